Background: an optimization exercise with open tools, aiming at small area and a short achievable clock period. Do not read the settings as production practice. RTL that was checked went through simulation tests only; none was proved equivalent to the original. The runs stand in the order in which they began. Some may have run side by side, so a run need not build on the results above it, and the first need not be the original design. The series may have gaps, and a smaller design here may also do less where the tests do not look. Only the layout flow was run in runs 9 and 10; the RTL was not checked for function there. No activity file was given, so power comes from the tool's default toggle rates. The clock port is modelled as an ideal driver; clocking choices that lean on that would not hold on a real chip.

### design/flow/design.v
module window_3x3 #(
    parameter int N       = 8,
    parameter int CHANNEL = 3,
    parameter int SIZE    = 32,
    parameter int PADDING = 1
) (
    input  logic                     clk,
    input  logic                     rst,
    input  logic                     din_vld,
    input  logic [CHANNEL*N-1:0]     din,
    output logic [9*CHANNEL*N-1:0]   win_dout,
    output logic                     win_vld,
    output logic                     win_end
);
    localparam int P  = CHANNEL * N;
    localparam int W  = SIZE + 2 * PADDING;
    localparam int CW = $clog2(W);
    localparam int L  = 2 * W + 2;               
    localparam logic [CW-1:0] W_M1 = CW'(W - 1);
    logic [P-1:0]  px_q;
    logic          px_vld_q;
    logic [P-1:0]  chain_q [L];
    logic [CW-1:0] col_q, row_q;
    logic          col_ge2_q, row_ge2_q;
    logic          win_vld_q, win_end_q;
    logic          col_last, row_last;
    always_ff @(posedge clk) begin
        px_q     <= din;
        px_vld_q <= din_vld;
    end
    always_ff @(posedge clk) begin
        if (px_vld_q) begin
            chain_q[0] <= px_q;
            for (int i = 1; i < L; i++) chain_q[i] <= chain_q[i-1];
        end
    end
    assign col_last = (col_q == W_M1);
    assign row_last = (row_q == W_M1);
    always_ff @(posedge clk) begin
        if (rst) begin
            col_q     <= '0;
            row_q     <= '0;
            col_ge2_q <= 1'b0;
            row_ge2_q <= 1'b0;
            win_vld_q <= 1'b0;
            win_end_q <= 1'b0;
        end else begin
            win_vld_q <= din_vld && col_ge2_q && row_ge2_q;
            win_end_q <= din_vld && col_last && row_last;
            if (din_vld) begin
                if (col_last) begin
                    col_q     <= '0;
                    col_ge2_q <= 1'b0;
                    if (row_last) begin
                        row_q     <= '0;
                        row_ge2_q <= 1'b0;
                    end else begin
                        row_q     <= row_q + 1'b1;
                        if (row_q == CW'(1)) row_ge2_q <= 1'b1;
                    end
                end else begin
                    col_q <= col_q + 1'b1;
                    if (col_q == CW'(1)) col_ge2_q <= 1'b1;
                end
            end
        end
    end
    for (genvar k = 0; k < 9; k++) begin : g_tap
        localparam int D = (2 - k / 3) * W + (2 - k % 3);
        if (D == 0) begin : g_new
            assign win_dout[k*P +: P] = px_q;
        end else begin : g_old
            assign win_dout[k*P +: P] = chain_q[D-1];
        end
    end
    assign win_vld = win_vld_q;
    assign win_end = win_end_q;
endmodule
### design/flow/run.sh
#!/bin/bash
# synth_recipe.tcl (not shown) runs the flow's synth.tcl, then flattens the netlist and writes it again
# the make line also repeats each setting of config.mk as NAME=value (left out here)
make -C /OpenROAD-flow-scripts/flow DESIGN_CONFIG=/design/flow/config.mk WORK_HOME=/design/flow/orfs CLKGATE_MAP_FILE= SYNTH_SCRIPT=/design/flow/synth_recipe.tcl finish
### design/flow/constraint.sdc
create_clock -name core_clock -period 4.6 [get_ports {clk}]
set_input_delay 0.9200 -clock core_clock [delete_from_list [all_inputs] [get_ports {clk}]]
set_output_delay 0.9200 -clock core_clock [all_outputs]
set_load 0.01 [all_outputs]
### design/flow/config.mk
export PLATFORM = sky130hd
export DESIGN_NAME = window_3x3
export DESIGN_NICKNAME = window_3x3
export VERILOG_FILES = /design/flow/design.v
export SDC_FILE = /design/flow/constraint.sdc
export NUM_CORES = 4
export LEC_CHECK = 0
export CAP_MARGIN = 20
export CORE_MARGIN = 2
export CORE_UTILIZATION = 40
export SLEW_MARGIN = 20
==> results.txt, run 1 <==
Setup path:
- Data on the critical path is required at its endpoint by 3680 ps.
- STA classifies the critical path startpoint as a flop.
- The category of the critical setup timing path is reg2out.
- Walking the worst path, the cells encountered are clkdlybuf4s50_1.
- STA classifies the critical path endpoint as an output port.
- The register-to-register setup slack is 2500 ps.
- The critical path's slowest cell is sky130_fd_sc_hd__clkdlybuf4s50_1.
- The arrival time of data at the critical path endpoint is 1720 ps.
- The number of buffers and inverters on the critical path is 1.
- In this design, the stage delay of the slowest critical-path cell is 560 ps.
- Grouping stages by cell kind, the critical path spends the most delay in buffers and inverters.
- The maximum fanout count along the critical path is 2.

Finish:
- The net count of the finished layout is 2258.
- The number of filler cells placed in the layout is 10200.
- The antenna diode instance count is 0.
- The post-route netlist has 11.6% of its cells at a drive strength greater than 1.
- From synthesis to final layout, the design area changed by 19.9%.
- The post-route cell area is 62000 um2.

Clocking:
- The clock input transition at the sequential cells of the worst setup and hold paths is 60 ps.
- The total clock sinks is 1721.
- For the worst-skew pair, the clock arrives at the later sink with an insertion delay of 760 ps.
- Buffers added to address setup during post-CTS repair amount to 0.
- The maximum number of buffers from clock root to sink is 3.
- The H-tree depth reported by CTS is 4.
- TritonCTS built the clock tree.
- The tree is rooted in a sky130_fd_sc_hd__clkbuf_16.
- The total of hold buffers inserted after clock tree synthesis is 0.
- The post-cts repair resize count is 0.
- The number of buffers added by the clock tree synthesis step is 171.

Flow run:
- Max-cap violations in this run came to 0.

Drt:
- The antenna violation net count after detailed routing is 0.
- The routed layout has 17800 vias.
- The wire length on met1 is 27200 um.
- The length of the first detailed-routing pass in iterations is 5.
- Signal routing reaches up to met4.
- The DRC marker count from the first detailed-route iteration is 1702.
- The met3 wire length is 3640 um.
- The wire length on met2 is 26300 um.
- The post-route DRC violation count is 0.
- Dividing the detail-routed wire length by the instance count gives 14.8 um.
- For this block, the routed nets add up to 59400 um of wire.
- After detailed routing, the number of vias per cell comes to 4.43.

Placed design:
- The count of buffers added on input and output ports is 244.
- The estimated wirelength of the detail-placed design is 27300 um.
- The last weighted congestion value of the routability-driven placer is 0.720.
- At the placement stage, the worst setup path has a slack of 1980 ps.
- Once placement finished, the instance area stood at 56600 um2.

Synth:
- Of all flip-flops after synthesis, the portion carrying an async set or reset was 0%.
- In this run, synthesis produced a sequential element count of 1721.
- The net count after synthesis is 1818.
- For this run, the number of Yosys warnings is 2.
- The mean instance size in the synthesized netlist is 28.9 um2.
- The most used flip-flop cell after synthesis is sky130_fd_sc_hd__edfxtp_1.
- In this run, distinct cell masters in the synthesized netlist total 35.
- Summing every instance area after synthesis gives 51700 um2.
- The number of flops mapped to enable cells by yosys is 1680.
- Counting every instance in the synthesized netlist gives 1787.
- Summing the sequential cell areas from Yosys gives 99.2% of the chip area.

Min path:
- The type of the most critical hold path is reg2reg.

STA:
- The final setup slack of the worst path is 1960 ps.
- Setup repair after global routing left no endpoint under its margin.
- The clock arrives with 22.1 ps of skew.
- The routed design could run at a clock period as short as 2640 ps.
- The number of hold violations in the final report is 0.
- The final number of setup-violating endpoints is 0.
- For the pin with the worst max-slew slack, the measured transition is 890 ps.
- After routing, the total negative slack on setup checks comes to 0 ps.
- Headroom to the max-slew limit came out at 39.9%.
- Based on the critical path, the design can be clocked at up to 0.379 GHz.
- The worst hold-check slack is 401 ps.
- The post-route clock period utilization is 57.4%.
- The final max-slew violation count came to 0.

Power and ir drop:
- The worst-case IR drop observed on VDD is 0.000377 V.
- After layout, the design draws a total of 32.4 mW.
- The static leakage power is 20.7 nW.
- In this run the power density over the cells is 522 nW/um2.

Floorplanning:
- The area of the core is 128000 um2.
- 245 I/O pins were placed.
- After floorplanning, the core was divided into 131 placement rows.
- The floorplan die area is 132000 um2.
- For this configuration, the core starts out at a cell density of 40.4%.
- The height of the chip is 364 um.
- The floorplan step set the die width to 364 um.

Run status:
- The run finished with no timing, DRC or antenna violations.

GRT:
- Global routing consumed, over all layers together, 8.95% of the routing resources.
- Global routing finished with a remaining overflow of 0.
- The wire length of the first global-routing pass is 95600 um.
- The number of global-route vias before repair is 18200.
- The pin count of the biggest net entering global routing is 166.
- The initial antenna violation count is 0.
routing by layer:
layer | GRT usage, % | vias to the layer above
li1 | - | 8186
met1 | 12.0 | 9011
met2 | 12.7 | 452
met3 | 3.18 | 199
met4 | 4.90 | 0
met5 | 0 | -
state kept, by name, summed over array words and instances (netlist names):
signal     count
row_q          6
row_ge2_q      1
col_q          6
win_vld_q      1
chain_q     1680
px_vld_q       1
col_ge2_q      1
px_q          24
win_end_q      1
layout by cell type (no fill, tap or decap), types with 4 or more instances in the layout:
cell / n
sky130_fd_sc_hd__buf_4: 16
sky130_fd_sc_hd__ha_1: 4
sky130_fd_sc_hd__clkdlybuf4s50_1: 244
sky130_fd_sc_hd__clkbuf_1: 36
sky130_fd_sc_hd__bufinv_16: 11
sky130_fd_sc_hd__clkinv_1: 34
sky130_fd_sc_hd__nor2_1: 8
sky130_fd_sc_hd__dfxtp_1: 40
sky130_fd_sc_hd__clkbuf_8: 10
sky130_fd_sc_hd__clkinvlp_4: 8
sky130_fd_sc_hd__nand2_1: 7
sky130_fd_sc_hd__buf_12: 11
sky130_fd_sc_hd__a21oi_1: 7
sky130_fd_sc_hd__clkinv_2: 22
sky130_fd_sc_hd__clkinv_8: 4
sky130_fd_sc_hd__clkbuf_16: 172
sky130_fd_sc_hd__edfxtp_1: 1680
sky130_fd_sc_hd__inv_6: 7
final timing paths:
kind / endpoint / depth (start not counted) / startpoint
max reg2reg: chain_q[69][14]$_DFFE_PP_ / 1 / px_vld_q$_DFF_P_
min reg2reg: chain_q[28][22]$_DFFE_PP_ / 0 / chain_q[27][22]$_DFFE_PP_
max: win_dout[166] / 1 / chain_q[1][22]$_DFFE_PP_
min: chain_q[28][22]$_DFFE_PP_ / 0 / chain_q[27][22]$_DFFE_PP_
cell usage after synthesis (all sizes together), types with 2 or more instances:
cell type | count | area [um2]
edfxtp | 1680 | 50400
nor4b | 2 | 32.5
nand4 | 3 | 18.8
nor2 | 8 | 30.0
inv | 3 | 11.3
nand3 | 2 | 15.0
or3 | 3 | 18.8
or4 | 2 | 15.0
dfxtp | 41 | 821
xor2 | 3 | 26.3
nand2 | 7 | 26.3
and3 | 3 | 18.8
ha | 4 | 50.1
a21oi | 7 | 35.0
buf | 3 | 16.3
stage by stage:
step	utilization [%]	std cells
finish	48.5	4027
global route	48.5	4027
CTS	48.5	4027
detailed placement	44.2	3716
global placement	44.2	3716
floorplan	-	1787
cell type report:
class / count / area [um2] / share of cell area [%]
inverter: 3 / 11.3 / 0.0182
timing repair buffer: 271 / 2780 / 4.49
multi-input combinational: 59 / 408 / 0.658
sequential: 1721 / 51300 / 82.7
clock inverter: 93 / 871 / 1.40
tap: 1662 / 2080 / 3.35
clock buffer: 218 / 4580 / 7.38
cells by family (layout without fill, tap and decap cells):
family | Yosys count | count (layout) | share of synthesized area [%]
AND/OR/NAND/NOR | 35 | 35 | 0.407
flip-flops | 1721 | 1721 | 99.2
adder cells (fa/ha/maj) | 4 | 4 | 0.0968
multiplexers | 1 | 1 | 0.0218
AO/OA/AOI/OAI | 16 | 16 | 0.213
buffers and inverters | 7 | 585 | 0.0605
XOR/XNOR | 3 | 3 | 0.0508
report_power, final:
part,internal [mW],switching (mW),leakage (nW),total [mW]
logic,0.225,0.372,1.29,0.597
registers,18.2,0.248,16.8,18.4
clock network,7.69,5.63,2.64,13.3
total,26.1,6.25,20.7,32.4
==> run 2: changes to the inputs <==
==> design/flow/flow/run.sh (new file) <==
#!/bin/bash
# Standard ORFS layout with two changes: port buffers use buf_1 instead of the default
# delay buffer, and CTS uses larger sink clusters without dummy loads.
set -euo pipefail
bash standard.sh \
  "BUFFER_PORTS_ARGS=-buffer_cell sky130_fd_sc_hd__buf_1" \
  "CTS_ARGS=-sink_clustering_enable -repair_clock_nets -dont_use_dummy_load -sink_clustering_size 30 -sink_clustering_max_diameter 100 -buf_list sky130_fd_sc_hd__clkbuf_16" \
  finish > make.log 2>&1
==> design/flow/standard.sh (new file) <==
#!/bin/bash
# synth_recipe.tcl (not shown) runs the flow's synth.tcl, then flattens the netlist and writes it again
# the make line also repeats each setting of config.mk as NAME=value (left out here)
make -C /OpenROAD-flow-scripts/flow DESIGN_CONFIG=/design/flow/config.mk WORK_HOME=/design/flow/orfs CLKGATE_MAP_FILE= SYNTH_SCRIPT=/design/flow/synth_recipe.tcl "${@:-finish}"
--- a/design/flow/config.mk
+++ b/design/flow/config.mk
@@ -8,4 +8,4 @@
 export CAP_MARGIN = 20
 export CORE_MARGIN = 2
-export CORE_UTILIZATION = 40
+export CORE_UTILIZATION = 60
 export SLEW_MARGIN = 20
removed: design/flow/run.sh
==> results.txt, run 2 <==
Floorplanning:
- The floorplan die area is 88500 um2 (-33%).
- The horizontal die dimension is 298 um (-18%).
- The area of the core is 85300 um2 (-33%).
- The number of rows in the core area is 107 (-18%).
- The height of the chip is 298 um (-18%).
- The count of pins on the block boundary was 245 (unchanged).
- The initial standard-cell utilization of the core is 60.6% (+20 points).

Setup path:
- The sort of element at the end of the critical path is a flop.
- STA classifies the critical path startpoint as a flop.
- The maximum fanout count along the critical path was 59 (+57).
- The category of the critical setup timing path is reg2reg.
- The arrival time of data at the critical path endpoint came to 2530 ps (+810 ps).
- The startpoint identified for the worst register-to-register timing path is px_vld_q$_DFF_P_.
- The register-to-register setup slack is 2320 ps (-180 ps).
- In this run the critical register-to-register path is captured at chain_q[44][1]$_DFFE_PP_.
- The number of cell instances on the worst register-to-register path is 2 (+1).
- The required time at the endpoint of the critical path is 4850 ps (+1170 ps).

GRT:
- The total congestion overflow after global routing came to 0 (unchanged).
- The initial antenna violation count is 0 (unchanged).
- The global routing stage identified its most utilized layer as met1.
- The met1 track utilization from global routing is 19.4% (+7.4 points).
- The number of global-route vias before repair came to 16100 (-12%).
- The pin count of the biggest net entering global routing is 185 (+11%).
- The global routing usage on met3 is 2.59% (-0.60 points).
- The overall track demand over capacity in global routing is 12.2% (+3.3 points).
- The met2 track utilization from global routing is 17.6% (+4.9 points).
- The wire length of the first global-routing pass is 87800 um (-8.2%).

Power and ir drop:
- The power per cell area came to 456 nW/um2 (-13%).
- The static leakage power is 18.2 nW (-12%).
- The proportion of power drawn by combinational gates is 1.7% (about the same).
- The total design power is 25.6 mW (-21%).
- The share of power burned in registers is 72.1% (+15 points).
- The switching share of power was 18.3% (-1.0 points).
- The peak ir drop on the vdd network is 0.000391 V (+3.7%).
- The clock network fraction of design power came to 26.2% (-15 points).
- The switching power total is 4.68 mW (-25%).
- The cell-internal power is 20.9 mW (-20%).

Synth:
- The number of instances in the synthesized netlist is 1787 (unchanged).
- The flip-flop cell with the highest count after synthesis is sky130_fd_sc_hd__edfxtp_1.
- The largest area contributor in the netlist is sky130_fd_sc_hd__edfxtp_1.
- The share of flip-flops with an asynchronous set or reset is 0% (unchanged).
- The number of warnings reported in the yosys synthesis log is 2 (unchanged).
- The mean instance size in the synthesized netlist came to 28.9 um2 (unchanged).
- The number of flops mapped to enable cells by yosys was 1680 (unchanged).
- The commonest cells after synthesis are 1680 x sky130_fd_sc_hd__edfxtp_1, 41 x sky130_fd_sc_hd__dfxtp_1, 8 x sky130_fd_sc_hd__nor2_1, 7 x sky130_fd_sc_hd__a21oi_1, 7 x sky130_fd_sc_hd__nand2_1.
- The net count after synthesis came to 1818 (unchanged).
- The area of the mapped netlist is 51700 um2 (unchanged).
- The proportion of synthesized chip area in sequential cells is 99.2% (unchanged).
- The most common cell in the netlist is sky130_fd_sc_hd__edfxtp_1.
- The fraction of synthesized cell area taken by the top area cell type is 97.6% (unchanged).
- The flip-flop and latch count after synthesis is 1721 (unchanged).
- The post-synthesis cell type count is 35 (unchanged).
- Ranked by total cell area, the synthesized netlist is headed by sky130_fd_sc_hd__edfxtp_1 98%, sky130_fd_sc_hd__dfxtp_1 1.6%, sky130_fd_sc_hd__ha_1 0.097%.

STA:
- The final number of setup-violating endpoints came to 0 (unchanged).
- The transition time at the pin with the least slew margin is 1010 ps (+122 ps).
- Setup repair after global routing left no endpoint under its margin.
- The worst hold-check slack is 371 ps (-30.2 ps).
- The final total negative setup slack is 0 ps (unchanged).
- The final setup slack of the worst path is 2320 ps (+361 ps).
- The clock skew after layout is 43.2 ps (+21.1 ps).
- The time the worst path needs with I/O delays and setup is 2280 ps (-361 ps).
- The achievable frequency is 0.439 GHz (+16%).
- The headroom to the max-slew limit was 32.5% (-7.3 points).
- The final max-slew violation count was 0 (unchanged).
- The number of hold violations in the final report came to 0 (unchanged).
- The post-route clock period utilization is 49.5% (-7.8 points).

Clocking:
- The total of hold buffers inserted after clock tree synthesis is 0 (unchanged).
- The number of buffers added by the clock tree synthesis step is 67 (-61%).
- The post-cts repair resize count came to 0 (unchanged).
- The count of buffers added by post-CTS timing repair for setup was 0 (unchanged).
- The maximum number of buffers from clock root to sink is 3 (unchanged).
- The H-tree depth reported by CTS is 3 (-1).
- The clock input transition at the sequential cells of the worst setup and hold paths is 100 ps (+40 ps).
- The CTS root buffer is sky130_fd_sc_hd__clkbuf_16.
- The clock tree from TritonCTS is built.
- The total clock sinks came to 1721 (unchanged).
- The clock network latency to the later pin of the worst-skew pair is 630 ps (-130 ps).

Placed design:
- The last weighted congestion value of the routability-driven placer came to 0.718 (-0.28%).
- The estimated wirelength of the detail-placed design is 27000 um (-1.1%).
- The number of port buffers is 244 (unchanged).
- The worst setup slack before clock tree synthesis is 2270 ps (+294 ps).
- The placed instance count is 3198 (-14%).

Finish:
- Leaving out fill and tap cells, the most frequent cells in the layout are 1680 x sky130_fd_sc_hd__edfxtp_1, 244 x sky130_fd_sc_hd__buf_1, 67 x sky130_fd_sc_hd__clkbuf_16.
- The top register by number of flip-flops is chain_q.
- The most common cell after layout, fill and taps aside is sky130_fd_sc_hd__edfxtp_1.
- The antenna diode instance count is 0 (unchanged).
- The share of cells above drive strength 1 is 4.76% (-6.9 points).
- The number of filler cells placed in the layout is 5427 (-47%).
- The largest registers in the layout are chain_q: 1680 flops, px_q: 24 flops.
- The area added between synthesis and finish is 8.34%.
- The flip-flop count of the largest register after layout is 1680 (unchanged).
- The final-stage net count is 2154 (-4.6%).
- The final standard cell count with taps included and fillers excluded is 3265 (-19%).

Drt:
- The length of the first detailed-routing pass in iterations is 4 (-1).
- The number of vias per cell is 5.17 (+17%).
- The DRC marker count from the first detailed-route iteration came to 1610 (-5.4%).
- The total wire length came to 55000 um (-7.5%).
- The average detailed-routed wire length per instance is 16.8 um (+14%).
- The antenna violation net count after detailed routing was 0 (unchanged).
- The post-route DRC violation count was 0 (unchanged).
- The number of vias after detailed routing is 16900 (-5.5%).

Min path:
- The cell count of the worst hold path is 0 (unchanged).
- The path class of the tightest hold or removal check is reg2reg.
- In this run the most critical hold path is launched from chain_q[8][20]$_DFFE_PP_.
- The worst hold path terminates at chain_q[9][20]$_DFFE_PP_.

Run status:
- The flow ran to the end and the layout has no timing, DRC or antenna violations.

Flow run:
- The reported max-cap violation count is 0 (unchanged).
## run 2: cell counts after synthesis
No cell type changed its count.
## run 2: critical path, cell delays in order (launching register included)
cell	delay [ps]
sky130_fd_sc_hd__dfxtp_4	840
sky130_fd_sc_hd__buf_12	370
sky130_fd_sc_hd__buf_4	650
## run 2: power by group through the flow
| stage | Combinational, mW | Sequential (mW) | Clock (mW) |
|---|---|---|---|
| floorplan | 0.0115 | 19.2 | 0 |
| global placement | 0.438 | 18.8 | 0 |
| detailed placement | 0.455 | 18.8 | 0 |
| CTS | 0.452 | 18.5 | 7.03 |
| global route | 0.489 | 18.5 | 7.51 |
| finish | 0.441 | 18.4 | 6.70 |
## run 2: worst max-delay path by stage
stage / endpoint / cells past startpoint / slack [ps] / start
6_report: chain_q[44][1]$_DFFE_PP_ / 2 / 2320 / px_vld_q$_DFF_P_
4_1_cts: chain_q[44][1]$_DFFE_PP_ / 2 / 2280 / px_vld_q$_DFF_P_
3_5_place_dp: chain_q[50][1]$_DFFE_PP_ / 2 / 2270 / px_vld_q$_DFF_P_
3_3_place_gp: chain_q[44][1]$_DFFE_PP_ / 2 / 2350 / px_vld_q$_DFF_P_
5_1_grt: chain_q[44][1]$_DFFE_PP_ / 2 / 2140 / px_vld_q$_DFF_P_
2_1_floorplan: chain_q[0][0]$_DFFE_PP_ / 0 / -7660 / px_vld_q$_DFF_P_
## run 2: cells by family (layout without fill, tap and decap cells)
family                     count (synthesis)  in the layout  synth area share, %
AOI/OAI and AO/OA                         16             16                0.213
and+or+nand+nor                           35             35                0.407
xor gates and xnor gates                   3              3               0.0508
DFF                                     1721           1721                 99.2
adders and majority gates                  4              4               0.0968
muxes                                      1              1               0.0218
buffers and inverters                      7            341               0.0605
## run 2: layer usage
metal	wire length [um]	share of wire, %	up-vias
met4	1150	2.1	0
met1	27000	49	8683
met5	0	0	-
met3	2350	4.3	81
li1	-	-	7813
met2	24500	44	287
## run 2: final cells by class
class / instances / area, um2 / area share (%)
Sequential cell: 1721 / 51300 / 91.5
Clock buffer: 67 / 1680 / 2.99
Tap cell: 1144 / 1430 / 2.56
Timing Repair Buffer: 271 / 1220 / 2.18
Multi-Input combinational cell: 59 / 408 / 0.728
Inverter: 3 / 11.3 / 0.0201
## run 2: metrics by stage
step	instance area [um2]	util, %
finish	56000	65.7
global route	56000	65.7
CTS	56000	65.7
detailed placement	54300	63.7
global placement	54300	63.7
floorplan	51700	-
==> run 3: changes to the inputs <==
--- a/design/flow/config.mk
+++ b/design/flow/config.mk
@@ -8,4 +8,5 @@
 export CAP_MARGIN = 20
 export CORE_MARGIN = 2
-export CORE_UTILIZATION = 60
+export CORE_UTILIZATION = 40
+export SETUP_SLACK_MARGIN = 2.6
 export SLEW_MARGIN = 20
==> results.txt, run 3 <==
Clocking:
- The clock input transition at the sequential cells of the worst setup and hold paths is 110 ps (about the same).
- The maximum number of buffers from clock root to sink was 3 (unchanged).
- The total clock sinks is 1721 (unchanged).
- The total of hold buffers inserted after clock tree synthesis is 0 (unchanged).
- The CTS root buffer is sky130_fd_sc_hd__clkbuf_16.
- The H-tree depth reported by CTS is 3 (unchanged).
- The number of buffers added by the clock tree synthesis step was 68 (+1.5%).
- The clock network latency to the later pin of the worst-skew pair came to 660 ps (+30 ps).
- The clock tree from TritonCTS is built.

STA:
- The number of hold violations in the final report is 0 (unchanged).
- Setup repair after global routing could not meet its margin everywhere.
- The final total negative setup slack was 0 ps (unchanged).
- The final number of setup-violating endpoints is 0 (unchanged).
- The worst hold-check slack is 337 ps (-33.1 ps).
- The headroom to the max-slew limit came to 46.7% (+14 points).
- The time the worst path needs with I/O delays and setup came to 2170 ps (-104 ps).
- The post-route clock period utilization is 47.2% (-2.3 points).
- The final max-slew violation count is 0 (unchanged).
- The clock skew after layout came to 71.4 ps (+28.2 ps).
- The achievable frequency is 0.460 GHz (+4.8%).
- The transition time at the pin with the least slew margin is 799 ps (-213 ps).

Setup path:
- The category of the critical setup timing path is reg2out.
- The number of buffer and inverter instances along the worst setup path is 1 (-1).
- The required time at the endpoint of the critical path is 3680 ps (-1170 ps).
- Among all stages on the critical path, the largest delay is contributed by sky130_fd_sc_hd__edfxtp_1.
- The critical path goes through clkbuf_2.
- The maximum cell stage delay along the critical path was 440 ps (-400 ps).
- STA classifies the critical path startpoint as a flop.
- The worst setup path is captured at an output port.
- The maximum fanout count along the critical path is 2 (-97%).
- The arrival time of data at the critical path endpoint is 1250 ps (-1280 ps).
- The category of cells accounting for the largest share of critical-path delay is flip-flops.

Synth:
- The multiplexer share of the synthesized area is 0.0218% (unchanged).
- The net count after synthesis is 1818 (unchanged).
- The synthesized design spends more area on one cell type than any other, namely sky130_fd_sc_hd__edfxtp_1.
- The number of flops mapped to enable cells by yosys is 1680 (unchanged).
- The flip-flop and latch count after synthesis came to 1721 (unchanged).
- The area of the mapped netlist is 51700 um2 (unchanged).
- The area share of fa/ha/maj cells after synthesis is 0.0968% (unchanged).
- The number of instances in the synthesized netlist is 1787 (unchanged).
- The mean instance size in the synthesized netlist is 28.9 um2 (unchanged).
- After synthesis, the largest family of logic cells by area is simple AND/OR/NAND/NOR gates.
- By count the netlist is led by 1680 x sky130_fd_sc_hd__edfxtp_1, 41 x sky130_fd_sc_hd__dfxtp_1, 8 x sky130_fd_sc_hd__nor2_1, 7 x sky130_fd_sc_hd__a21oi_1, 7 x sky130_fd_sc_hd__nand2_1.
- The post-synthesis cell type count is 35 (unchanged).
- The share of flip-flops with an asynchronous set or reset was 0% (unchanged).
- sky130_fd_sc_hd__edfxtp_1 is the most common cell in the netlist.
- The proportion of synthesized chip area in sequential cells is 99.2% (unchanged).
- The number of warnings reported in the yosys synthesis log came to 2 (unchanged).
- The simple-gate share of the synthesized area is 0.407% (unchanged).
- The most used flip-flop cell after synthesis is sky130_fd_sc_hd__edfxtp_1.
- The compound-cell area share of the yosys netlist was 0.213% (unchanged).
- Ranked by total cell area, the synthesized netlist is headed by sky130_fd_sc_hd__edfxtp_1 98%, sky130_fd_sc_hd__dfxtp_1 1.6%, sky130_fd_sc_hd__ha_1 0.097%.
- The fraction of synthesized cell area taken by the top area cell type is 97.6% (unchanged).
- The xor/xnor share of the synthesized area is 0.0508% (unchanged).

GRT:
- The pin count of the biggest net entering global routing is 160 (-14%).
- The initial antenna violation count is 0 (unchanged).
- The total congestion overflow after global routing is 0 (unchanged).
- The wire length of the first global-routing pass is 91400 um (+4.1%).
- The number of global-route vias before repair came to 16900 (+5.3%).
- The overall track demand over capacity in global routing is 8.49% (-3.8 points).

Flow run:
- The reported max-cap violation count is 0 (unchanged).

Drt:
- The uppermost signal routing layer after detailed routing is met4.
- The total wire length is 58300 um (+6.0%).
- The DRC marker count from the first detailed-route iteration is 1867 (+16%).
- The met3 wire length is 2480 um (+5.6%).
- The number of vias after detailed routing came to 17400 (+3.3%).
- The average detailed-routed wire length per instance came to 14.9 um (-12%).
- The post-route DRC violation count was 0 (unchanged).
- The wire length on met2 came to 26700 um (+9.1%).
- The number of vias per cell is 4.44 (-14%).
- The length of the first detailed-routing pass in iterations was 4 (unchanged).
- The antenna violation net count after detailed routing is 0 (unchanged).
- The wire length on met1 is 27400 um (+1.2%).

Finish:
- The total area of multi-input combinational cells was 414 um2 (+1.5%).
- The area added between synthesis and finish is 12.6%.
- The flip-flop count of the largest register after layout came to 1680 (unchanged).
- The top register by number of flip-flops is chain_q.
- The antenna diode instance count is 0 (unchanged).
- The final-stage net count is 2292 (+6.4%).
- The share of cells above drive strength 1 is 20.1% (+15 points).
- Leaving out fill and tap cells, the most frequent cell in the layout is sky130_fd_sc_hd__edfxtp_1.
- The post-route cell area is 58200 um2 (+4.0%).
- The area of all sequential standard cells is 51300 um2 (about the same).
- In the layout the commonest cells are 1680 x sky130_fd_sc_hd__edfxtp_1, 160 x sky130_fd_sc_hd__clkbuf_2, 149 x sky130_fd_sc_hd__buf_4.
- In the final layout, the registers with the most flip-flops are chain_q: 1680 flops, px_q: 24 flops.
- The number of filler cells placed in the layout is 10400 (+92%).

Floorplanning:
- The height of the chip is 364 um (+22%).
- The count of pins on the block boundary is 245 (unchanged).
- The initial standard-cell utilization of the core came to 40.4% (-20 points).
- The horizontal die dimension is 364 um (+22%).
- The number of rows in the core area is 131 (+22%).
- The floorplan die area is 132000 um2 (+49%).
- The area of the core was 128000 um2 (+50%).

Placed design:
- The estimated wirelength of the detail-placed design was 27200 um (+0.76%).
- The cell area after placement was 55100 um2 (+1.3%).
- The number of port buffers is 244 (unchanged).
- The last weighted congestion value of the routability-driven placer was 0.734 (+2.3%).

Power and ir drop:
- The power per cell area is 444 nW/um2 (-2.6%).
- The static leakage power came to 19.5 nW (+7.2%).
- The total design power is 25.9 mW (+1.2%).
- The peak ir drop on the vdd network is 0.000338 V (-14%).

Run status:
- The run finished with no timing, DRC or antenna violations.

Min path:
- The min-delay analysis places its worst path in the category in2reg.
==> run 3: cell counts after synthesis <==
Identical to the previous run, type by type.
==> run 3: path summary, 6_finish.rpt <==
path                              from                         to  slack [ps]  cells past startpoint
max          chain_q[33][11]$_DFFE_PP_              win_dout[131]        2430                      1
min                            din[16]           px_q[16]$_DFF_P_         340                      1
max reg2reg           px_vld_q$_DFF_P_  chain_q[53][12]$_DFFE_PP_        2740                      1
min reg2reg   chain_q[47][8]$_DFFE_PP_   chain_q[48][8]$_DFFE_PP_         350                      0
==> run 3: cell families after synthesis <==
family          count (synthesis)
flops                        1721
simple gates                   35
compound gates                 16
buf+inv                         7
fa+ha+maj                       4
xor+xnor                        3
mux                             1
==> run 3: layout make-up <==
type                       instances  area share, %
tap                             1662           3.57
multi-input combinational         59          0.711
clock buffer                      68           2.92
timing repair buffer             408           4.68
sequential                      1721           88.1
inverter                           3         0.0193
==> run 3: repair_timing <==
action | CTS | global route
setup buffers | 82 | 52
gates resized for setup | 79 | 163
setup endpoints to repair | 1520 | 223
cloned | 0 | 0
==> run 3: power breakdown <==
group / switching [mW] / total [mW] / internal [mW]
registers: 0.249 / 18.4 / 18.2
clock network: 4.19 / 6.87 / 2.68
logic: 0.397 / 0.591 / 0.194
==> run 3: per-stage QoR <==
stage | setup slack (ps) | utilization, % | cells
3_5_place_dp | 2320 | 43.1 | 3719
3_3_place_gp | 2330 | 43.1 | 3719
2_1_floorplan | -7660 | - | 1787
5_1_grt | 2330 | 45.6 | 3921
4_1_cts | 2340 | 45.1 | 3869
6_report | 2430 | 45.6 | 3921
==> run 3: per-layer routing <==
| metal | up-vias | GRT usage (%) |
|---|---|---|
| met1 | 8906 | 12.1 |
| met5 | - | 0 |
| li1 | 8084 | - |
| met4 | 0 | 3.13 |
| met3 | 90 | 2.13 |
| met2 | 334 | 12.7 |
==> run 4: changes to the inputs <==
--- a/design/flow/config.mk
+++ b/design/flow/config.mk
@@ -11,2 +11,3 @@
 export SETUP_SLACK_MARGIN = 2.6
 export SLEW_MARGIN = 20
+export TNS_END_PERCENT = 100
==> results.txt, run 4 <==
Clocking:
- The number of buffers added by the clock tree synthesis step is 68 (unchanged).
- The H-tree depth reported by CTS came to 3 (unchanged).
- The total clock sinks is 1721 (unchanged).
- The maximum number of buffers from clock root to sink is 3 (unchanged).
- The clock input transition at the sequential cells of the worst setup and hold paths was 110 ps (about the same).
- The clock tree from TritonCTS is built.
- The CTS root buffer is sky130_fd_sc_hd__clkbuf_16.
- The clock network latency to the later pin of the worst-skew pair came to 660 ps (about the same).

STA:
- The final max-slew violation count is 0 (unchanged).
- The clock skew after layout is 71.4 ps (unchanged).
- The time the worst path needs with I/O delays and setup came to 2170 ps (unchanged).
- The final number of setup-violating endpoints is 0 (unchanged).
- The final setup slack of the worst path is 2430 ps (unchanged).
- The transition time at the pin with the least slew margin was 799 ps (unchanged).
- The number of hold violations in the final report came to 0 (unchanged).
- Setup repair after global routing could not meet its margin everywhere.
- The post-route clock period utilization is 47.2% (unchanged).
- The headroom to the max-slew limit was 46.7% (unchanged).
- The final total negative setup slack is 0 ps (unchanged).
- The achievable frequency is 0.460 GHz (unchanged).

Finish:
- The largest registers in the layout are chain_q: 1680 flops, px_q: 24 flops.
- The area added between synthesis and finish was 12.6% (unchanged).
- The flip-flop count of the largest register after layout came to 1680 (unchanged).
- The register with the most flip-flops in the final layout is chain_q.
- The share of cells above drive strength 1 was 20.1% (unchanged).
- The library cell used most frequently in the layout, excluding fill and tap cells, is sky130_fd_sc_hd__edfxtp_1.
- The antenna diode instance count is 0 (unchanged).
- The final-stage net count was 2292 (unchanged).
- The final standard cell count with taps included and fillers excluded is 3921 (unchanged).
- The post-route cell area is 58200 um2 (unchanged).
- The top cell types in the final layout, fill and taps aside, are 1680 x sky130_fd_sc_hd__edfxtp_1, 160 x sky130_fd_sc_hd__clkbuf_2, 149 x sky130_fd_sc_hd__buf_4.

Power and ir drop:
- The switching power total is 4.83 mW (unchanged).
- The peak ir drop on the vdd network is 0.000338 V (unchanged).
- The power per cell area is 444 nW/um2 (unchanged).
- The share of power burned in registers was 71.2% (about the same).
- The static leakage power is 19.5 nW (unchanged).
- The clock network fraction of design power is 26.6% (about the same).
- The cell-internal power was 21.0 mW (unchanged).
- The total design power is 25.9 mW (unchanged).
- The proportion of power drawn by combinational gates was 2.3% (about the same).
- The switching share of power is 18.7% (unchanged).

Min path:
- The type of the most critical hold path is in2reg.
- The cell count of the worst hold path was 1 (unchanged).
- The endpoint of the worst hold-timing path is px_q[16]$_DFF_P_.
- The startpoint identified for the worst hold timing path is din[16].

Drt:
- The total wire length is 58300 um (unchanged).
- The number of vias per cell is 4.44 (unchanged).
- The number of vias after detailed routing is 17400 (unchanged).
- The DRC marker count from the first detailed-route iteration was 1867 (unchanged).
- The post-route DRC violation count is 0 (unchanged).
- The length of the first detailed-routing pass in iterations came to 4 (unchanged).
- The average detailed-routed wire length per instance was 14.9 um (unchanged).
- The antenna violation net count after detailed routing is 0 (unchanged).

Setup path:
- Grouping stages by cell kind, the critical path spends the most delay in flip-flops.
- The reg-to-reg critical path startpoint is px_vld_q$_DFF_P_.
- The number of buffer and inverter instances along the worst setup path is 1 (unchanged).
- The required time at the endpoint of the critical path is 3680 ps (about the same).
- The category of the critical setup timing path is reg2out.
- The maximum cell stage delay along the critical path is 440 ps (about the same).
- The critical path's slowest cell is sky130_fd_sc_hd__edfxtp_1.
- The arrival time of data at the critical path endpoint is 1250 ps (about the same).
- The endpoint of the worst register-to-register path is chain_q[53][12]$_DFFE_PP_.
- The register-to-register setup slack is 2740 ps (about the same).
- STA classifies the critical path startpoint as a flop.
- The number of cell instances on the worst register-to-register path is 1 (unchanged).
- The sort of element at the end of the critical path is an output port.
- The maximum fanout count along the critical path came to 2 (unchanged).
- The signal on the critical path passes through clkbuf_2.

Synth:
- The net count after synthesis was 1818 (unchanged).
- The mean instance size in the synthesized netlist is 28.9 um2 (unchanged).
- The largest area contributor in the netlist is sky130_fd_sc_hd__edfxtp_1.
- The number of flops mapped to enable cells by yosys was 1680 (unchanged).
- The most common cell in the netlist is sky130_fd_sc_hd__edfxtp_1.
- The flip-flop and latch count after synthesis came to 1721 (unchanged).
- The fraction of synthesized cell area taken by the top area cell type was 97.6% (unchanged).
- The area of the mapped netlist is 51700 um2 (unchanged).
- The post-synthesis cell type count is 35 (unchanged).
- The commonest cells after synthesis are 1680 x sky130_fd_sc_hd__edfxtp_1, 41 x sky130_fd_sc_hd__dfxtp_1, 8 x sky130_fd_sc_hd__nor2_1, 7 x sky130_fd_sc_hd__a21oi_1, 7 x sky130_fd_sc_hd__nand2_1.
- The number of warnings reported in the yosys synthesis log is 2 (unchanged).
- Sorting the synthesized cells by area gives the leading types as sky130_fd_sc_hd__edfxtp_1 98%, sky130_fd_sc_hd__dfxtp_1 1.6%, sky130_fd_sc_hd__ha_1 0.097%.
- The share of flip-flops with an asynchronous set or reset is 0% (unchanged).
- The number of instances in the synthesized netlist is 1787 (unchanged).
- The flip-flop cell with the highest count after synthesis is sky130_fd_sc_hd__edfxtp_1.
- The proportion of synthesized chip area in sequential cells is 99.2% (unchanged).

Placed design:
- The cell area after placement came to 55100 um2 (unchanged).
- The estimated wirelength of the detail-placed design is 27200 um (unchanged).
- The placed instance count is 3719 (unchanged).
- The worst setup slack before clock tree synthesis came to 2320 ps (unchanged).
- The last weighted congestion value of the routability-driven placer was 0.734 (unchanged).
- The number of port buffers is 244 (unchanged).

GRT:
- The number of global-route vias before repair came to 16900 (unchanged).
- The met2 track utilization from global routing was 12.7% (unchanged).
- The global routing usage on met3 is 2.13% (unchanged).
- The initial antenna violation count is 0 (unchanged).
- The overall track demand over capacity in global routing is 8.49% (unchanged).
- The global routing stage identified its most utilized layer as met2.
- The total congestion overflow after global routing is 0 (unchanged).
- The met1 track utilization from global routing is 12.1% (unchanged).
- The wire length of the first global-routing pass is 91400 um (unchanged).
- The pin count of the biggest net entering global routing is 160 (unchanged).

Floorplanning:
- The horizontal die dimension is 364 um (unchanged).
- The count of pins on the block boundary came to 245 (unchanged).
- The area of the core is 128000 um2 (unchanged).
- The height of the chip is 364 um (unchanged).
- The number of rows in the core area is 131 (unchanged).
- The floorplan die area was 132000 um2 (unchanged).
- The initial standard-cell utilization of the core is 40.4% (unchanged).

Flow run:
- The reported max-cap violation count is 0 (unchanged).

Run status:
- The flow ran to the end and the layout has no timing, DRC or antenna violations.
==> run 4: stage by stage <==
step	util, %	hold slack (ps)
finish	45.6	337
global route	45.6	262
CTS	45.1	252
detailed placement	43.1	405
global placement	43.1	400
floorplan	-	400
==> run 4: worst max-delay path by stage <==
stage / to / slack (ps) / cells after the start / start
after floorplan: chain_q[0][0]$_DFFE_PP_ / -7660 / 0 / px_vld_q$_DFF_P_
after global placement: chain_q[32][2]$_DFFE_PP_ / 2330 / 1 / px_vld_q$_DFF_P_
after detailed placement: chain_q[34][5]$_DFFE_PP_ / 2320 / 1 / px_vld_q$_DFF_P_
after CTS: win_dout[131] / 2340 / 1 / chain_q[33][11]$_DFFE_PP_
after global routing: win_dout[131] / 2330 / 1 / chain_q[33][11]$_DFFE_PP_
final: win_dout[131] / 2430 / 1 / chain_q[33][11]$_DFFE_PP_
==> run 4: power by group through the flow <==
stage / Clock (mW) / Combinational (mW) / Sequential (mW)
floorplan: 0 / 0.0115 / 19.2
global placement: 0 / 0.438 / 18.7
detailed placement: 0 / 0.460 / 18.8
CTS: 7.27 / 0.547 / 18.4
global route: 7.73 / 0.650 / 18.5
finish: 6.87 / 0.591 / 18.4
==> run 4: layout make-up <==
class | count | area, um2
Multi-Input combinational cell | 59 | 414
Timing Repair Buffer | 408 | 2720
Tap cell | 1662 | 2080
Sequential cell | 1721 | 51300
Inverter | 3 | 11.3
Fill cell | 10400 | 69600
Clock buffer | 68 | 1700
==> run 4: cell families after synthesis <==
kind of cell,count (synthesis),share of synthesized area [%]
compound gates,16,0.213
xor+xnor,3,0.0508
fa+ha+maj,4,0.0968
buf+inv,7,0.0605
flops,1721,99.2
mux,1,0.0218
simple gates,35,0.407
==> run 4: layer usage <==
metal  share of wire (%)  vias to the layer above
met1                  47                     8906
met2                  46                      334
met4                 3.0                        0
met5                   0                        -
met3                 4.3                       90
li1                    -                     8084
==> run 4: timing repair <==
item | CTS | global route
hold buffers | 0 | 0
setup buffers | 82 | 52
endpoints found under the setup margin | 1520 | 223
cloned | 0 | 0
resized for setup | 79 | 163
==> run 5: changes to the inputs <==
--- a/design/flow/config.mk
+++ b/design/flow/config.mk
@@ -9,5 +9,3 @@
 export CORE_MARGIN = 2
 export CORE_UTILIZATION = 40
-export SETUP_SLACK_MARGIN = 2.6
 export SLEW_MARGIN = 20
-export TNS_END_PERCENT = 100
==> results.txt, run 5 <==
Placed design:
- The number of port buffers is 244 (unchanged).
- The last weighted congestion value of the routability-driven placer is 0.734 (unchanged).
- The worst setup slack before clock tree synthesis came to 2320 ps (unchanged).
- The estimated wirelength of the detail-placed design is 27200 um (unchanged).
- The placed instance count is 3719 (unchanged).

Synth:
- The multiplexer share of the synthesized area is 0.0218% (unchanged).
- The fraction of synthesized cell area taken by the top area cell type is 97.6% (unchanged).
- The simple-gate share of the synthesized area was 0.407% (unchanged).
- The xor/xnor share of the synthesized area is 0.0508% (unchanged).
- The commonest cells after synthesis are 1680 x sky130_fd_sc_hd__edfxtp_1, 41 x sky130_fd_sc_hd__dfxtp_1, 8 x sky130_fd_sc_hd__nor2_1, 7 x sky130_fd_sc_hd__a21oi_1, 7 x sky130_fd_sc_hd__nand2_1.
- After synthesis, the largest family of logic cells by area is simple AND/OR/NAND/NOR gates.
- The number of flops mapped to enable cells by yosys is 1680 (unchanged).
- The flip-flop and latch count after synthesis was 1721 (unchanged).
- The compound-cell area share of the yosys netlist is 0.213% (unchanged).
- The post-synthesis cell type count is 35 (unchanged).
- The net count after synthesis came to 1818 (unchanged).
- The most used flip-flop cell after synthesis is sky130_fd_sc_hd__edfxtp_1.
- Ranked by total cell area, the synthesized netlist is headed by sky130_fd_sc_hd__edfxtp_1 98%, sky130_fd_sc_hd__dfxtp_1 1.6%, sky130_fd_sc_hd__ha_1 0.097%.
- The area of the mapped netlist is 51700 um2 (unchanged).
- The proportion of synthesized chip area in sequential cells is 99.2% (unchanged).
- The largest area contributor in the netlist is sky130_fd_sc_hd__edfxtp_1.
- The number of warnings reported in the yosys synthesis log came to 2 (unchanged).
- The share of flip-flops with an asynchronous set or reset is 0% (unchanged).
- The area share of fa/ha/maj cells after synthesis is 0.0968% (unchanged).
- The number of instances in the synthesized netlist was 1787 (unchanged).
- The most common cell in the netlist is sky130_fd_sc_hd__edfxtp_1.
- The mean instance size in the synthesized netlist came to 28.9 um2 (unchanged).

Drt:
- The antenna violation net count after detailed routing is 0 (unchanged).
- The number of vias after detailed routing is 16900 (-2.7%).
- The length of the first detailed-routing pass in iterations is 4 (unchanged).
- The total wire length is 56100 um (-3.7%).
- The average detailed-routed wire length per instance is 14.8 um (-0.29%).
- The DRC marker count from the first detailed-route iteration came to 1773 (-5.0%).
- The number of vias per cell came to 4.48 (+0.77%).
- The post-route DRC violation count is 0 (unchanged).

Clocking:
- The number of buffers added by the clock tree synthesis step is 68 (unchanged).
- The clock network latency to the later pin of the worst-skew pair is 660 ps (about the same).
- The clock tree from TritonCTS is built.
- The count of buffers added by post-CTS timing repair for setup came to 0 (-100%).
- The total of hold buffers inserted after clock tree synthesis is 0 (unchanged).
- The total clock sinks came to 1721 (unchanged).
- The H-tree depth reported by CTS is 3 (unchanged).
- The tree is rooted in a sky130_fd_sc_hd__clkbuf_16.
- The post-cts repair resize count is 0 (-100%).
- The maximum number of buffers from clock root to sink is 3 (unchanged).
- The clock input transition at the sequential cells of the worst setup and hold paths came to 110 ps (about the same).

Power and ir drop:
- The share of power burned in registers is 71.6% (+0.4 points).
- The switching share of power was 18.7% (about the same).
- The proportion of power drawn by combinational gates is 1.7% (-0.6 points).
- The power per cell area was 453 nW/um2 (+2.0%).
- The static leakage power came to 18.3 nW (-6.5%).
- The total design power is 25.7 mW (-0.56%).
- The clock network fraction of design power came to 26.7% (about the same).
- The cell-internal power is 20.9 mW (-0.54%).
- The peak ir drop on the vdd network is 0.000335 V (-0.75%).
- The switching power total is 4.80 mW (-0.62%).

Setup path:
- In this run the worst setup path begins at px_vld_q$_DFF_P_.
- The number of buffer and inverter instances along the worst setup path was 1 (unchanged).
- The maximum fanout count along the critical path came to 66 (+64).
- The endpoint identified for the worst register-to-register timing path is chain_q[34][5]$_DFFE_PP_.
- The register-to-register setup slack is 2410 ps (-330 ps).
- The number of cells on the critical path is 1 (unchanged).
- The arrival time of data at the critical path endpoint is 2450 ps (+1200 ps).
- The category of cells accounting for the largest share of critical-path delay is flip-flops.
- The setup path with the least slack is of type reg2reg.
- The required time at the endpoint of the critical path is 4850 ps (+1170 ps).
- STA classifies the critical path endpoint as a flop.
- The worst setup path is launched from a flop.
- The end point of the critical path is chain_q[34][5]$_DFFE_PP_.
- The maximum cell stage delay along the critical path is 970 ps (+530 ps).
- The reg-to-reg critical path startpoint is px_vld_q$_DFF_P_.
- The critical path's slowest cell is sky130_fd_sc_hd__dfxtp_4.
- The number of cell instances on the worst register-to-register path is 1 (unchanged).
- Traced cell by cell, the critical path runs through buf_4.

Flow run:
- The reported max-cap violation count is 0 (unchanged).

Floorplanning:
- The number of rows in the core area is 131 (unchanged).
- The height of the chip is 364 um (unchanged).
- The count of pins on the block boundary came to 245 (unchanged).
- The floorplan die area was 132000 um2 (unchanged).
- The horizontal die dimension was 364 um (unchanged).
- The area of the core is 128000 um2 (unchanged).
- The initial standard-cell utilization of the core is 40.4% (unchanged).

Finish:
- The share of cells above drive strength 1 is 4.94% (-15 points).
- The area of all sequential standard cells is 51300 um2 (about the same).
- The antenna diode instance count was 0 (unchanged).
- The final standard cell count with taps included and fillers excluded was 3787 (-3.4%).
- The most common cell after layout, fill and taps aside is sky130_fd_sc_hd__edfxtp_1.
- The area added between synthesis and finish is 9.78%.
- The final-stage net count is 2158 (-5.8%).
- The top register by number of flip-flops is chain_q.
- The total area of multi-input combinational cells came to 408 um2 (-1.5%).
- The number of filler cells placed in the layout is 10500 (+1.3%).
- In the final layout, the registers with the most flip-flops are chain_q: 1680 flops, px_q: 24 flops.
- The top cell types in the final layout, fill and taps aside, are 1680 x sky130_fd_sc_hd__edfxtp_1, 244 x sky130_fd_sc_hd__buf_1, 68 x sky130_fd_sc_hd__clkbuf_16.
- The flip-flop count of the largest register after layout is 1680 (unchanged).

STA:
- The achievable frequency came to 0.456 GHz (-0.86%).
- The final setup slack of the worst path is 2410 ps (-18.9 ps).
- The worst hold-check slack was 340 ps (+2.05 ps).
- The post-route clock period utilization is 47.7% (+0.41 points).
- The final number of setup-violating endpoints is 0 (unchanged).
- The number of hold violations in the final report was 0 (unchanged).
- The final total negative setup slack is 0 ps (unchanged).
- The time the worst path needs with I/O delays and setup is 2190 ps (+18.9 ps).
- Setup repair after global routing left no endpoint under its margin.
- The final max-slew violation count is 0 (unchanged).
- The headroom to the max-slew limit is 33.8% (-13 points).
- The transition time at the pin with the least slew margin is 994 ps (+195 ps).
- The clock skew after layout was 71.4 ps (+0.0181 ps).

Min path:
- The tightest min-delay check is of the in2reg type.
- The cell count of the worst hold path came to 1 (unchanged).

GRT:
- The number of global-route vias before repair is 16500 (-2.6%).
- The overall track demand over capacity in global routing is 8.25% (-0.24 points).
- The total congestion overflow after global routing is 0 (unchanged).
- The initial antenna violation count is 0 (unchanged).
- The pin count of the biggest net entering global routing is 160 (unchanged).
- The wire length of the first global-routing pass is 89200 um (-2.4%).

Run status:
- The run finished with no timing, DRC or antenna violations.
run 5: cell types whose count changed in the layout (fill, tap and decap cells not counted), moves of 2 or more:
cell,before,now
sky130_fd_sc_hd__buf_2,2,0
sky130_fd_sc_hd__dfxtp_1,15,40
sky130_fd_sc_hd__buf_12,14,12
sky130_fd_sc_hd__buf_4,149,18
sky130_fd_sc_hd__buf_1,56,244
sky130_fd_sc_hd__clkbuf_2,160,0
sky130_fd_sc_hd__buf_6,27,0
sky130_fd_sc_hd__dfxtp_2,25,0
run 5: layout make-up:
class	instances	area share, %
Sequential cell	1721	90.3
Tap cell	1662	3.66
Clock buffer	68	3.00
Timing Repair Buffer	274	2.27
Multi-Input combinational cell	59	0.719
Inverter	3	0.0198
run 5: power groups by stage:
stage	sequential (mW)	clock (mW)	combinational [mW]
after floorplan	19.2	0	0.0115
after global placement	18.7	0	0.438
after detailed placement	18.8	0	0.460
after CTS	18.4	7.27	0.459
after global routing	18.5	7.74	0.497
final	18.4	6.87	0.448
run 5: cell families (layout without fill, tap and decap cells):
logic type / count (synthesis) / in the layout
flops: 1721 / 1721
compound gates: 16 / 16
fa+ha+maj: 4 / 4
xor+xnor: 3 / 3
buf+inv: 7 / 345
mux: 1 / 1
simple gates: 35 / 35
run 5: how the worst min path moves through the flow:
stage	end	slack, ps	from
4_1_cts	px_q[16]$_DFF_P_	250	din[16]
3_3_place_gp	chain_q[42][1]$_DFFE_PP_	400	chain_q[41][1]$_DFFE_PP_
6_report	px_q[16]$_DFF_P_	340	din[16]
2_1_floorplan	chain_q[10][0]$_DFFE_PP_	400	chain_q[9][0]$_DFFE_PP_
5_1_grt	px_q[4]$_DFF_P_	260	din[4]
3_5_place_dp	chain_q[13][23]$_DFFE_PP_	400	chain_q[12][23]$_DFFE_PP_
run 5: stage by stage:
| stage | cell area [um2] | utilization, % |
|---|---|---|
| global placement | 55100 | 43.1 |
| CTS | 56800 | 44.4 |
| finish | 56800 | 44.4 |
| floorplan | 51700 | - |
| detailed placement | 55100 | 43.1 |
| global route | 56800 | 44.4 |
run 5: metal layers:
layer	vias up	GRT usage (%)	wire length, um	share of wire (%)
met2	336	12.1	25100	45
met5	-	0	0	0
met1	8700	11.9	26600	47
li1	7811	-	-	-
met3	102	2.12	2540	4.5
met4	0	3.25	1910	3.4
==> run 6: changes to the inputs <==
--- a/design/flow/config.mk
+++ b/design/flow/config.mk
@@ -9,3 +9,3 @@
 export CORE_MARGIN = 2
 export CORE_UTILIZATION = 40
-export SLEW_MARGIN = 20
+export SLEW_MARGIN = 70
==> results.txt, run 6 <==
Run status:
- The flow ran to the end and the layout has no timing, DRC or antenna violations.

Finish:
- The most common cell after layout, fill and taps aside is sky130_fd_sc_hd__edfxtp_1.
- The flip-flop count of the largest register after layout is 1680 (unchanged).
- The final standard cell count with taps included and fillers excluded is 3810 (+0.61%).
- The share of cells above drive strength 1 is 6.10% (+1.2 points).
- The library cells used most frequently in the layout, excluding fill and tap cells, are 1680 x sky130_fd_sc_hd__edfxtp_1, 242 x sky130_fd_sc_hd__buf_1, 68 x sky130_fd_sc_hd__clkbuf_16.
- chain_q holds more flip-flops than any other register.
- The largest registers in the layout are chain_q: 1680 flops, px_q: 24 flops.
- The area added between synthesis and finish is 10.9%.
- The final-stage net count is 2181 (+1.1%).
- The post-route cell area was 57400 um2 (+1.1%).
- The antenna diode instance count is 0 (unchanged).

Clocking:
- The total of hold buffers inserted after clock tree synthesis is 0 (unchanged).
- The clock input transition at the sequential cells of the worst setup and hold paths is 100 ps (about the same).
- The number of buffers added by the clock tree synthesis step came to 68 (unchanged).
- The clock network latency to the later pin of the worst-skew pair is 640 ps (-20 ps).
- Clock tree synthesis selected as its root buffer the cell sky130_fd_sc_hd__clkbuf_16.
- The H-tree depth reported by CTS is 3 (unchanged).
- The maximum number of buffers from clock root to sink is 3 (unchanged).
- The count of buffers added by post-CTS timing repair for setup came to 0 (unchanged).
- The total clock sinks was 1721 (unchanged).
- The clock tree from TritonCTS is built.
- The post-cts repair resize count is 0 (unchanged).

Floorplanning:
- The number of rows in the core area is 131 (unchanged).
- The horizontal die dimension was 364 um (unchanged).
- The count of pins on the block boundary is 245 (unchanged).
- The initial standard-cell utilization of the core is 40.4% (unchanged).
- The area of the core was 128000 um2 (unchanged).
- The floorplan die area came to 132000 um2 (unchanged).
- The height of the chip is 364 um (unchanged).

Drt:
- The post-route DRC violation count is 0 (unchanged).
- The average detailed-routed wire length per instance was 14.8 um (+0.16%).
- The DRC marker count from the first detailed-route iteration was 1668 (-5.9%).
- The antenna violation net count after detailed routing is 0 (unchanged).
- The number of vias per cell is 4.48 (about the same).
- The total wire length is 56600 um (+0.77%).
- The length of the first detailed-routing pass in iterations is 4 (unchanged).
- The number of vias after detailed routing is 17100 (+0.65%).

Placed design:
- The last weighted congestion value of the routability-driven placer came to 0.734 (unchanged).
- The placed instance count is 3736 (+0.46%).
- The estimated wirelength of the detail-placed design is 29000 um (+6.6%).
- The cell area after placement came to 55500 um2 (+0.81%).
- The number of port buffers is 244 (unchanged).

Setup path:
- The worst setup path is launched from a flop.
- The maximum fanout count along the critical path came to 2 (-97%).
- The register-to-register setup slack is 2590 ps (+180 ps).
- The arrival time of data at the critical path endpoint is 1260 ps (-1190 ps).
- The required time at the endpoint of the critical path was 3680 ps (-1170 ps).
- The sort of element at the end of the critical path is an output port.
- The maximum cell stage delay along the critical path was 450 ps (-520 ps).
- The category of the critical setup timing path is reg2out.
- The critical path's slowest cell is sky130_fd_sc_hd__edfxtp_1.
- The category of cells accounting for the largest share of critical-path delay is flip-flops.
- The number of buffer and inverter instances along the worst setup path is 1 (unchanged).
- Walking the worst path, the cells encountered are buf_1.

STA:
- The final number of setup-violating endpoints is 0 (unchanged).
- The headroom to the max-slew limit was 73.2% (+39 points).
- The number of hold violations in the final report was 0 (unchanged).
- The final max-slew violation count was 0 (unchanged).
- The post-route clock period utilization came to 47.3% (-0.36 points).
- Setup repair after global routing left no endpoint under its margin.
- The final total negative setup slack came to 0 ps (unchanged).
- The worst hold-check slack is 347 ps (+7.54 ps).
- The clock skew after layout came to 64.9 ps (-6.49 ps).
- The time the worst path needs with I/O delays and setup is 2180 ps (-16.6 ps).
- The achievable frequency came to 0.460 GHz (+0.76%).
- The transition time at the pin with the least slew margin is 402 ps (-592 ps).

Synth:
- The most common cell in the netlist is sky130_fd_sc_hd__edfxtp_1.
- The share of flip-flops with an asynchronous set or reset is 0% (unchanged).
- The number of instances in the synthesized netlist was 1787 (unchanged).
- The area of the mapped netlist came to 51700 um2 (unchanged).
- The mean instance size in the synthesized netlist came to 28.9 um2 (unchanged).
- The net count after synthesis is 1818 (unchanged).
- Summed over all instances, the cell type with the most area after synthesis is sky130_fd_sc_hd__edfxtp_1.
- The most used flip-flop cell after synthesis is sky130_fd_sc_hd__edfxtp_1.
- Ranked by total cell area, the synthesized netlist is headed by sky130_fd_sc_hd__edfxtp_1 98%, sky130_fd_sc_hd__dfxtp_1 1.6%, sky130_fd_sc_hd__ha_1 0.097%.
- The post-synthesis cell type count is 35 (unchanged).
- The fraction of synthesized cell area taken by the top area cell type is 97.6% (unchanged).
- Ranked by instance count, the synthesized netlist is headed by 1680 x sky130_fd_sc_hd__edfxtp_1, 41 x sky130_fd_sc_hd__dfxtp_1, 8 x sky130_fd_sc_hd__nor2_1, 7 x sky130_fd_sc_hd__a21oi_1, 7 x sky130_fd_sc_hd__nand2_1.
- The proportion of synthesized chip area in sequential cells is 99.2% (unchanged).
- The number of flops mapped to enable cells by yosys is 1680 (unchanged).
- The number of warnings reported in the yosys synthesis log was 2 (unchanged).
- The flip-flop and latch count after synthesis is 1721 (unchanged).

Power and ir drop:
- The peak ir drop on the vdd network is 0.000313 V (-6.6%).
- The total design power is 25.8 mW (+0.14%).
- The power per cell area is 449 nW/um2 (-0.90%).
- The static leakage power is 18.5 nW (+1.5%).

GRT:
- The number of global-route vias before repair is 16800 (+1.8%).
- The total congestion overflow after global routing is 0 (unchanged).
- The pin count of the biggest net entering global routing is 95 (-41%).
- The initial antenna violation count is 0 (unchanged).
- The wire length of the first global-routing pass is 90500 um (+1.5%).
- The overall track demand over capacity in global routing is 8.35% (+0.096 points).

Flow run:
- The reported max-cap violation count is 0 (unchanged).

Min path:
- The type of the most critical hold path is in2reg.
run 6: cell counts after synthesis:
No cell type changed its count.
run 6: cell type report:
cell class | count | area (um2)
multi-input cells | 59 | 423
flip-flops and latches | 1721 | 51300
repair buffers | 297 | 1870
clock buffers | 68 | 1700
inverters | 3 | 11.3
fillers | 10500 | 70500
well taps | 1662 | 2080
run 6: worst paths after layout:
| check | start | to | depth (start not counted) |
|---|---|---|---|
| max | chain_q[33][7]$_DFFE_PP_ | win_dout[127] | 1 |
| min | din[16] | px_q[16]$_DFF_P_ | 1 |
| max reg2reg | px_vld_q$_DFF_P_ | chain_q[7][14]$_DFFE_PP_ | 5 |
| min reg2reg | chain_q[49][8]$_DFFE_PP_ | chain_q[50][8]$_DFFE_PP_ | 0 |
run 6: stage by stage:
step	setup slack (ps)	util, %
6_report	2420	44.9
5_1_grt	2330	44.9
4_1_cts	2330	44.8
3_5_place_dp	2350	43.4
3_3_place_gp	2330	43.1
2_1_floorplan	-7660	-
run 6: per-layer routing:
layer | wire, um | share of wire, % | GRT usage (%) | up-vias
li1 | - | - | - | 7871
met1 | 26900 | 48 | 11.9 | 8770
met2 | 25400 | 45 | 12.4 | 319
met3 | 2560 | 4.5 | 2.17 | 100
met4 | 1730 | 3.1 | 3.05 | 0
met5 | 0 | 0 | 0 | -
run 6: worst register-to-register path, stage by stage, from the launching register on:
cell	delay, ps
sky130_fd_sc_hd__dfxtp_4	540
sky130_fd_sc_hd__buf_16	200
sky130_fd_sc_hd__buf_8	180
sky130_fd_sc_hd__buf_12	230
sky130_fd_sc_hd__buf_12	260
sky130_fd_sc_hd__buf_16	280
run 6: power breakdown:
group	switching (mW)	leakage (nW)	total (mW)	internal (mW)
Sequential	0.244	16.8	18.4	18.2
Combinational	0.387	0.915	0.520	0.133
Clock	4.17	0.838	6.85	2.68
Total	4.80	18.5	25.8	21.0
run 6: cells by family (layout without fill, tap and decap cells):
kind of cell / count (synthesis) / in the layout / synth area share, %
simple gates: 35 / 35 / 0.407
compound gates: 16 / 16 / 0.213
xor+xnor: 3 / 3 / 0.0508
flops: 1721 / 1721 / 99.2
mux: 1 / 1 / 0.0218
buf+inv: 7 / 368 / 0.0605
fa+ha+maj: 4 / 4 / 0.0968
==> run 7: changes to the inputs <==
--- a/design/flow/config.mk
+++ b/design/flow/config.mk
@@ -8,4 +8,4 @@
 export CAP_MARGIN = 20
 export CORE_MARGIN = 2
-export CORE_UTILIZATION = 40
-export SLEW_MARGIN = 70
+export CORE_UTILIZATION = 50
+export SLEW_MARGIN = 50
==> results.txt, run 7 <==
Finish:
- The antenna diode instance count is 0 (unchanged).
- The final-stage net count came to 2154 (-1.2%).
- The flip-flop count of the largest register after layout is 1680 (unchanged).
- From synthesis to final layout, the design area changed by 9.08%.
- chain_q holds more flip-flops than any other register.
- The final standard cell count with taps included and fillers excluded came to 3489 (-8.4%).
- The library cell used most frequently in the layout, excluding fill and tap cells, is sky130_fd_sc_hd__edfxtp_1.
- In the final layout, the registers with the most flip-flops are chain_q: 1680 flops, px_q: 24 flops.
- In the layout the commonest cells are 1680 x sky130_fd_sc_hd__edfxtp_1, 243 x sky130_fd_sc_hd__buf_1, 67 x sky130_fd_sc_hd__clkbuf_16.
- The share of cells above drive strength 1 is 4.86% (-1.2 points).

Drt:
- The number of vias per cell is 4.84 (+8.1%).
- The length of the first detailed-routing pass in iterations is 4 (unchanged).
- The DRC marker count from the first detailed-route iteration is 1647 (-1.3%).
- The antenna violation net count after detailed routing is 0 (unchanged).
- The post-route DRC violation count is 0 (unchanged).
- The average detailed-routed wire length per instance is 15.9 um (+6.9%).
- The number of vias after detailed routing was 16900 (-1.0%).
- The wire length on met1 is 27200 um (+1.0%).
- The uppermost signal routing layer after detailed routing is met4.
- The met3 wire length is 2300 um (-10%).
- The total wire length is 55300 um (-2.1%).
- The wire length on met2 was 24300 um (-4.0%).

Setup path:
- The critical path goes through buf_1.
- The maximum fanout count along the critical path is 2 (unchanged).
- The maximum cell stage delay along the critical path is 510 ps (+60 ps).
- The category of cells accounting for the largest share of critical-path delay is flip-flops.
- The endpoint of the worst register-to-register path is chain_q[34][14]$_DFFE_PP_.
- The critical path's slowest cell is sky130_fd_sc_hd__edfxtp_1.
- The end point of the critical path is win_dout[100].
- The worst setup path is of the reg2out kind.
- The number of buffer and inverter instances along the worst setup path is 1 (unchanged).
- The number of cells on the critical path is 1 (unchanged).
- The register-to-register setup slack is 2550 ps (-40 ps).
- The reg-to-reg critical path startpoint is px_vld_q$_DFF_P_.
- The worst setup path startpoint is chain_q[34][4]$_DFFE_PP_.
- The arrival time of data at the critical path endpoint came to 1330 ps (+70 ps).
- STA classifies the critical path startpoint as a flop.
- The required time at the endpoint of the critical path is 3680 ps (about the same).
- The number of cell instances on the worst register-to-register path came to 3 (-2).
- STA classifies the critical path endpoint as an output port.

Power and ir drop:
- The power per cell area is 455 nW/um2 (+1.2%).
- The static leakage power is 18.3 nW (-1.5%).
- The peak ir drop on the vdd network was 0.000316 V (+0.80%).
- The total design power is 25.6 mW (-0.51%).

Clocking:
- The count of buffers added by post-CTS timing repair for setup is 0 (unchanged).
- The maximum number of buffers from clock root to sink is 3 (unchanged).
- The total of hold buffers inserted after clock tree synthesis came to 0 (unchanged).
- The clock input transition at the sequential cells of the worst setup and hold paths came to 100 ps (about the same).
- The number of buffers added by the clock tree synthesis step came to 67 (-1.5%).
- The total clock sinks is 1721 (unchanged).
- The H-tree depth reported by CTS is 3 (unchanged).
- The clock network latency to the later pin of the worst-skew pair is 640 ps (about the same).
- The post-cts repair resize count is 0 (unchanged).
- TritonCTS built the clock tree.
- CTS placed an instance of sky130_fd_sc_hd__clkbuf_16 at the clock tree root.

Synth:
- The fraction of synthesized cell area taken by the top area cell type is 97.6% (unchanged).
- The mean instance size in the synthesized netlist is 28.9 um2 (unchanged).
- The flip-flop cell with the highest count after synthesis is sky130_fd_sc_hd__edfxtp_1.
- The post-synthesis cell type count came to 35 (unchanged).
- Summed over all instances, the cell type with the most area after synthesis is sky130_fd_sc_hd__edfxtp_1.
- The number of instances in the synthesized netlist is 1787 (unchanged).
- The number of flops mapped to enable cells by yosys is 1680 (unchanged).
- The number of warnings reported in the yosys synthesis log was 2 (unchanged).
- The net count after synthesis is 1818 (unchanged).
- Sorting the synthesized cells by area gives the leading types as sky130_fd_sc_hd__edfxtp_1 98%, sky130_fd_sc_hd__dfxtp_1 1.6%, sky130_fd_sc_hd__ha_1 0.097%.
- The flip-flop and latch count after synthesis is 1721 (unchanged).
- The proportion of synthesized chip area in sequential cells is 99.2% (unchanged).
- The commonest cells after synthesis are 1680 x sky130_fd_sc_hd__edfxtp_1, 41 x sky130_fd_sc_hd__dfxtp_1, 8 x sky130_fd_sc_hd__nor2_1, 7 x sky130_fd_sc_hd__a21oi_1, 7 x sky130_fd_sc_hd__nand2_1.
- The area of the mapped netlist is 51700 um2 (unchanged).
- sky130_fd_sc_hd__edfxtp_1 is the most common cell in the netlist.
- The share of flip-flops with an asynchronous set or reset is 0% (unchanged).

Placed design:
- The estimated wirelength of the detail-placed design is 26800 um (-7.6%).
- The last weighted congestion value of the routability-driven placer was 0.745 (+1.5%).
- The number of port buffers is 244 (unchanged).
- The placed instance count is 3422 (-8.4%).

Floorplanning:
- The horizontal die dimension was 326 um (-10%).
- The area of the core is 102000 um2 (-20%).
- The number of rows in the core area is 117 (-11%).
- The height of the chip is 326 um (-10%).
- The initial standard-cell utilization of the core is 50.6% (+10 points).
- The floorplan die area is 106000 um2 (-20%).
- The count of pins on the block boundary was 245 (unchanged).

GRT:
- The pin count of the biggest net entering global routing is 128 (+35%).
- The wire length of the first global-routing pass is 89000 um (-1.7%).
- The overall track demand over capacity in global routing is 10.3% (+1.9 points).
- The number of global-route vias before repair was 16200 (-3.4%).
- The initial antenna violation count is 0 (unchanged).
- The total congestion overflow after global routing came to 0 (unchanged).

STA:
- The transition time at the pin with the least slew margin came to 662 ps (+260 ps).
- The post-route clock period utilization is 48.9% (+1.6 points).
- The final max-slew violation count came to 0 (unchanged).
- The final number of setup-violating endpoints is 0 (unchanged).
- The number of hold violations in the final report is 0 (unchanged).
- The worst hold-check slack is 359 ps (+12.3 ps).
- The headroom to the max-slew limit is 55.9% (-17 points).
- The time the worst path needs with I/O delays and setup came to 2250 ps (+75.3 ps).
- Setup repair after global routing left no endpoint under its margin.
- The achievable frequency is 0.444 GHz (-3.3%).
- The final total negative setup slack is 0 ps (unchanged).
- The clock skew after layout came to 34.5 ps (-30.4 ps).

Flow run:
- The reported max-cap violation count is 0 (unchanged).

Run status:
- The flow ran to the end and the layout has no timing, DRC or antenna violations.

Min path:
- The type of the most critical hold path is in2reg.
==> run 7: power by group <==
| group | internal (mW) | switching [mW] |
|---|---|---|
| Clock | 2.64 | 4.12 |
| Sequential | 18.2 | 0.245 |
| Combinational | 0.0849 | 0.375 |
| Total | 20.9 | 4.74 |
==> run 7: worst min path at each step <==
stage               slack, ps  depth (start not counted)                  endpoint                     start
floorplan                 400                          0  chain_q[10][0]$_DFFE_PP_   chain_q[9][0]$_DFFE_PP_
global placement          400                          0  chain_q[30][8]$_DFFE_PP_  chain_q[29][8]$_DFFE_PP_
detailed placement        400                          0  chain_q[10][7]$_DFFE_PP_   chain_q[9][7]$_DFFE_PP_
CTS                       290                          1           px_q[2]$_DFF_P_                    din[2]
global route              300                          1          px_q[15]$_DFF_P_                   din[15]
finish                    360                          1           px_q[2]$_DFF_P_                    din[2]
==> run 7: cell families after synthesis <==
family	count (synthesis)	synth area share [%]
AOI/OAI and AO/OA	16	0.213
adders and majority gates	4	0.0968
and+or+nand+nor	35	0.407
xor gates and xnor gates	3	0.0508
DFF	1721	99.2
muxes	1	0.0218
buffers and inverters	7	0.0605
==> run 7: per-stage QoR <==
step	util (%)	setup slack, ps	instance area (um2)
5_1_grt	55.2	2250	56400
3_5_place_dp	53.6	2390	54700
2_1_floorplan	-	-7660	51700
3_3_place_gp	53.5	2280	54600
6_report	55.2	2350	56400
4_1_cts	55.2	2270	56400
==> run 7: layer usage <==
layer  GRT usage [%]  vias to the layer above
met5               0                        -
met2            14.8                      314
met4            3.42                        0
met3            2.33                       96
li1                -                     7797
met1            15.7                     8677
==> run 7: cell type report <==
class / instances / area, um2
flip-flops and latches: 1721 / 51300
fillers: 7494 / 45800
well taps: 1368 / 1710
clock buffers: 67 / 1680
repair buffers: 271 / 1320
multi-input cells: 59 / 414
inverters: 3 / 11.3
==> run 8: changes to the inputs <==
==> design/flow/flow/run.sh (replaced) <==
#!/bin/bash
# Standard ORFS layout with two changes: port buffers use buf_1 instead of the default
# delay buffer, and CTS uses larger sink clusters without dummy loads.
set -euo pipefail
bash standard.sh \
  "BUFFER_PORTS_ARGS=-buffer_cell sky130_fd_sc_hd__buf_1" \
  "CTS_ARGS=-sink_clustering_enable -repair_clock_nets -dont_use_dummy_load -sink_clustering_size 30 -sink_clustering_max_diameter 100 -buf_list sky130_fd_sc_hd__clkbuf_16 -balance_levels" \
  finish > make.log 2>&1
--- a/design/flow/config.mk
+++ b/design/flow/config.mk
@@ -8,4 +8,4 @@
 export CAP_MARGIN = 20
 export CORE_MARGIN = 2
-export CORE_UTILIZATION = 50
+export CORE_UTILIZATION = 40
 export SLEW_MARGIN = 50
==> results.txt, run 8 <==
Setup path:
- The worst setup path is of the reg2out kind.
- Broken down by cell family, the worst path's largest delay share belongs to flip-flops.
- The maximum fanout count along the critical path was 2 (unchanged).
- Traced cell by cell, the critical path runs through buf_1.
- The arrival time of data at the critical path endpoint is 1250 ps (-80 ps).
- STA classifies the critical path startpoint as a flop.
- The sort of element at the end of the critical path is an output port.
- The largest individual stage delay along the critical path comes from the cell sky130_fd_sc_hd__edfxtp_1.
- The maximum cell stage delay along the critical path is 460 ps (-50 ps).
- The number of buffer and inverter instances along the worst setup path is 1 (unchanged).
- The required time at the endpoint of the critical path was 3680 ps (about the same).

Finish:
- The final-stage net count was 2163 (+0.42%).
- The largest registers in the layout are chain_q: 1680 flops, px_q: 24 flops.
- The share of the core filled with cells in the final layout is 44.5% (-11 points).
- The top register by number of flip-flops is chain_q.
- The area added between synthesis and finish is 10.0%.
- The post-route cell area is 56900 um2 (+0.88%).
- The antenna diode instance count came to 0 (unchanged).
- The final standard cell count with taps included and fillers excluded is 3792 (+8.7%).
- The flip-flop count of the largest register after layout is 1680 (unchanged).
- The library cells used most frequently in the layout, excluding fill and tap cells, are 1680 x sky130_fd_sc_hd__edfxtp_1, 243 x sky130_fd_sc_hd__buf_1, 69 x sky130_fd_sc_hd__clkbuf_16.
- The share of cells above drive strength 1 came to 5.26% (+0.40 points).
- The most common cell after layout, fill and taps aside is sky130_fd_sc_hd__edfxtp_1.

Synth:
- The number of instances in the synthesized netlist is 1787 (unchanged).
- By count the netlist is led by 1680 x sky130_fd_sc_hd__edfxtp_1, 41 x sky130_fd_sc_hd__dfxtp_1, 8 x sky130_fd_sc_hd__nor2_1, 7 x sky130_fd_sc_hd__a21oi_1, 7 x sky130_fd_sc_hd__nand2_1.
- The largest total area in the synthesized netlist belongs to sky130_fd_sc_hd__edfxtp_1.
- The number of flops mapped to enable cells by yosys is 1680 (unchanged).
- After synthesis, the cell types taking the most area are sky130_fd_sc_hd__edfxtp_1 98%, sky130_fd_sc_hd__dfxtp_1 1.6%, sky130_fd_sc_hd__ha_1 0.097%.
- The flip-flop and latch count after synthesis came to 1721 (unchanged).
- The net count after synthesis is 1818 (unchanged).
- The proportion of synthesized chip area in sequential cells was 99.2% (unchanged).
- For this run, the leading register cell type out of synthesis is sky130_fd_sc_hd__edfxtp_1.
- The share of flip-flops with an asynchronous set or reset is 0% (unchanged).
- The fraction of synthesized cell area taken by the top area cell type is 97.6% (unchanged).
- Among all cell types in the netlist, the one instantiated most often is sky130_fd_sc_hd__edfxtp_1.
- The number of warnings reported in the yosys synthesis log is 2 (unchanged).
- The mean instance size in the synthesized netlist is 28.9 um2 (unchanged).
- The area of the mapped netlist is 51700 um2 (unchanged).
- The post-synthesis cell type count came to 35 (unchanged).

Placed design:
- The number of port buffers came to 244 (unchanged).
- The worst setup slack before clock tree synthesis was 2320 ps (-70.4 ps).
- The placed instance count came to 3721 (+8.7%).
- The cell area after placement is 55100 um2 (+0.70%).
- The last weighted congestion value of the routability-driven placer is 0.734 (-1.4%).
- The estimated wirelength of the detail-placed design is 27200 um (+1.7%).

GRT:
- The wire length of the first global-routing pass is 89100 um (+0.10%).
- The number of global-route vias before repair was 16500 (+1.4%).
- The pin count of the biggest net entering global routing was 160 (+25%).
- The initial antenna violation count is 0 (unchanged).
- The overall track demand over capacity in global routing is 8.23% (-2.0 points).
- The total congestion overflow after global routing came to 0 (unchanged).

Run status:
- The flow ran to the end and the layout has no timing, DRC or antenna violations.

Clocking:
- The CTS root buffer is sky130_fd_sc_hd__clkbuf_16.
- The clock input transition at the sequential cells of the worst setup and hold paths is 100 ps (about the same).
- The clock network latency to the later pin of the worst-skew pair came to 650 ps (about the same).
- The H-tree depth reported by CTS was 3 (unchanged).
- TritonCTS built the clock tree.
- The total clock sinks is 1721 (unchanged).
- The total of hold buffers inserted after clock tree synthesis came to 0 (unchanged).
- The maximum number of buffers from clock root to sink is 3 (unchanged).
- The number of buffers added by the clock tree synthesis step is 69 (+3.0%).
- The count of buffers added by post-CTS timing repair for setup is 0 (unchanged).
- The post-cts repair resize count was 0 (unchanged).

STA:
- The clock skew after layout is 67.4 ps (+32.9 ps).
- The headroom to the max-slew limit came to 54.8% (-1.1 points).
- The final total negative setup slack came to 0 ps (unchanged).
- The final max-slew violation count is 0 (unchanged).
- The final number of setup-violating endpoints came to 0 (unchanged).
- The post-route clock period utilization is 47.1% (-1.8 points).
- The number of hold violations in the final report is 0 (unchanged).
- The transition time at the pin with the least slew margin came to 679 ps (+17.2 ps).
- The final setup slack of the worst path is 2430 ps (+82.3 ps).
- Setup repair after global routing left no endpoint under its margin.
- The achievable frequency is 0.461 GHz (+3.8%).
- The time the worst path needs with I/O delays and setup is 2170 ps (-82.3 ps).

Power and ir drop:
- The switching power total was 4.77 mW (+0.49%).
- The clock network fraction of design power is 26.7% (+0.3 points).
- The cell-internal power came to 21.0 mW (+0.38%).
- The static leakage power is 18.3 nW (+0.38%).
- The share of power burned in registers is 71.5% (-0.3 points).
- The peak ir drop on the vdd network is 0.000336 V (+6.6%).
- The power per cell area is 452 nW/um2 (-0.48%).
- The switching share of power is 18.5% (about the same).
- The proportion of power drawn by combinational gates was 1.8% (about the same).

Drt:
- The post-route DRC violation count was 0 (unchanged).
- The number of vias after detailed routing is 17000 (+0.52%).
- The length of the first detailed-routing pass in iterations is 4 (unchanged).
- The antenna violation net count after detailed routing is 0 (unchanged).
- The DRC marker count from the first detailed-route iteration is 1676 (+1.8%).
- The number of vias per cell was 4.48 (-7.5%).
- The average detailed-routed wire length per instance is 14.7 um (-7.3%).
- The total wire length is 55700 um (+0.71%).

Floorplanning:
- The horizontal die dimension is 364 um (+12%).
- The floorplan die area is 132000 um2 (+25%).
- The count of pins on the block boundary is 245 (unchanged).
- The number of rows in the core area came to 131 (+12%).
- The initial standard-cell utilization of the core is 40.4% (-10 points).
- The height of the chip was 364 um (+12%).
- The area of the core came to 128000 um2 (+25%).

Min path:
- The min-delay analysis places its worst path in the category reg2reg.

Flow run:
- The reported max-cap violation count was 0 (unchanged).
## run 8: cell counts after synthesis
Identical to the previous run, type by type.
## run 8: worst paths after layout
kind	to	start	cells past startpoint	slack (ps)
worst max-delay path	win_dout[130]	chain_q[33][10]$_DFFE_PP_	1	2430
worst min-delay path	chain_q[48][8]$_DFFE_PP_	chain_q[47][8]$_DFFE_PP_	0	350
worst min register to register	chain_q[48][8]$_DFFE_PP_	chain_q[47][8]$_DFFE_PP_	0	350
worst max register to register	chain_q[54][12]$_DFFE_PP_	px_vld_q$_DFF_P_	3	2660
## run 8: routing by layer
metal / GRT usage, % / share of wire (%) / vias up
met5: 0 / 0 / -
li1: - / - / 7822
met2: 12.2 / 45 / 320
met3: 1.85 / 4.2 / 104
met4: 3.61 / 3.5 / 0
met1: 11.8 / 48 / 8726
## run 8: power by group through the flow
stage / sequential, mW / clock [mW] / combinational [mW]
global placement: 18.7 / 0 / 0.438
detailed placement: 18.8 / 0 / 0.476
floorplan: 19.2 / 0 / 0.0115
finish: 18.4 / 6.87 / 0.468
CTS: 18.4 / 7.29 / 0.474
global route: 18.5 / 7.74 / 0.520
## run 8: logic make-up after synthesis
kind of cell / after synthesis / synth area share, %
DFF: 1721 / 99.2
muxes: 1 / 0.0218
AOI/OAI and AO/OA: 16 / 0.213
buffers and inverters: 7 / 0.0605
and+or+nand+nor: 35 / 0.407
xor gates and xnor gates: 3 / 0.0508
adders and majority gates: 4 / 0.0968
## run 8: cell type report
| type | count | area [um2] |
|---|---|---|
| Tap cell | 1662 | 2080 |
| Clock buffer | 69 | 1730 |
| Inverter | 3 | 11.3 |
| Sequential cell | 1721 | 51300 |
| Multi-Input combinational cell | 59 | 414 |
| Fill cell | 10500 | 70900 |
| Timing Repair Buffer | 278 | 1400 |
## run 8: metrics by stage
step,hold slack [ps],total power [mW]
final,354,25.7
after global routing,289,26.8
after CTS,277,26.2
after detailed placement,405,19.3
after global placement,400,19.2
after floorplan,400,19.3
==> run 9: changes to the inputs <==
--- a/design/flow/design.v
+++ b/design/flow/design.v
@@ -22,7 +22,6 @@
     logic [P-1:0]  chain_q [L];
     logic [CW-1:0] col_q, row_q;
-    logic          col_ge2_q, row_ge2_q;
     logic          win_vld_q, win_end_q;
-    logic          col_last, row_last;
+    logic          col_last, row_last, col_ge2, row_ge2;
     always_ff @(posedge clk) begin
         px_q     <= din;
@@ -37,29 +36,21 @@
     assign col_last = (col_q == W_M1);
     assign row_last = (row_q == W_M1);
+    assign col_ge2  = (col_q >= CW'(2));
+    assign row_ge2  = (row_q >= CW'(2));
     always_ff @(posedge clk) begin
         if (rst) begin
             col_q     <= '0;
             row_q     <= '0;
-            col_ge2_q <= 1'b0;
-            row_ge2_q <= 1'b0;
             win_vld_q <= 1'b0;
             win_end_q <= 1'b0;
         end else begin
-            win_vld_q <= din_vld && col_ge2_q && row_ge2_q;
+            win_vld_q <= din_vld && col_ge2 && row_ge2;
             win_end_q <= din_vld && col_last && row_last;
             if (din_vld) begin
                 if (col_last) begin
-                    col_q     <= '0;
-                    col_ge2_q <= 1'b0;
-                    if (row_last) begin
-                        row_q     <= '0;
-                        row_ge2_q <= 1'b0;
-                    end else begin
-                        row_q     <= row_q + 1'b1;
-                        if (row_q == CW'(1)) row_ge2_q <= 1'b1;
-                    end
+                    col_q <= '0;
+                    row_q <= row_last ? '0 : row_q + 1'b1;
                 end else begin
                     col_q <= col_q + 1'b1;
-                    if (col_q == CW'(1)) col_ge2_q <= 1'b1;
                 end
             end
==> design/flow/flow/run.sh (replaced) <==
#!/bin/bash
# Standard ORFS layout with two changes: port buffers use buf_1 instead of the default
# delay buffer, and CTS uses larger sink clusters without dummy loads.
set -euo pipefail
bash standard.sh \
  "BUFFER_PORTS_ARGS=-buffer_cell sky130_fd_sc_hd__buf_1" \
  "CTS_ARGS=-sink_clustering_enable -repair_clock_nets -dont_use_dummy_load -sink_clustering_size 30 -sink_clustering_max_diameter 100 -buf_list sky130_fd_sc_hd__clkbuf_16" \
  finish > make.log 2>&1
==> results.txt, run 9 <==
Drt:
- The length of the first detailed-routing pass in iterations came to 4 (unchanged).
- The total wire length is 57500 um (+3.1%).
- The number of vias per cell is 4.47 (about the same).
- The antenna violation net count after detailed routing was 0 (unchanged).
- The DRC marker count from the first detailed-route iteration is 1870 (+12%).
- The average detailed-routed wire length per instance was 15.1 um (+3.0%).
- The post-route DRC violation count came to 0 (unchanged).
- The number of vias after detailed routing was 17000 (+0.071%).

Synth:
- The most common cell in the netlist is sky130_fd_sc_hd__edfxtp_1.
- The simple-gate share of the synthesized area is 0.419% (+0.012 points).
- Sorting the synthesized cells by how often they occur yields 1680 x sky130_fd_sc_hd__edfxtp_1, 39 x sky130_fd_sc_hd__dfxtp_1, 7 x sky130_fd_sc_hd__nand2_1, 6 x sky130_fd_sc_hd__ha_1.
- The number of warnings reported in the yosys synthesis log was 2 (unchanged).
- The compound-cell area share of the yosys netlist was 0.138% (-0.075 points).
- After synthesis, the cell types taking the most area are sky130_fd_sc_hd__edfxtp_1 98%, sky130_fd_sc_hd__dfxtp_1 1.5%, sky130_fd_sc_hd__ha_1 0.15%.
- The number of flops mapped to enable cells by yosys is 1680 (unchanged).
- The fraction of synthesized cell area taken by the top area cell type is 97.6% (about the same).
- The post-synthesis cell type count is 29 (-17%).
- The area share of fa/ha/maj cells after synthesis is 0.145% (+0.048 points).
- The flip-flop cell with the highest count after synthesis is sky130_fd_sc_hd__edfxtp_1.
- The multiplexer share of the synthesized area is 0.0387% (+0.017 points).
- The proportion of synthesized chip area in sequential cells was 99.1% (about the same).
- The flip-flop and latch count after synthesis is 1719 (-0.12%).
- The xor/xnor share of the synthesized area is 0.0678% (+0.017 points).
- The net count after synthesis is 1819 (+0.055%).
- The dominant combinational cell family by area after synthesis is simple AND/OR/NAND/NOR gates.
- Summed over all instances, the cell type with the most area after synthesis is sky130_fd_sc_hd__edfxtp_1.
- The number of instances in the synthesized netlist is 1786 (-0.056%).
- The area of the mapped netlist is 51700 um2 (about the same).
- The mean instance size in the synthesized netlist is 28.9 um2 (about the same).
- The share of flip-flops with an asynchronous set or reset is 0% (unchanged).

Finish:
- The post-route cell area was 56900 um2 (about the same).
- The most common cell after layout, fill and taps aside is sky130_fd_sc_hd__edfxtp_1.
- The flip-flop count of the largest register after layout is 1680 (unchanged).
- The antenna diode instance count was 0 (unchanged).
- In the layout the commonest cells are 1680 x sky130_fd_sc_hd__edfxtp_1, 244 x sky130_fd_sc_hd__buf_1, 69 x sky130_fd_sc_hd__clkbuf_16.
- The final-stage net count is 2171 (+0.37%).
- Relative to the synthesized area, the layout overhead comes to 10.2%.
- The share of cells above drive strength 1 is 5.43% (+0.17 points).
- The register with the most flip-flops in the final layout is chain_q.
- The largest registers in the layout are chain_q: 1680 flops, px_q: 24 flops.

Setup path:
- The maximum fanout count along the critical path is 2 (unchanged).
- The critical path's slowest cell is sky130_fd_sc_hd__edfxtp_1.
- The worst setup path is launched from a flop.
- The arrival time of data at the critical path endpoint is 1300 ps (+50 ps).
- The maximum cell stage delay along the critical path came to 370 ps (-90 ps).
- The register-to-register setup slack is 2710 ps (+50 ps).
- The category of the critical setup timing path is reg2out.
- The category of cells accounting for the largest share of critical-path delay is flip-flops.
- The worst setup path is captured at an output port.
- Traced cell by cell, the critical path runs through buf_1.
- The number of buffer and inverter instances along the worst setup path came to 1 (unchanged).
- The required time at the endpoint of the critical path came to 3680 ps (about the same).

STA:
- The final setup slack of the worst path is 2380 ps (-49.9 ps).
- The worst hold-check slack was 354 ps (+0.386 ps).
- The time the worst path needs with I/O delays and setup came to 2220 ps (+49.9 ps).
- Setup repair after global routing left no endpoint under its margin.
- The clock skew after layout came to 49.3 ps (-18.0 ps).
- The number of hold violations in the final report is 0 (unchanged).
- The final total negative setup slack is 0 ps (unchanged).
- The post-route clock period utilization was 48.2% (+1.1 points).
- The achievable frequency is 0.451 GHz (-2.2%).
- The headroom to the max-slew limit came to 52.7% (-2.0 points).
- The transition time at the pin with the least slew margin is 709 ps (+30.4 ps).
- The final number of setup-violating endpoints was 0 (unchanged).
- The final max-slew violation count is 0 (unchanged).

Run status:
- The run finished with no timing, DRC or antenna violations.

GRT:
- The total congestion overflow after global routing is 0 (unchanged).
- The initial antenna violation count is 1 (+1).
- The overall track demand over capacity in global routing was 8.48% (+0.25 points).
- The wire length of the first global-routing pass was 90900 um (+2.0%).
- The number of global-route vias before repair was 16600 (+1.1%).
- The pin count of the biggest net entering global routing is 145 (-9.4%).

Floorplanning:
- The height of the chip is 363 um (about the same).
- The area of the core is 128000 um2 (unchanged).
- The count of pins on the block boundary came to 245 (unchanged).
- The horizontal die dimension was 363 um (about the same).
- The floorplan die area was 132000 um2 (about the same).
- The initial standard-cell utilization of the core is 40.4% (about the same).
- The number of rows in the core area is 131 (unchanged).

Clocking:
- The maximum number of buffers from clock root to sink is 3 (unchanged).
- The count of buffers added by post-CTS timing repair for setup came to 0 (unchanged).
- The total of hold buffers inserted after clock tree synthesis came to 0 (unchanged).
- The H-tree depth reported by CTS came to 3 (unchanged).
- The post-cts repair resize count is 0 (unchanged).
- The number of buffers added by the clock tree synthesis step is 69 (unchanged).
- The total clock sinks came to 1719 (-0.12%).
- The CTS root buffer is sky130_fd_sc_hd__clkbuf_16.
- The clock network latency to the later pin of the worst-skew pair is 640 ps (about the same).
- The clock input transition at the sequential cells of the worst setup and hold paths came to 100 ps (about the same).
- The clock tree from TritonCTS is built.

Placed design:
- The estimated wirelength of the detail-placed design is 28700 um (+5.5%).
- The worst setup slack before clock tree synthesis is 2240 ps (-85.7 ps).
- The number of port buffers is 244 (unchanged).
- The last weighted congestion value of the routability-driven placer came to 0.719 (-2.0%).
- The cell area after placement is 55100 um2 (about the same).

Power and ir drop:
- The static leakage power is 18.4 nW (+0.14%).
- The power per cell area is 453 nW/um2 (about the same).
- The peak ir drop on the vdd network is 0.000318 V (-5.5%).

Min path:
- The min-delay analysis places its worst path in the category in2reg.

Flow run:
- The reported max-cap violation count is 0 (unchanged).
## run 9: changes by cell type in the layout (fill, tap and decap cells not counted), sizes merged, moves of 3 or more
| cell | before | now |
|---|---|---|
| buf | 277 | 283 |
| a21oi | 7 | 2 |
| nor2 | 8 | 5 |
| nor3 | 1 | 6 |
## run 9: cells by family after synthesis
kind of cell / Yosys count
DFF: 1719
and+or+nand+nor: 38
AOI/OAI and AO/OA: 10
buffers and inverters: 7
adders and majority gates: 6
xor gates and xnor gates: 4
muxes: 2
## run 9: path summary, 6_finish.rpt
path	startpoint	to	cells past startpoint
min	din[12]	px_q[12]$_DFF_P_	1
min reg2reg	chain_q[62][15]$_DFFE_PP_	chain_q[63][15]$_DFFE_PP_	0
max reg2reg	px_vld_q$_DFF_P_	chain_q[32][12]$_DFFE_PP_	3
max	chain_q[33][7]$_DFFE_PP_	win_dout[127]	1
## run 9: where the power goes
part | total [mW] | internal [mW] | switching, mW
clock | 6.90 | 2.72 | 4.18
sequential | 18.4 | 18.1 | 0.250
combinational | 0.476 | 0.0948 | 0.381
## run 9: per-layer routing
metal / GRT usage [%] / routed length [um] / vias to the layer above
met2: 12.4 / 25400 / 334
met5: 0 / 0 / -
met4: 2.82 / 1560 / 0
met3: 2.27 / 2750 / 102
li1: - / - / 7838
met1: 12.4 / 27800 / 8710
## run 9: final cells by class
cell class / count / area [um2]
fill: 10500 / 70900
timing repair buffer: 283 / 1450
multi-input combinational: 60 / 418
clock buffer: 69 / 1730
sequential: 1719 / 51200
tap: 1662 / 2080
inverter: 5 / 18.8
## run 9: through the flow
stage / std cells / util [%] / total power, mW
finish: 3798 / 44.5 / 25.8
global route: 3798 / 44.5 / 26.8
CTS: 3795 / 44.5 / 26.2
detailed placement: 3726 / 43.1 / 19.2
global placement: 3724 / 43.1 / 19.2
floorplan: 1786 / - / 19.2
==> run 10: changes to the inputs <==
--- a/design/flow/config.mk
+++ b/design/flow/config.mk
@@ -8,4 +8,4 @@
 export CAP_MARGIN = 20
 export CORE_MARGIN = 2
-export CORE_UTILIZATION = 40
+export CORE_UTILIZATION = 33
 export SLEW_MARGIN = 50
==> results.txt, run 10 <==
Placed design:
- The number of port buffers is 244 (unchanged).
- The worst setup slack before clock tree synthesis is 2230 ps (-4.52 ps).
- The last weighted congestion value of the routability-driven placer came to 0.725 (+0.88%).
- The estimated wirelength of the detail-placed design is 28100 um (-2.0%).

Synth:
- The area of the mapped netlist is 51700 um2 (unchanged).
- The area share of fa/ha/maj cells after synthesis was 0.145% (unchanged).
- The simple-gate share of the synthesized area came to 0.419% (unchanged).
- The xor/xnor share of the synthesized area is 0.0678% (unchanged).
- Sorting the synthesized cells by how often they occur yields 1680 x sky130_fd_sc_hd__edfxtp_1, 39 x sky130_fd_sc_hd__dfxtp_1, 7 x sky130_fd_sc_hd__nand2_1, 6 x sky130_fd_sc_hd__ha_1.
- Sorting the synthesized cells by area gives the leading types as sky130_fd_sc_hd__edfxtp_1 98%, sky130_fd_sc_hd__dfxtp_1 1.5%, sky130_fd_sc_hd__ha_1 0.15%.
- The largest area contributor in the netlist is sky130_fd_sc_hd__edfxtp_1.
- The most common cell in the netlist is sky130_fd_sc_hd__edfxtp_1.
- The multiplexer share of the synthesized area is 0.0387% (unchanged).
- The net count after synthesis is 1819 (unchanged).
- The number of warnings reported in the yosys synthesis log is 2 (unchanged).
- The flip-flop cell with the highest count after synthesis is sky130_fd_sc_hd__edfxtp_1.
- The compound-cell area share of the yosys netlist is 0.138% (unchanged).
- The proportion of synthesized chip area in sequential cells came to 99.1% (unchanged).
- The fraction of synthesized cell area taken by the top area cell type is 97.6% (unchanged).
- The flip-flop and latch count after synthesis is 1719 (unchanged).
- The number of instances in the synthesized netlist was 1786 (unchanged).
- The share of flip-flops with an asynchronous set or reset is 0% (unchanged).
- The post-synthesis cell type count is 29 (unchanged).
- The mean instance size in the synthesized netlist is 28.9 um2 (unchanged).
- By area, the combinational part of the netlist is dominated by simple AND/OR/NAND/NOR gates.
- The number of flops mapped to enable cells by yosys is 1680 (unchanged).

Drt:
- The total wire length came to 57800 um (+0.55%).
- The antenna violation net count after detailed routing came to 0 (unchanged).
- The number of vias per cell was 4.04 (-9.6%).
- The post-route DRC violation count is 0 (unchanged).
- The DRC marker count from the first detailed-route iteration came to 1648 (-12%).
- The number of vias after detailed routing is 17000 (-0.17%).
- The average detailed-routed wire length per instance is 13.8 um (-9.0%).
- The length of the first detailed-routing pass in iterations is 6 (+2).

Setup path:
- The endpoint of the worst register-to-register path is chain_q[67][16]$_DFFE_PP_.
- The critical path's slowest cell is sky130_fd_sc_hd__edfxtp_1.
- Walking the worst path, the cells encountered are buf_1.
- The register-to-register setup slack is 2610 ps (-100 ps).
- The number of cell instances on the worst register-to-register path is 4 (+1).
- Grouping stages by cell kind, the critical path spends the most delay in flip-flops.
- The arrival time of data at the critical path endpoint is 1310 ps (about the same).
- The number of buffer and inverter instances along the worst setup path came to 1 (unchanged).
- The number of cells on the critical path is 1 (unchanged).
- STA classifies the critical path startpoint as a flop.
- In this run the critical register-to-register path is launched from px_vld_q$_DFF_P_.
- The worst setup path is of the reg2out kind.
- The sort of element at the end of the critical path is an output port.
- The maximum cell stage delay along the critical path was 480 ps (+110 ps).
- The required time at the endpoint of the critical path is 3680 ps (about the same).
- The maximum fanout count along the critical path was 2 (unchanged).
- The worst setup path startpoint is chain_q[35][9]$_DFFE_PP_.

Flow run:
- The reported max-cap violation count came to 0 (unchanged).

Min path:
- The type of the most critical hold path is in2reg.
- The endpoint of the worst hold-timing path is px_q[21]$_DFF_P_.
- The cell count of the worst hold path is 1 (unchanged).
- The startpoint of the tightest hold check path is din[21].

Finish:
- The antenna diode instance count is 0 (unchanged).
- The share of cells above drive strength 1 was 5.52% (+0.088 points).
- The top cell types in the final layout, fill and taps aside, are 1680 x sky130_fd_sc_hd__edfxtp_1, 244 x sky130_fd_sc_hd__buf_1, 72 x sky130_fd_sc_hd__clkbuf_16.
- The share of the core filled with cells in the final layout is 36.9% (-7.6 points).
- The flip-flop count of the largest register after layout came to 1680 (unchanged).
- The largest registers in the layout are chain_q: 1680 flops, px_q: 24 flops.
- The final-stage net count is 2173 (+0.092%).
- From synthesis to final layout, the design area changed by 11.4%.
- The most common cell after layout, fill and taps aside is sky130_fd_sc_hd__edfxtp_1.
- Counting flops per register, the top entry is chain_q.

GRT:
- The met2 track utilization from global routing is 10.2% (-2.3 points).
- The number of global-route vias before repair came to 16500 (-1.1%).
- The met1 track utilization from global routing is 10.0% (-2.3 points).
- The busiest metal layer after global routing is met2.
- The global routing usage on met3 was 2.05% (-0.22 points).
- The initial antenna violation count is 0 (-1).
- The wire length of the first global-routing pass is 91400 um (+0.54%).
- The pin count of the biggest net entering global routing is 157 (+8.3%).
- The overall track demand over capacity in global routing was 7.05% (-1.4 points).
- The total congestion overflow after global routing is 0 (unchanged).

Clocking:
- The CTS root buffer is sky130_fd_sc_hd__clkbuf_16.
- The total of hold buffers inserted after clock tree synthesis is 0 (unchanged).
- The count of buffers added by post-CTS timing repair for setup was 0 (unchanged).
- The number of buffers added by the clock tree synthesis step is 72 (+4.3%).
- The maximum number of buffers from clock root to sink was 3 (unchanged).
- The clock input transition at the sequential cells of the worst setup and hold paths was 110 ps (about the same).
- The H-tree depth reported by CTS is 3 (unchanged).
- The clock network latency to the later pin of the worst-skew pair was 670 ps (+30 ps).
- TritonCTS built the clock tree.
- The post-cts repair resize count is 0 (unchanged).
- The total clock sinks came to 1719 (unchanged).

Power and ir drop:
- The peak ir drop on the vdd network was 0.000347 V (+9.3%).
- The total design power came to 26.0 mW (+0.74%).
- The static leakage power came to 18.4 nW (+0.30%).
- The power per cell area came to 451 nW/um2 (-0.36%).

STA:
- The final max-slew violation count was 0 (unchanged).
- The clock skew after layout is 75.4 ps (+26.1 ps).
- The final total negative setup slack is 0 ps (unchanged).
- The final number of setup-violating endpoints was 0 (unchanged).
- The achievable frequency is 0.448 GHz (-0.55%).
- The post-route clock period utilization was 48.5% (+0.27 points).
- Setup repair after global routing left no endpoint under its margin.
- The final setup slack of the worst path is 2370 ps (-12.4 ps).
- The worst hold-check slack came to 312 ps (-42.0 ps).
- The headroom to the max-slew limit came to 60.1% (+7.4 points).
- The transition time at the pin with the least slew margin was 598 ps (-111 ps).
- The time the worst path needs with I/O delays and setup is 2230 ps (+12.4 ps).
- The number of hold violations in the final report is 0 (unchanged).

Floorplanning:
- The count of pins on the block boundary is 245 (unchanged).
- The initial standard-cell utilization of the core is 33.2% (-7.3 points).
- The height of the chip is 400 um (+10%).
- The number of rows in the core area is 145 (+11%).
- The area of the core is 156000 um2 (+22%).
- The horizontal die dimension was 400 um (+10%).
- The floorplan die area is 160000 um2 (+21%).

Run status:
- The flow ran to the end and the layout has no timing, DRC or antenna violations.
## run 10: cell counts after synthesis
No cell type changed its count.
## run 10: cells by family after synthesis
| kind of cell | Yosys count |
|---|---|
| AOI/OAI and AO/OA | 10 |
| adders and majority gates | 6 |
| xor gates and xnor gates | 4 |
| muxes | 2 |
| buffers and inverters | 7 |
| and+or+nand+nor | 38 |
| DFF | 1719 |
## run 10: layout make-up
type                            count  area, um2
Fill cell                       13900      98300
Inverter                            5       18.8
Tap cell                         2058       2570
Clock buffer                       72       1800
Multi-Input combinational cell     60        418
Timing Repair Buffer              282       1500
Sequential cell                  1719      51200
## run 10: worst max path at each step
| stage | end | slack [ps] |
|---|---|---|
| final | win_dout[81] | 2370 |
| after global routing | win_dout[81] | 2260 |
| after floorplan | chain_q[0][0]$_DFFE_PP_ | -7660 |
| after detailed placement | row_q[3]$_SDFFE_PP0P_ | 2230 |
| after global placement | row_q[3]$_SDFFE_PP0P_ | 2310 |
| after CTS | win_dout[81] | 2270 |
## run 10: report_power, final
part | total (mW) | internal, mW | switching (mW)
sequential | 18.4 | 18.1 | 0.241
clock | 7.09 | 2.83 | 4.26
combinational | 0.485 | 0.100 | 0.385
## run 10: per-stage QoR
stage,area [um2],cells
3_5_place_dp,55700,4122
5_1_grt,57600,4196
6_report,57600,4196
4_1_cts,57500,4194
3_3_place_gp,55700,4120
2_1_floorplan,51700,1786
## run 10: routing by layer
metal | share of wire, % | up-vias
li1 | - | 7840
met1 | 47 | 8692
met5 | 0 | -
met3 | 5.1 | 96
met2 | 44 | 327
met4 | 3.3 | 0
==> run 11: changes to the inputs <==
--- a/design/flow/design.v
+++ b/design/flow/design.v
@@ -22,6 +22,7 @@
     logic [P-1:0]  chain_q [L];
     logic [CW-1:0] col_q, row_q;
+    logic          col_ge2_q, row_ge2_q;
     logic          win_vld_q, win_end_q;
-    logic          col_last, row_last, col_ge2, row_ge2;
+    logic          col_last, row_last;
     always_ff @(posedge clk) begin
         px_q     <= din;
@@ -36,21 +37,29 @@
     assign col_last = (col_q == W_M1);
     assign row_last = (row_q == W_M1);
-    assign col_ge2  = (col_q >= CW'(2));
-    assign row_ge2  = (row_q >= CW'(2));
     always_ff @(posedge clk) begin
         if (rst) begin
             col_q     <= '0;
             row_q     <= '0;
+            col_ge2_q <= 1'b0;
+            row_ge2_q <= 1'b0;
             win_vld_q <= 1'b0;
             win_end_q <= 1'b0;
         end else begin
-            win_vld_q <= din_vld && col_ge2 && row_ge2;
+            win_vld_q <= din_vld && col_ge2_q && row_ge2_q;
             win_end_q <= din_vld && col_last && row_last;
             if (din_vld) begin
                 if (col_last) begin
-                    col_q <= '0;
-                    row_q <= row_last ? '0 : row_q + 1'b1;
+                    col_q     <= '0;
+                    col_ge2_q <= 1'b0;
+                    if (row_last) begin
+                        row_q     <= '0;
+                        row_ge2_q <= 1'b0;
+                    end else begin
+                        row_q     <= row_q + 1'b1;
+                        if (row_q == CW'(1)) row_ge2_q <= 1'b1;
+                    end
                 end else begin
                     col_q <= col_q + 1'b1;
+                    if (col_q == CW'(1)) col_ge2_q <= 1'b1;
                 end
             end
--- a/design/flow/config.mk
+++ b/design/flow/config.mk
@@ -8,4 +8,4 @@
 export CAP_MARGIN = 20
 export CORE_MARGIN = 2
-export CORE_UTILIZATION = 33
+export CORE_UTILIZATION = 40
 export SLEW_MARGIN = 50
==> results.txt, run 11 <==
Finish:
- The number of filler cells placed in the layout was 10500 (-24%).
- The most common cell after layout, fill and taps aside is sky130_fd_sc_hd__edfxtp_1.
- The top cell types in the final layout, fill and taps aside, are 1680 x sky130_fd_sc_hd__edfxtp_1, 243 x sky130_fd_sc_hd__buf_1, 69 x sky130_fd_sc_hd__clkbuf_16.
- The total area of multi-input combinational cells came to 414 um2 (-0.90%).
- The share of cells above drive strength 1 came to 5.26% (-0.26 points).
- The final standard cell count with taps included and fillers excluded is 3792 (-9.6%).
- The final-stage net count is 2163 (-0.46%).
- The area added between synthesis and finish is 10.0%.
- The top register by number of flip-flops is chain_q.
- The largest registers in the layout are chain_q: 1680 flops, px_q: 24 flops.
- The area of all sequential standard cells is 51300 um2 (about the same).
- The flip-flop count of the largest register after layout is 1680 (unchanged).
- The post-route cell area is 56900 um2 (-1.1%).
- The antenna diode instance count is 0 (unchanged).

Min path:
- The startpoint identified for the worst hold timing path is chain_q[47][8]$_DFFE_PP_.
- The endpoint of the worst hold-timing path is chain_q[48][8]$_DFFE_PP_.
- The cell count of the worst hold path is 0 (-1).
- The worst hold path belongs to the class reg2reg.

STA:
- The final max-slew violation count came to 0 (unchanged).
- The clock skew after layout is 67.4 ps (-8.05 ps).
- The number of hold violations in the final report is 0 (unchanged).
- The transition time at the pin with the least slew margin is 679 ps (+80.7 ps).
- The final number of setup-violating endpoints came to 0 (unchanged).
- The achievable frequency is 0.461 GHz (+2.9%).
- The time the worst path needs with I/O delays and setup is 2170 ps (-62.3 ps).
- Setup repair after global routing left no endpoint under its margin.
- The post-route clock period utilization is 47.1% (-1.4 points).
- The headroom to the max-slew limit is 54.8% (-5.4 points).
- The final total negative setup slack is 0 ps (unchanged).

Setup path:
- The maximum cell stage delay along the critical path is 460 ps (-20 ps).
- The number of cell instances on the worst register-to-register path is 3 (-1).
- Walking the worst path, the cells encountered are buf_1.
- Among cell families on the critical path, the largest total delay comes from flip-flops.
- The number of buffer and inverter instances along the worst setup path is 1 (unchanged).
- The required time at the endpoint of the critical path is 3680 ps (about the same).
- The register-to-register setup slack is 2660 ps (+50 ps).
- The category of the worst setup path launch point is a flop.
- The worst setup path is of the reg2out kind.
- The slowest stage of the critical path belongs to the cell sky130_fd_sc_hd__edfxtp_1.
- The arrival time of data at the critical path endpoint was 1250 ps (-60 ps).
- STA classifies the critical path endpoint as an output port.
- The reg-to-reg critical path startpoint is px_vld_q$_DFF_P_.
- The maximum fanout count along the critical path is 2 (unchanged).
- The endpoint of the worst register-to-register path is chain_q[54][12]$_DFFE_PP_.

Synth:
- By count the netlist is led by 1680 x sky130_fd_sc_hd__edfxtp_1, 41 x sky130_fd_sc_hd__dfxtp_1, 8 x sky130_fd_sc_hd__nor2_1, 7 x sky130_fd_sc_hd__a21oi_1, 7 x sky130_fd_sc_hd__nand2_1.
- The mean instance size in the synthesized netlist is 28.9 um2 (about the same).
- Ranked by total cell area, the synthesized netlist is headed by sky130_fd_sc_hd__edfxtp_1 98%, sky130_fd_sc_hd__dfxtp_1 1.6%, sky130_fd_sc_hd__ha_1 0.097%.
- The flip-flop and latch count after synthesis is 1721 (+0.12%).
- The area of the mapped netlist is 51700 um2 (about the same).
- The proportion of synthesized chip area in sequential cells is 99.2% (about the same).
- The number of warnings reported in the yosys synthesis log is 2 (unchanged).
- The fraction of synthesized cell area taken by the top area cell type is 97.6% (about the same).
- The number of instances in the synthesized netlist is 1787 (+0.056%).
- The number of flops mapped to enable cells by yosys is 1680 (unchanged).
- The flip-flop cell with the highest count after synthesis is sky130_fd_sc_hd__edfxtp_1.
- The share of flip-flops with an asynchronous set or reset is 0% (unchanged).
- The post-synthesis cell type count was 35 (+21%).
- The largest area contributor in the netlist is sky130_fd_sc_hd__edfxtp_1.
- Yosys instantiated no cell more often than sky130_fd_sc_hd__edfxtp_1.
- The net count after synthesis came to 1818 (-0.055%).

GRT:
- The pin count of the biggest net entering global routing is 160 (+1.9%).
- The number of global-route vias before repair was 16500 (+0.043%).
- The overall track demand over capacity in global routing is 8.23% (+1.2 points).
- The wire length of the first global-routing pass was 89100 um (-2.5%).
- The initial antenna violation count is 0 (unchanged).
- The total congestion overflow after global routing came to 0 (unchanged).

Floorplanning:
- The area of the core is 128000 um2 (-18%).
- The height of the chip was 364 um (-9.1%).
- The floorplan die area is 132000 um2 (-17%).
- The initial standard-cell utilization of the core was 40.4% (+7.3 points).
- The horizontal die dimension was 364 um (-9.1%).
- The number of rows in the core area came to 131 (-9.7%).
- The count of pins on the block boundary is 245 (unchanged).

Power and ir drop:
- The peak ir drop on the vdd network is 0.000336 V (-3.2%).
- The static leakage power is 18.3 nW (-0.44%).
- The power per cell area is 452 nW/um2 (+0.28%).

Drt:
- The antenna violation net count after detailed routing is 0 (unchanged).
- The post-route DRC violation count is 0 (unchanged).
- The average detailed-routed wire length per instance came to 14.7 um (+6.7%).
- The DRC marker count from the first detailed-route iteration is 1676 (+1.7%).
- The total wire length came to 55700 um (-3.6%).
- The length of the first detailed-routing pass in iterations is 4 (-2).
- The number of vias after detailed routing was 17000 (+0.10%).
- The number of vias per cell was 4.48 (+11%).

Clocking:
- The clock input transition at the sequential cells of the worst setup and hold paths is 100 ps (about the same).
- The total of hold buffers inserted after clock tree synthesis is 0 (unchanged).
- The clock network latency to the later pin of the worst-skew pair is 650 ps (-20 ps).
- The maximum number of buffers from clock root to sink is 3 (unchanged).
- The number of buffers added by the clock tree synthesis step was 69 (-4.2%).
- TritonCTS built the clock tree.
- The post-cts repair resize count came to 0 (unchanged).
- The total clock sinks is 1721 (+0.12%).
- The CTS root buffer is sky130_fd_sc_hd__clkbuf_16.
- The count of buffers added by post-CTS timing repair for setup came to 0 (unchanged).
- The H-tree depth reported by CTS was 3 (unchanged).

Placed design:
- The last weighted congestion value of the routability-driven placer is 0.734 (+1.2%).
- The placed instance count is 3721 (-9.7%).
- The estimated wirelength of the detail-placed design is 27200 um (-3.3%).
- The cell area after placement is 55100 um2 (-1.1%).
- The number of port buffers was 244 (unchanged).

Flow run:
- The reported max-cap violation count is 0 (unchanged).

Run status:
- The flow ran to the end and the layout has no timing, DRC or antenna violations.
run 11: layout make-up:
type,instances,share of cell area (%)
sequential,1721,90.1
inverter,3,0.0198
tap,1662,3.65
timing repair buffer,278,2.46
clock buffer,69,3.03
multi-input combinational,59,0.728
run 11: worst max path at each step:
| stage | from | endpoint | cells after the start |
|---|---|---|---|
| finish | chain_q[33][10]$_DFFE_PP_ | win_dout[130] | 1 |
| global route | chain_q[0][22]$_DFFE_PP_ | win_dout[190] | 1 |
| CTS | chain_q[33][3]$_DFFE_PP_ | win_dout[123] | 1 |
| detailed placement | din_vld | row_q[2]$_SDFFE_PP0P_ | 5 |
| global placement | px_vld_q$_DFF_P_ | chain_q[32][2]$_DFFE_PP_ | 1 |
| floorplan | px_vld_q$_DFF_P_ | chain_q[0][0]$_DFFE_PP_ | 0 |
run 11: stage by stage:
step,hold WS (ps),utilization (%),power (mW),worst slack [ps]
floorplan,400,-,19.3,-7660
global placement,400,43.1,19.2,2330
detailed placement,405,43.1,19.3,2320
CTS,277,44.5,26.2,2340
global route,289,44.5,26.8,2330
finish,354,44.5,25.7,2430
run 11: cell families after synthesis:
| family | share of synthesized area, % |
|---|---|
| DFF | 99.2 |
| and+or+nand+nor | 0.407 |
| AOI/OAI and AO/OA | 0.213 |
| buffers and inverters | 0.0605 |
| adders and majority gates | 0.0968 |
| xor gates and xnor gates | 0.0508 |
| muxes | 0.0218 |
run 11: worst register-to-register path: stages (launching register included):
cell	delay, ps
sky130_fd_sc_hd__dfxtp_4	510
sky130_fd_sc_hd__buf_12	230
sky130_fd_sc_hd__buf_12	390
sky130_fd_sc_hd__buf_16	390
run 11: metal layers:
metal	part of all wire, %	global-route usage (%)
met5	0	0
met4	3.5	3.61
met3	4.2	1.85
met2	45	12.2
met1	48	11.8
run 11: power breakdown:
part | total, mW | internal [mW] | switching, mW
clock | 6.87 | 2.72 | 4.15
sequential | 18.4 | 18.2 | 0.242
combinational | 0.468 | 0.0914 | 0.377

-- re-timing with driven ports --
The results above use ideal ports. As a check the final layouts listed here were re-extracted and re-timed, cells and wires unchanged. Step 1 assumes that a clkbuf_16 drives the clock port and a buf_2 every other input. Step 2, shift: input delay + t, output delay - t, t = (earliest + latest rising clock arrival at the registers) / 2. This alone moves slack from input paths to output paths. Slacks: ideal ports / drivers / drivers and shift; pairs: ideal ports / drivers.
run	t, ns	setup WS [ns]	slew at the worst register clock pin (ns)	worst slew at a driven data input, ns	cell pins on the clock port's net
run 1	0.814	1.962 / 1.895 / 1.852	0.06 / 0.06	0.04	1
run 2	0.670	2.323 / 2.264 / 2.323	0.11 / 0.11	0.04	1
run 3	0.694	2.427 / 2.359 / 2.297	0.12 / 0.12	0.04	1
run 4	0.694	2.427 / 2.359 / 2.297	0.12 / 0.12	0.04	1
run 5	0.693	2.408 / 2.358 / 2.272	0.12 / 0.12	0.03	1
run 6	0.685	2.424 / 2.357 / 2.553	0.12 / 0.12	0.03	1
run 7	0.690	2.349 / 2.286 / 2.330	0.11 / 0.11	0.03	1
run 8	0.684	2.431 / 2.363 / 2.348	0.11 / 0.11	0.03	1
run 9	0.692	2.382 / 2.313 / 2.216	0.11 / 0.11	0.03	1
run 10	0.717	2.369 / 2.296 / 2.208	0.11 / 0.11	0.04	1
run 11	0.684	2.431 / 2.363 / 2.348	0.11 / 0.11	0.03	1
After both steps setup and hold are still met in every run listed. For run 9, which loses most, drivers alone change the setup slack by -0.069 ns; drivers and shift together by -0.166 ns.
